Source: an optimization exercise on an open RTL-to-GDS flow (aim: small area). Production flows keep margins and buffers that such runs may drop. RTL that was checked went through simulation tests only; none was proved equivalent to the original. Order is by start time. A run may have started before the one above it ended, and the first run may already hold edits. The series may have gaps, and a smaller design here may also do less where the tests do not look. For runs 1 to 4, only the layout was checked, not whether the RTL still works. Power and IR drop assume default switching activity.

## run.sh

```bash
#!/bin/bash
# synth_recipe.tcl (not shown) runs the flow's synth.tcl, then flattens the netlist and writes it again
# the make line also repeats each setting of config.mk as NAME=value (left out here)
make -C /OpenROAD-flow-scripts/flow DESIGN_CONFIG=/design/flow/config.mk WORK_HOME=/design/flow/orfs CLKGATE_MAP_FILE= SYNTH_SCRIPT=/design/flow/synth_recipe.tcl finish
```

## config.mk

```make
export PLATFORM = sky130hd
export DESIGN_NAME = axi_qspi_controller
export DESIGN_NICKNAME = axi_qspi_controller
export VERILOG_FILES = /design/flow/design.v
export SDC_FILE = /design/flow/constraint.sdc
export NUM_CORES = 4
export LEC_CHECK = 0
export CAP_MARGIN = 20
export CORE_MARGIN = 2
export CORE_UTILIZATION = 40
export SLEW_MARGIN = 20
```

## constraint.sdc

```tcl
create_clock -name core_clock -period 5.0 [get_ports {s_axi_aclk}]
set_input_delay 1.0000 -clock core_clock [delete_from_list [all_inputs] [get_ports {s_axi_aclk}]]
set_output_delay 1.0000 -clock core_clock [all_outputs]
set_load 0.01 [all_outputs]
```

## design.v

```verilog
`timescale 1ns/1ns
package axi_lite_pkg;
  typedef logic [31:0] addr_t;
  typedef logic [31:0] data_t;
  typedef logic [3:0] strb_t;
  typedef enum logic [1:0] {
    RESP_OKAY   = 2'b00,
    RESP_SLVERR = 2'b10
  } resp_t;
endpackage
`timescale 1ns/1ns
package spi_flash_pkg;
  typedef logic [7:0]  opcode_t;
  typedef logic [23:0] flash_addr_t;
  typedef logic [3:0]  dummy_t;
  typedef logic [5:0]  data_len_t;
  typedef logic [7:0]  clkdiv_t;
  typedef logic        cs_idx_t;
  typedef enum logic [2:0] {
    ENG_IDLE,
    ENG_COMMAND,
    ENG_ADDRESS,
    ENG_DUMMY,
    ENG_DATA,
    ENG_FINISH
  } engine_state_t;
  typedef enum logic [1:0] {
    XIP_IDLE,
    XIP_WAIT,
    XIP_RESPOND
  } xip_state_t;
endpackage
`timescale 1ns/1ns
module axi_qspi_controller
(
  input  logic       s_axi_aclk,
  input  logic       s_axi_aresetn,
  input  logic       s_axi_awvalid_i,
  input  axi_lite_pkg::addr_t      s_axi_awaddr_i,
  output logic       s_axi_awready_o,
  input  logic       s_axi_wvalid_i,
  input  axi_lite_pkg::data_t      s_axi_wdata_i,
  input  axi_lite_pkg::strb_t      s_axi_wstrb_i,
  output logic       s_axi_wready_o,
  output logic       s_axi_bvalid_o,
  output logic [1:0]               s_axi_bresp_o,
  input  logic       s_axi_bready_i,
  input  logic       s_axi_arvalid_i,
  input  axi_lite_pkg::addr_t      s_axi_araddr_i,
  output logic       s_axi_arready_o,
  output logic       s_axi_rvalid_o,
  output axi_lite_pkg::data_t      s_axi_rdata_o,
  output logic [1:0]               s_axi_rresp_o,
  input  logic       s_axi_rready_i,
  output logic       spi_clk_o,
  output logic [1:0] spi_csn_o,
  output logic       spi_sdo_o,
  input  logic       spi_sdi_i
);
  localparam logic [2:0] E_IDLE  = 3'd0;
  localparam logic [2:0] E_CMD   = 3'd1;
  localparam logic [2:0] E_ADDR  = 3'd2;
  localparam logic [2:0] E_DUMMY = 3'd3;
  localparam logic [2:0] E_DATA  = 3'd4;
  localparam logic [2:0] E_FIN   = 3'd5;
  logic [7:0]  clkdiv;
  logic        cpol;
  logic [7:0]  cmd;
  logic [23:0] addr;
  logic [5:0]  dlen;
  logic        addr_en;
  logic [3:0]  dummy;
  logic        wr_dir;
  logic [31:0] tx;
  logic        cs_def;
  logic [31:0] cs_a0;
  logic [31:0] cs_m0;
  logic [31:0] cs_a1;
  logic [31:0] cs_m1;
  logic        aw_q;
  logic        bvalid_q;
  logic        bresp_q;
  logic        trig_q;
  logic [2:0]  rs;
  logic [3:0]  ridx;
  logic [2:0]  es;
  logic [7:0]  div;
  logic        sclk;
  logic [5:0]  k;
  logic [31:0] rx;
  logic [1:0]  csn;
  logic        sdo;
  logic        wr_go;
  logic        wr_ok;
  logic [3:0]  wsel;
  logic        we;
  logic [3:0]  st;
  logic [31:0] wd;
  assign st    = s_axi_wstrb_i;
  assign wd    = s_axi_wdata_i;
  assign wsel  = s_axi_awaddr_i[5:2];
  assign wr_go = s_axi_awvalid_i & s_axi_wvalid_i & ~bvalid_q & ~aw_q;
  assign wr_ok = (s_axi_awaddr_i[31:6] == 26'h0) && (s_axi_awaddr_i[1:0] == 2'b00) &&
                 (wsel <= 4'd11);
  assign we    = aw_q & wr_ok;
  assign s_axi_awready_o = aw_q;
  assign s_axi_wready_o  = aw_q;
  assign s_axi_bvalid_o  = bvalid_q;
  assign s_axi_bresp_o   = {bresp_q, 1'b0};
  always_ff @(posedge s_axi_aclk or negedge s_axi_aresetn) begin
    if (!s_axi_aresetn) begin
      aw_q     <= 1'b0;
      bvalid_q <= 1'b0;
      trig_q   <= 1'b0;
    end else begin
      aw_q   <= wr_go;
      trig_q <= we && (wsel == 4'd6) && st[0] && wd[0];
      if (bvalid_q && s_axi_bready_i) bvalid_q <= 1'b0;
      if (aw_q) bvalid_q <= 1'b1;
    end
  end
  always_ff @(posedge s_axi_aclk) begin
    if (aw_q) bresp_q <= ~wr_ok;
  end
  always_ff @(posedge s_axi_aclk or negedge s_axi_aresetn) begin
    if (!s_axi_aresetn) begin
      clkdiv  <= 8'd4;
      cpol    <= 1'b0;
      cmd     <= '0;
      addr    <= '0;
      dlen    <= '0;
      addr_en <= 1'b0;
      dummy   <= '0;
      wr_dir  <= 1'b0;
      tx      <= '0;
      cs_def  <= 1'b0;
      cs_a0   <= '0;
      cs_m0   <= '0;
      cs_a1   <= '0;
      cs_m1   <= '0;
    end else if (we) begin
      case (wsel)
        4'd0: begin
          if (st[0]) clkdiv <= wd[7:0];
          if (st[1]) cpol <= wd[8];
        end
        4'd1: if (st[0]) cmd <= wd[7:0];
        4'd2: for (int i = 0; i < 3; i++) if (st[i]) addr[8*i +: 8] <= wd[8*i +: 8];
        4'd3: begin
          if (st[0]) dlen <= wd[5:0];
          if (st[1]) begin
            addr_en <= wd[8];
            dummy   <= wd[15:12];
          end
          if (st[2]) wr_dir <= wd[16];
        end
        4'd4: for (int i = 0; i < 4; i++) if (st[i]) tx[8*i +: 8] <= wd[8*i +: 8];
        4'd7: if (st[0]) cs_def <= wd[0];
        4'd8: for (int i = 0; i < 4; i++) if (st[i]) cs_a0[8*i +: 8] <= wd[8*i +: 8];
        4'd9: for (int i = 0; i < 4; i++) if (st[i]) cs_m0[8*i +: 8] <= wd[8*i +: 8];
        4'd10: for (int i = 0; i < 4; i++) if (st[i]) cs_a1[8*i +: 8] <= wd[8*i +: 8];
        4'd11: for (int i = 0; i < 4; i++) if (st[i]) cs_m1[8*i +: 8] <= wd[8*i +: 8];
        default: ;
      endcase
    end
  end
  logic        reg_sel;
  logic        busy;
  logic        rd_ok;
  logic [3:0]  rsel;
  logic [31:0] reg_rd;
  assign reg_sel = (s_axi_araddr_i[31:12] == 20'h0);
  assign busy    = (es != E_IDLE);
  assign rsel    = s_axi_araddr_i[5:2];
  assign rd_ok   = (s_axi_araddr_i[11:6] == 6'h0) && (s_axi_araddr_i[1:0] == 2'b00) &&
                   (rsel <= 4'd11);
  always_ff @(posedge s_axi_aclk or negedge s_axi_aresetn) begin
    if (!s_axi_aresetn) begin
      rs <= 3'b000;
    end else begin
      case (rs)
        3'b000: if (s_axi_arvalid_i) begin
          if (reg_sel) rs <= 3'b010;
          else if (!busy) rs <= 3'b110;
        end
        3'b010: rs <= 3'b001;
        3'b110: rs <= 3'b100;
        3'b100: if (es == E_FIN) rs <= 3'b101;
        3'b001, 3'b101: if (s_axi_rready_i) rs <= 3'b000;
        default: rs <= 3'b000;
      endcase
    end
  end
  always_ff @(posedge s_axi_aclk) begin
    if (rs == 3'b010) begin
      if (!rd_ok) ridx <= 4'd15;
      else if (rsel == 4'd6 && !busy) ridx <= 4'd12;
      else ridx <= rsel;
    end
  end
  always_comb begin
    case (ridx)
      4'd0:  reg_rd = {23'h0, cpol, clkdiv};
      4'd1:  reg_rd = {24'h0, cmd};
      4'd2:  reg_rd = {8'h0, addr};
      4'd3:  reg_rd = {15'h0, wr_dir, dummy, 3'h0, addr_en, 2'h0, dlen};
      4'd4:  reg_rd = tx;
      4'd5:  reg_rd = rx;
      4'd6:  reg_rd = 32'h1;
      4'd7:  reg_rd = {31'h0, cs_def};
      4'd8:  reg_rd = cs_a0;
      4'd9:  reg_rd = cs_m0;
      4'd10: reg_rd = cs_a1;
      4'd11: reg_rd = cs_m1;
      default: reg_rd = '0;
    endcase
  end
  assign s_axi_arready_o = rs[1];
  assign s_axi_rvalid_o  = rs[0];
  assign s_axi_rdata_o   = rs[2] ? {rx[7:0], rx[15:8], rx[23:16], rx[31:24]} : reg_rd;
  assign s_axi_rresp_o   = {~rs[2] & (ridx == 4'd15), 1'b0};
  logic        xip;
  logic        start;
  logic        cs_pick;
  logic [23:0] xoff;
  logic        e_addr_en;
  logic [3:0]  e_dummy;
  logic [5:0]  e_len;
  logic        e_rx;
  logic        last;
  logic [2:0]  nph;
  logic [31:0] ca;
  logic        bit_out;
  logic [5:0]  k_inc;
  assign xip     = rs[2];
  assign start   = (rs == 3'b110) | trig_q;
  assign cs_pick = ((s_axi_araddr_i & cs_m0) == cs_a0) ? 1'b0 :
                   ((s_axi_araddr_i & cs_m1) == cs_a1) ? 1'b1 : cs_def;
  assign xoff    = {s_axi_araddr_i[23:12] - 12'h1, s_axi_araddr_i[11:0]};
  assign e_addr_en = xip | addr_en;
  assign e_dummy   = xip ? 4'h0 : dummy;
  assign e_len     = xip ? 6'd32 : dlen;
  assign e_rx      = xip | (es == E_DATA && !wr_dir);
  assign k_inc     = k + 6'd1;
  always_comb begin
    case (es)
      E_CMD:   last = (k[2:0] == 3'b111);
      E_ADDR:  last = (k[4:0] == 5'b11111);
      E_DUMMY: last = (k_inc == {2'b00, e_dummy});
      default: last = (k_inc == e_len);
    endcase
  end
  always_comb begin
    nph = E_FIN;
    if (es == E_CMD && e_addr_en) begin
      nph = E_ADDR;
    end else if ((es == E_CMD || es == E_ADDR) && e_dummy != 4'h0) begin
      nph = E_DUMMY;
    end else if (es != E_DATA && e_len != 6'h0) begin
      nph = E_DATA;
    end
  end
  assign ca = {cmd, addr};
  always_comb begin
    case (es)
      E_CMD, E_ADDR: bit_out = xip ? rx[31] : ca[~k[4:0]];
      E_DATA:        bit_out = ~k[5] & tx[~k[4:0]];
      default:       bit_out = 1'b0;
    endcase
  end
  assign spi_clk_o = cpol ^ sclk;
  assign spi_csn_o = csn;
  assign spi_sdo_o = sdo;
  always_ff @(posedge s_axi_aclk or negedge s_axi_aresetn) begin
    if (!s_axi_aresetn) begin
      es   <= E_IDLE;
      sclk <= 1'b0;
      rx   <= '0;
      csn  <= 2'b11;
      sdo  <= 1'b0;
    end else begin
      case (es)
        E_IDLE: begin
          if (start) begin
            es  <= E_CMD;
            rx  <= xip ? {8'h03, xoff} : 32'h0;
            csn <= cs_pick & xip | cs_def & ~xip ? 2'b01 : 2'b10;
          end
        end
        E_FIN: begin
          es  <= E_IDLE;
          csn <= 2'b11;
        end
        default: begin
          if (div == clkdiv) begin
            sclk <= ~sclk;
            if (!sclk) begin
              sdo <= bit_out;
            end else begin
              if (e_rx) rx <= {rx[30:0], spi_sdi_i};
              if (last) es <= nph;
            end
          end
        end
      endcase
    end
  end
  always_ff @(posedge s_axi_aclk) begin
    if (es == E_IDLE) begin
      div <= '0;
      k   <= '0;
    end else if (div != clkdiv) begin
      div <= div + 8'd1;
    end else begin
      div <= '0;
      if (sclk) k <= (last && !(es == E_CMD && e_addr_en)) ? 6'd0 : k_inc;
    end
  end
endmodule
```

==> results.json, run 1 <==
{
  "outcome": "timing/DRC/antenna clean",
  "path_cells": "nand2b_1 -> nor2_2 -> buf_4 -> a22oi_1 -> nand4_1 -> a22o_1 -> clkdlybuf4s50_1",
  "synth_comb_area_leader": "multiplexers",
  "via_per_inst": 6.25,
  "slowest_delay_ns": 0.79,
  "place_hpwl_um": 40300,
  "synthCells": 1353,
  "die_x_um": 198,
  "yosysSeqAreaShare": 0.461,
  "synth_simple_gate_area_frac": 0.124,
  "power.total_uw": 7260,
  "synth_compound_area_frac": 0.128,
  "required_ns": 4.00,
  "cts.clk_slew.worst_paths_ns": 0.06,
  "portBuffers": 150,
  "cts.sinks": 278,
  "avgSynthCellArea_um2": 11.1,
  "min_period_ns": 4.64,
  "coreArea_um2": 36800,
  "mostFrequentLayoutCells": "dfrtp_1 (255), mux2_2 (223), clkdlybuf4s50_1 (149)",
  "crit_type": "reg2out",
  "final_common_cell": "dfrtp_1",
  "cts_resized": 0,
  "grt.overflow.total": 0,
  "synthAdderAreaFrac": 0.00417,
  "synth_xor_area_frac": 0.0560,
  "synthDistinctLibCells": 65,
  "final_max_slew_viol_count": 0,
  "synth_top_area_share": 0.427,
  "die_h_um": 198,
  "final-hold-violation-count": 0,
  "ys_ff_latch": 278,
  "crit_slowest_cell": "edfxtp_1",
  "numCtsBuffers": 34,
  "synth_area_um2": 15000,
  "finClkSkew_ns": 0.0184,
  "critical_path.max_fanout": 18,
  "synth_mux_area_frac": 0.202,
  "power_density_nw_per_um2": 400,
  "start_util": 0.408,
  "cts_max_level": 2,
  "rr_worst_depth": 9,
  "grt_max_degree": 89,
  "leakage_uw": 0.00800,
  "crit_arrival_ns": 3.64,
  "ir_drop_v": 0.000208,
  "drive_above_1_share": 0.229,
  "drt_iter0_drc": 1411,
  "post_cts_buffers": 0,
  "synth.largest_area_cell": "dfrtp_1",
  "cts_hold_buf": 0,
  "synth_ff_type": "dfrtp_1",
  "area_growth_pct": 20.8,
  "wl_per_cell_um": 27.3,
  "antenna_found_initial": 0,
  "ioPinCount": 153,
  "cts-root-buf": "clkbuf_16",
  "worst_skew_pair.late_latency_ns": 0.52,
  "drt-total-wl_um": 54400,
  "synth_edf_count": 5,
  "fmax_mhz": 215,
  "max_slew_margin": 0.273,
  "diodes": 0,
  "netlist_top_cells_area": "dfrtp_1 (43%), mux2_2 (17%), a22oi_1 (4.5%)",
  "dieArea_um2": 39100,
  "gp_congestion": 0.979,
  "first_global_vias": 12000,
  "min_path_cells": 1,
  "crit_path_end_kind": "output port",
  "final_antenna_net_count": 0,
  "period_share": 0.929,
  "ctsLongestPathBuffers": 3,
  "max_cap_violations": 0,
  "fp-row-count": 70,
  "rsz0062_at_grt": "false",
  "worst_pin_slew_ns": 1.09,
  "synth_warnings": 1,
  "vias": 12400,
  "finalSetupTns_ns": 0,
  "setup_violations": 0,
  "fin_nets": 1611,
  "critPathLaunchType": "flop",
  "grt.total_usage": 0.280,
  "cts_tree": "built",
  "drcViolationCount": 0,
  "grt_pass1_wl_um": 80800,
  "min_path_type": "reg2reg",
  "dr.pass1.iters": 6,
  "ys_async_sr_fraction": 0.932
}
## flip-flops by register name (all words and copies together) (netlist names), 8 cells and up
signal / count
cs_a1: 32
cs_m1: 32
tx: 32
rx: 32
cmd: 8
cs_m0: 32
addr: 24
clkdiv: 8
div: 8
cs_a0: 32
## critical path: cells and delay by family (launching register included)
| family | cells | cell delay (ns) |
|---|---|---|
| AOI/OAI and AO/OA | 2 | 0.34 |
| and+or+nand+nor | 3 | 1.04 |
| DFF | 1 | 0.79 |
| buffers and inverters | 2 | 0.95 |
## through the flow
stage / setup WS [ns] / cells / util / instance area, um2 / hold WS (ns)
3_5_place_dp: 1.05 / 1930 / 0.464 / 17100 / 0.453
4_1_cts: 0.490 / 1989 / 0.493 / 18100 / 0.460
6_report: 0.356 / 1989 / 0.493 / 18100 / 0.460
5_1_grt: 0.285 / 1989 / 0.493 / 18100 / 0.479
2_1_floorplan: 1.91 / 1354 / - / 15000 / 0.459
3_3_place_gp: 1.14 / 1930 / 0.464 / 17100 / 0.447
## synthesized netlist by cell type (5+ instances only)
master,count
and2_1,6
or2_2,5
mux2_2,223
nand2b_1,12
dfxtp_1,14
nor4_1,30
a31oi_1,16
xor2_1,30
nand2_1,146
and3_1,6
nor3_1,24
a21oi_1,39
a221oi_1,8
edfxtp_1,5
a22oi_1,90
or4_1,5
inv_1,12
ha_1,5
dfrtp_1,256
o21ai_0,16
mux4_2,19
a222oi_1,5
buf_4,8
clkbuf_1,51
buf_2,8
mux2i_1,8
nand4_1,16
a22o_1,58
nor2_1,63
nand3_1,50
xnor2_1,66
## cell type report
type,instances,area (um2)
clock inverters,7,93.8
multi-input cells,992,7770
repair buffers,179,1740
clock buffers,52,980
flip-flops and latches,278,6920
fillers,3312,18700
inverters,13,48.8
well taps,468,586
## report_power, final
| part | total (uW) | internal, uW | switching [uW] |
|---|---|---|---|
| Sequential | 2790 | 2420 | 368 |
| Clock | 2420 | 1450 | 962 |
| Combinational | 2050 | 933 | 1120 |
## cells by family (layout without fill, tap and decap cells)
group / count (synthesis) / count (layout)
simple gates: 382 / 382
flops: 278 / 278
compound gates: 256 / 256
mux: 251 / 251
xor+xnor: 96 / 96
buf+inv: 84 / 251
fa+ha+maj: 5 / 5
other cells: 1 / 2
## per-layer routing
layer  vias up  track usage  part of all wire
met4         2       0.0802             0.029
li1       5336            -                 -
met5         -      0.00639           0.00063
met2       628        0.432              0.45
met1      6371        0.399              0.43
met3        98       0.0541             0.088
## final timing paths
path	from	end	slack [ns]
hold / removal	bvalid_q	aw_q	0.46
hold reg to reg	bvalid_q	aw_q	0.46
max in group asynchronous	s_axi_aresetn	cs_m0[16]	3.41
setup reg to reg	k[0]	es[0]	1.58
setup / recovery	ridx[3]	s_axi_rdata_o[0]	0.36
min in group asynchronous	s_axi_aresetn	sclk	0.51
==> run 2: changes to the inputs <==
--- a/design.v
+++ b/design.v
@@ -122,46 +122,39 @@
   always_ff @(posedge s_axi_aclk) begin
     if (aw_q) bresp_q <= ~wr_ok;
   end
+  logic        clr;
+  logic [31:0] wdc;
+  logic [3:0]  ln;
+  assign wdc = wd & {32{~clr}};
+  assign ln  = st & {4{we}};
   always_ff @(posedge s_axi_aclk or negedge s_axi_aresetn) begin
     if (!s_axi_aresetn) begin
-      clkdiv  <= 8'd4;
-      cpol    <= 1'b0;
-      cmd     <= '0;
-      addr    <= '0;
-      dlen    <= '0;
-      addr_en <= 1'b0;
-      dummy   <= '0;
-      wr_dir  <= 1'b0;
-      tx      <= '0;
-      cs_def  <= 1'b0;
-      cs_a0   <= '0;
-      cs_m0   <= '0;
-      cs_a1   <= '0;
-      cs_m1   <= '0;
-    end else if (we) begin
-      case (wsel)
-        4'd0: begin
-          if (st[0]) clkdiv <= wd[7:0];
-          if (st[1]) cpol <= wd[8];
-        end
-        4'd1: if (st[0]) cmd <= wd[7:0];
-        4'd2: for (int i = 0; i < 3; i++) if (st[i]) addr[8*i +: 8] <= wd[8*i +: 8];
-        4'd3: begin
-          if (st[0]) dlen <= wd[5:0];
-          if (st[1]) begin
-            addr_en <= wd[8];
-            dummy   <= wd[15:12];
-          end
-          if (st[2]) wr_dir <= wd[16];
-        end
-        4'd4: for (int i = 0; i < 4; i++) if (st[i]) tx[8*i +: 8] <= wd[8*i +: 8];
-        4'd7: if (st[0]) cs_def <= wd[0];
-        4'd8: for (int i = 0; i < 4; i++) if (st[i]) cs_a0[8*i +: 8] <= wd[8*i +: 8];
-        4'd9: for (int i = 0; i < 4; i++) if (st[i]) cs_m0[8*i +: 8] <= wd[8*i +: 8];
-        4'd10: for (int i = 0; i < 4; i++) if (st[i]) cs_a1[8*i +: 8] <= wd[8*i +: 8];
-        4'd11: for (int i = 0; i < 4; i++) if (st[i]) cs_m1[8*i +: 8] <= wd[8*i +: 8];
-        default: ;
-      endcase
+      clr  <= 1'b1;
+      cpol <= 1'b0;
+    end else begin
+      clr <= 1'b0;
+      if (ln[1] && wsel == 4'd0) cpol <= wd[8];
+    end
+  end
+  always_ff @(posedge s_axi_aclk) begin
+    if (clr || (ln[0] && wsel == 4'd0)) clkdiv <= wdc[7:0] | {5'h0, clr, 2'h0};
+    if (clr || (ln[0] && wsel == 4'd1)) cmd <= wdc[7:0];
+    for (int i = 0; i < 3; i++) begin
+      if (clr || (ln[i] && wsel == 4'd2)) addr[8*i +: 8] <= wdc[8*i +: 8];
+    end
+    if (clr || (ln[0] && wsel == 4'd3)) dlen <= wdc[5:0];
+    if (clr || (ln[1] && wsel == 4'd3)) begin
+      addr_en <= wdc[8];
+      dummy   <= wdc[15:12];
+    end
+    if (clr || (ln[2] && wsel == 4'd3)) wr_dir <= wdc[16];
+    if (clr || (ln[0] && wsel == 4'd7)) cs_def <= wdc[0];
+    for (int i = 0; i < 4; i++) begin
+      if (clr || (ln[i] && wsel == 4'd4))  tx[8*i +: 8]    <= wdc[8*i +: 8];
+      if (clr || (ln[i] && wsel == 4'd8))  cs_a0[8*i +: 8] <= wdc[8*i +: 8];
+      if (clr || (ln[i] && wsel == 4'd9))  cs_m0[8*i +: 8] <= wdc[8*i +: 8];
+      if (clr || (ln[i] && wsel == 4'd10)) cs_a1[8*i +: 8] <= wdc[8*i +: 8];
+      if (clr || (ln[i] && wsel == 4'd11)) cs_m1[8*i +: 8] <= wdc[8*i +: 8];
     end
   end
   logic        reg_sel;
@@ -192,8 +185,9 @@
     end
   end
   always_ff @(posedge s_axi_aclk) begin
-    if (rs == 3'b010) begin
-      if (!rd_ok) ridx <= 4'd15;
+    if (rs[1]) begin
+      if (!reg_sel) ridx <= 4'd13;
+      else if (!rd_ok) ridx <= 4'd15;
       else if (rsel == 4'd6 && !busy) ridx <= 4'd12;
       else ridx <= rsel;
     end
@@ -212,13 +206,14 @@
       4'd9:  reg_rd = cs_m0;
       4'd10: reg_rd = cs_a1;
       4'd11: reg_rd = cs_m1;
+      4'd13: reg_rd = {rx[7:0], rx[15:8], rx[23:16], rx[31:24]};
       default: reg_rd = '0;
     endcase
   end
   assign s_axi_arready_o = rs[1];
   assign s_axi_rvalid_o  = rs[0];
-  assign s_axi_rdata_o   = rs[2] ? {rx[7:0], rx[15:8], rx[23:16], rx[31:24]} : reg_rd;
-  assign s_axi_rresp_o   = {~rs[2] & (ridx == 4'd15), 1'b0};
+  assign s_axi_rdata_o   = reg_rd;
+  assign s_axi_rresp_o   = {ridx == 4'd15, 1'b0};
   logic        xip;
   logic        start;
   logic        cs_pick;
@@ -275,7 +270,6 @@
     if (!s_axi_aresetn) begin
       es   <= E_IDLE;
       sclk <= 1'b0;
-      rx   <= '0;
       csn  <= 2'b11;
       sdo  <= 1'b0;
     end else begin
@@ -283,7 +277,6 @@
         E_IDLE: begin
           if (start) begin
             es  <= E_CMD;
-            rx  <= xip ? {8'h03, xoff} : 32'h0;
             csn <= cs_pick & xip | cs_def & ~xip ? 2'b01 : 2'b10;
           end
         end
@@ -297,7 +290,6 @@
             if (!sclk) begin
               sdo <= bit_out;
             end else begin
-              if (e_rx) rx <= {rx[30:0], spi_sdi_i};
               if (last) es <= nph;
             end
           end
@@ -305,6 +297,17 @@
       endcase
     end
   end
+  logic        rx_ld;
+  logic        rx_en;
+  assign rx_ld = clr | (es == E_IDLE && start);
+  assign rx_en = (es != E_IDLE) && (es != E_FIN) && (div == clkdiv) && sclk && e_rx;
+  always_ff @(posedge s_axi_aclk) begin
+    if (rx_ld) begin
+      rx <= xip ? {8'h03, xoff} : 32'h0;
+    end else if (rx_en) begin
+      rx <= {rx[30:0], spi_sdi_i};
+    end
+  end
   always_ff @(posedge s_axi_aclk) begin
     if (es == E_IDLE) begin
       div <= '0;
==> results.json, run 2 <==
{
  "final_max_slew_viol_count": 0,
  "finalSetupTns_ns": 0,
  "path_cells": "nand2b_1 -> nor2_2 -> buf_4 -> a22o_1 -> a221oi_1 -> nand3_1 -> clkdlybuf4s50_1",
  "cts.clk_slew.worst_paths_ns": 0.06,
  "crit_type": "reg2out",
  "cts.sinks": 279,
  "synth_edf_count": 250,
  "slowest_delay_ns": 0.65,
  "hold_slack_ns": 0.481,
  "synth_warnings": 1,
  "coreArea_um2": 33400,
  "finClkSkew_ns": 0.0204,
  "post_cts_buffers": 0,
  "cts_resized": 0,
  "cts-root-buf": "clkbuf_16",
  "synth_ff_type": "edfxtp_1",
  "grt.total_usage": 0.267,
  "max_slew_margin": 0.322,
  "worst-path-buf-inv": 2,
  "ioPinCount": 153,
  "gp_congestion": 0.957,
  "worst_pin_slew_ns": 1.01,
  "dp_slack_ns": 1.20,
  "wl_per_cell_um": 27.6,
  "ctsLongestPathBuffers": 3,
  "yosysSeqAreaShare": 0.603,
  "antenna_found_initial": 1,
  "die_h_um": 188,
  "rsz0062_at_grt": "false",
  "ir_drop_v": 0.000271,
  "power.total_uw": 6300,
  "die_x_um": 188,
  "fin_nets": 1347,
  "grt_max_degree": 52,
  "ys_top_cells_by_count": "edfxtp_1 (250), nand2_1 (132), a22oi_1 (65)",
  "setup_violations": 0,
  "final_common_cell": "edfxtp_1",
  "leakage_uw": 0.00592,
  "required_ns": 4.00,
  "crit_path_end_kind": "output port",
  "setup_ws_ns": 0.519,
  "synthCells": 1088,
  "drt_iter0_drc": 1563,
  "critical_path.max_fanout": 19,
  "dieArea_um2": 35400,
  "outcome": "timing/DRC/antenna clean",
  "period_share": 0.896,
  "yosysMostFrequentCell": "edfxtp_1",
  "power_density_nw_per_um2": 378,
  "final-hold-violation-count": 0,
  "critPathLaunchType": "flop",
  "cts_hold_buf": 0,
  "ys_ff_latch": 279,
  "fmax_mhz": 223,
  "crit_slowest_cell": "nor2_2",
  "final_antenna_net_count": 0,
  "drive_above_1_share": 0.0922,
  "fp-row-count": 67,
  "path_delay_family": "simple AND/OR/NAND/NOR gates",
  "utilization": 0.499,
  "area_growth_pct": 23.1,
  "vias": 10300,
  "mostFrequentLayoutCells": "edfxtp_1 (250), clkdlybuf4s50_1 (150), nand2_1 (132)",
  "min_path_type": "reg2reg",
  "drcViolationCount": 0,
  "cts_tree": "built",
  "numCtsBuffers": 31,
  "via_per_inst": 6.06,
  "diodes": 0,
  "crit_arrival_ns": 3.48,
  "worst_skew_pair.late_latency_ns": 0.57,
  "min_period_ns": 4.48,
  "grt.overflow.total": 0,
  "synthDistinctLibCells": 66,
  "avgSynthCellArea_um2": 12.4,
  "reg2reg_setup_slack_ns": 2.17,
  "nFillCells": 2918,
  "cts_max_level": 1,
  "synth.largest_area_cell": "edfxtp_1",
  "grt_pass1_wl_um": 69100,
  "synth_top_area_share": 0.554,
  "ys_async_sr_fraction": 0.0538,
  "drt-total-wl_um": 47200,
  "first_global_vias": 10200,
  "max_cap_violations": 0,
  "synth_area_um2": 13500,
  "start_util": 0.405,
  "portBuffers": 150,
  "dr.pass1.iters": 10,
  "place_hpwl_um": 35500,
  "netlist_top_cells_area": "edfxtp_1 (55%), nand2_1 (3.7%), a22oi_1 (3.6%)"
}
[run 2: cell count changes in the layout (fill, tap and decap cells not counted), moves of 16 or more]
cell,delta
a21o_1,+27
a21oi_1,-31
a221oi_1,+16
a22o_1,-32
a22oi_1,-25
dfrtp_1,-243
edfxtp_1,+245
mux2_2,-220
nor2_1,-17
nor2b_1,+30
xnor2_1,-25
xor2_1,+24
[run 2: layer usage]
layer  track usage  up-vias  share of wire  wire length, um
met1         0.381     5088           0.41            19200
met5             0        -              0                0
met3        0.0528      110           0.11             5330
met2         0.397      646           0.44            20600
li1              -     4487              -                -
met4         0.112        0          0.043             2030
[run 2: worst register-to-register path, cell delays in order (launching register included)]
cell     delay, ns
dfrtp_1       0.57
inv_1         0.16
nand2_1       0.35
nor2_1        0.22
nor2_4        0.80
nand2_1       0.11
buf_4         0.31
[run 2: cells by family after synthesis]
family,share of synthesized area
and+or+nand+nor,0.134
DFF,0.603
AOI/OAI and AO/OA,0.128
xor gates and xnor gates,0.0631
buffers and inverters,0.0238
muxes,0.0435
adders and majority gates,0.00462
other,0.000277
[run 2: area by class of cell]
class	instances	area, um2	area share
Timing Repair Buffer	171	1660	0.0995
Multi-Input combinational cell	733	5110	0.306
Clock inverter	24	332	0.0199
Clock buffer	33	783	0.0470
Inverter	18	67.6	0.00405
Tap cell	448	561	0.0336
Sequential cell	279	8170	0.490
[run 2: final timing paths]
| kind | startpoint | end | cells after the start |
|---|---|---|---|
| setup / recovery | ridx[1] | s_axi_rdata_o[0] | 7 |
| hold / removal | bvalid_q | aw_q | 1 |
| setup reg to reg | es[2] | rx[23] | 6 |
| hold reg to reg | bvalid_q | aw_q | 1 |
| max in group asynchronous | s_axi_aresetn | es[0] | 1 |
| min in group asynchronous | s_axi_aresetn | cpol | 1 |
[run 2: through the flow]
| step | cell area (um2) | std cells |
|---|---|---|
| floorplan | 13600 | 1090 |
| global placement | 15600 | 1649 |
| detailed placement | 15600 | 1649 |
| CTS | 16700 | 1706 |
| global route | 16700 | 1706 |
| finish | 16700 | 1706 |
[run 2: report_power, final]
group	internal, uW	switching, uW
clock network	1540	953
registers	2760	208
logic	352	484
==> run 3: changes to the inputs <==
--- a/config.mk
+++ b/config.mk
@@ -7,5 +7,6 @@
 export LEC_CHECK = 0
 export CAP_MARGIN = 20
 export CORE_MARGIN = 2
-export CORE_UTILIZATION = 40
+export CORE_UTILIZATION = 55
+export CTS_BUF_LIST = sky130_fd_sc_hd__clkbuf_4
 export SLEW_MARGIN = 20
==> results.json, run 3 <==
{
  "crit_arrival_ns": 3.66,
  "hold_slack_ns": 0.475,
  "cts-root-buf": "clkbuf_4",
  "synthCells": 1088,
  "grt_pass1_wl_um": 66600,
  "finalSetupTns_ns": 0,
  "ctsLongestPathBuffers": 3,
  "r2r_start": "k[0]",
  "avgSynthCellArea_um2": 12.4,
  "final_max_slew_viol_count": 0,
  "gp_congestion": 0.962,
  "yosysMostFrequentCell": "edfxtp_1",
  "fmax_mhz": 214,
  "grt.total_usage": 0.352,
  "path_cells": "nand2b_1 -> nor2_2 -> buf_4 -> a22oi_1 -> o2111ai_1 -> clkdlybuf4s50_1",
  "setup_violations": 0,
  "worst_pin_slew_ns": 1.14,
  "synth_area_um2": 13500,
  "final_common_cell": "edfxtp_1",
  "required_ns": 4.00,
  "ys_async_sr_fraction": 0.0538,
  "regArea_um2": 8170,
  "drt-total-wl_um": 45000,
  "grt.overflow.total": 0,
  "numCtsBuffers": 76,
  "max_slew_margin": 0.243,
  "crit_type": "reg2out",
  "max_cap_violations": 0,
  "vias": 10800,
  "die_x_um": 161,
  "antenna_found_initial": 1,
  "p_int_uw": 4190,
  "critical_path.max_fanout": 21,
  "postPlaceCellArea_um2": 15400,
  "mostFrequentLayoutCells": "edfxtp_1 (250), clkdlybuf4s50_1 (150), nand2_1 (132)",
  "first_global_vias": 10400,
  "synth_edf_count": 250,
  "final-hold-violation-count": 0,
  "coreArea_um2": 24200,
  "leakage_uw": 0.00596,
  "place_hpwl_um": 32800,
  "p_sw_frac": 0.281,
  "grt_max_degree": 52,
  "utilization": 0.675,
  "nFillCells": 1866,
  "power_frac_comb": 0.141,
  "min_period_ns": 4.66,
  "ioPinCount": 153,
  "synth_warnings": 1,
  "area_growth_pct": 20.8,
  "seq_power_share": 0.510,
  "rsz0062_at_grt": "false",
  "p_clk_frac": 0.349,
  "power_density_nw_per_um2": 356,
  "die_h_um": 161,
  "multi_input_area_um2": 5100,
  "path_delay_family": "buffers and inverters",
  "power.switching_uw": 1640,
  "crit_path_end_kind": "output port",
  "drt_iter0_drc": 1727,
  "crit_slowest_cell": "nor2_2",
  "ys_ff_latch": 279,
  "cts_max_level": 3,
  "fin_nets": 1391,
  "synth_top_area_share": 0.554,
  "yosysSeqAreaShare": 0.603,
  "slowest_delay_ns": 0.65,
  "post_cts_buffers": 0,
  "ir_drop_v": 0.000225,
  "via_per_inst": 6.53,
  "dr.pass1.iters": 6,
  "hp-start": "bvalid_q",
  "power.total_uw": 5830,
  "critPathLaunchType": "flop",
  "fp-row-count": 57,
  "worst_skew_pair.late_latency_ns": 0.71,
  "cts_hold_buf": 0,
  "netlist_top_cells_area": "edfxtp_1 (55%), nand2_1 (3.7%), a22oi_1 (3.6%)",
  "outcome": "timing/DRC/antenna clean",
  "start_util": 0.559,
  "ys_top_cells_by_count": "edfxtp_1 (250), nand2_1 (132), a22oi_1 (65)",
  "final_antenna_net_count": 0,
  "period_share": 0.932,
  "worst-path-buf-inv": 2,
  "drcViolationCount": 0,
  "min_path_type": "reg2reg",
  "cts.clk_slew.worst_paths_ns": 0.07,
  "drive_above_1_share": 0.138,
  "dieArea_um2": 25900,
  "cts.sinks": 279,
  "synthDistinctLibCells": 66,
  "postLayoutCellArea_um2": 16400,
  "portBuffers": 150,
  "finClkSkew_ns": 0.0516,
  "crit_start": "ridx[1]",
  "wl_per_cell_um": 27.1,
  "synth_ff_type": "edfxtp_1",
  "synth.largest_area_cell": "edfxtp_1",
  "cts_resized": 0,
  "cts_tree": "built"
}
==> run 3: changes by cell type in the layout (fill, tap and decap cells not counted), sizes merged <==
cell	before	now
clkbuf	33	112
clkinv	11	20
buf	21	20
diode	0	2
clkinvlp	5	1
bufinv	8	1
==> run 3: cell type report <==
| class | count | area share |
|---|---|---|
| clock buffer | 112 | 0.0514 |
| sequential | 279 | 0.499 |
| tap | 324 | 0.0248 |
| inverter | 18 | 0.00413 |
| multi-input combinational | 733 | 0.312 |
| timing repair buffer | 170 | 0.101 |
| clock inverter | 22 | 0.00742 |
| antenna | 2 | 0.000306 |
==> run 3: worst reg2reg max path: stages, from the launching register on <==
cell     delay, ns
dfxtp_1       0.89
buf_4         0.42
mux4_2        0.62
mux4_2        0.55
mux2i_1       0.20
nor3_1        0.06
o21ai_0       0.18
o21ai_0       0.11
==> run 3: metal layers <==
layer | wire length, um | share of wire | up-vias | track usage
li1 | - | - | 4635 | -
met1 | 17400 | 0.39 | 5249 | 0.476
met2 | 20400 | 0.45 | 804 | 0.545
met3 | 5090 | 0.11 | 154 | 0.0919
met4 | 2190 | 0.049 | 0 | 0.145
met5 | 0 | 0 | - | 0
==> run 3: cell families after synthesis <==
family,after synthesis,share of synthesized area
other,1,0.000277
muxes,33,0.0435
and+or+nand+nor,369,0.134
DFF,279,0.603
adders and majority gates,5,0.00462
AOI/OAI and AO/OA,227,0.128
buffers and inverters,78,0.0238
xor gates and xnor gates,96,0.0631
==> run 3: through the flow <==
stage | cells | setup WS, ns
2_1_floorplan | 1090 | 2.03
3_3_place_gp | 1524 | 1.21
3_5_place_dp | 1524 | 1.16
4_1_cts | 1658 | 0.423
5_1_grt | 1659 | 0.216
6_report | 1660 | 0.338
==> run 3: worst paths after layout <==
check / slack, ns / endpoint / cells past startpoint
max: 0.34 / s_axi_rdata_o[1] / 6
min: 0.47 / aw_q / 1
max reg2reg: 1.85 / sdo / 7
min reg2reg: 0.47 / aw_q / 1
max in group asynchronous: 3.63 / cpol / 1
min in group asynchronous: 0.79 / rs[1] / 1
==> run 3: power by group through the flow <==
stage | Combinational (uW) | Sequential (uW) | Clock, uW
3_5_place_dp | 809 | 3010 | 0
4_1_cts | 812 | 2960 | 2060
5_1_grt | 878 | 2980 | 2180
3_3_place_gp | 800 | 3010 | 0
6_report | 822 | 2970 | 2040
2_1_floorplan | 461 | 2890 | 0
==> run 4: changes to the inputs <==
==> flow/run.sh (new file) <==
#!/bin/bash
# The standard layout, with the port buffers made of the smallest buffer
# cell and a clock tree of fewer, larger sink clusters without dummy loads.
set -euo pipefail
export BUFFER_PORTS_ARGS="-buffer_cell sky130_fd_sc_hd__buf_1"
export CTS_ARGS="-sink_clustering_enable -repair_clock_nets -sink_clustering_size 25 -sink_clustering_max_diameter 100 -dont_use_dummy_load -buf_list sky130_fd_sc_hd__clkbuf_16"
bash standard.sh > standard.log 2>&1
==> standard.sh (new file) <==
#!/bin/bash
# synth_recipe.tcl (not shown) runs the flow's synth.tcl, then flattens the netlist and writes it again
# the make line also repeats each setting of config.mk as NAME=value (left out here)
make -C /OpenROAD-flow-scripts/flow DESIGN_CONFIG=/design/flow/config.mk WORK_HOME=/design/flow/orfs CLKGATE_MAP_FILE= SYNTH_SCRIPT=/design/flow/synth_recipe.tcl "${@:-finish}"
--- a/config.mk
+++ b/config.mk
@@ -7,6 +7,5 @@
 export LEC_CHECK = 0
 export CAP_MARGIN = 20
 export CORE_MARGIN = 2
-export CORE_UTILIZATION = 55
-export CTS_BUF_LIST = sky130_fd_sc_hd__clkbuf_4
+export CORE_UTILIZATION = 50
 export SLEW_MARGIN = 20
removed: run.sh
==> results.json, run 4 <==
{
  "outcome": "timing/DRC/antenna clean",
  "crit_path_end_kind": "output port",
  "ir_drop_v": 0.000264,
  "ys_ff_latch": 279,
  "final_max_slew_viol_count": 0,
  "numCtsBuffers": 15,
  "ys_top_cells_by_count": "edfxtp_1 (250), nand2_1 (132), a22oi_1 (65)",
  "rsz0062_at_grt": "false",
  "power_density_nw_per_um2": 333,
  "period_share": 0.808,
  "setup_ws_ns": 0.959,
  "drcViolationCount": 0,
  "slowest_delay_ns": 0.85,
  "cts-root-buf": "clkbuf_16",
  "path_delay_family": "simple AND/OR/NAND/NOR gates",
  "synth_warnings": 1,
  "yosysSeqAreaShare": 0.603,
  "vias": 10500,
  "postLayoutCellArea_um2": 14900,
  "ioPinCount": 153,
  "min_period_ns": 4.04,
  "crit_slowest_cell": "nor2_2",
  "drt-total-wl_um": 47000,
  "power.total_uw": 4950,
  "cts_tree": "built",
  "gp_congestion": 0.971,
  "setup_violations": 0,
  "max_slew_margin": 0.186,
  "die_h_um": 169,
  "coreArea_um2": 26800,
  "dieArea_um2": 28400,
  "fmax_mhz": 247,
  "cts.clk_slew.worst_paths_ns": 0.10,
  "critPathLaunchType": "flop",
  "synth_ff_type": "edfxtp_1",
  "grt_pass1_wl_um": 67900,
  "required_ns": 4.00,
  "dp_slack_ns": 1.57,
  "mostFrequentLayoutCells": "edfxtp_1 (250), buf_1 (149), nand2_1 (132)",
  "synth.largest_area_cell": "edfxtp_1",
  "fp-row-count": 60,
  "cts.sinks": 279,
  "synth_edf_count": 250,
  "area_growth_pct": 9.91,
  "finalSetupTns_ns": 0,
  "cts_max_level": 1,
  "crit_type": "reg2out",
  "die_x_um": 169,
  "worst-path-buf-inv": 2,
  "leakage_uw": 0.00518,
  "portBuffers": 150,
  "drive_above_1_share": 0.0658,
  "final_common_cell": "edfxtp_1",
  "synthCells": 1088,
  "worst_skew_pair.late_latency_ns": 0.52,
  "grt_max_degree": 64,
  "first_global_vias": 9805,
  "dr.pass1.iters": 7,
  "synth_top_area_share": 0.554,
  "yosysMostFrequentCell": "edfxtp_1",
  "antenna_found_initial": 1,
  "ctsLongestPathBuffers": 3,
  "ys_async_sr_fraction": 0.0538,
  "cts_resized": 0,
  "start_util": 0.505,
  "hold_slack_ns": 0.431,
  "critical_path.max_fanout": 14,
  "grt.total_usage": 0.330,
  "nFillCells": 2250,
  "via_per_inst": 6.77,
  "synthDistinctLibCells": 66,
  "wl_per_cell_um": 30.2,
  "post_cts_buffers": 0,
  "synth_area_um2": 13500,
  "avgSynthCellArea_um2": 12.4,
  "crit_arrival_ns": 3.04,
  "final-hold-violation-count": 0,
  "final_antenna_net_count": 0,
  "path_cells": "nand2b_1 -> nor2_2 -> buf_4 -> a22oi_1 -> nand4_1 -> buf_1",
  "min_path_type": "in2async",
  "grt.overflow.total": 0,
  "place_hpwl_um": 34800,
  "fin_nets": 1330,
  "max_cap_violations": 0,
  "cts_hold_buf": 0,
  "worst_pin_slew_ns": 1.22,
  "drt_iter0_drc": 1814,
  "finClkSkew_ns": 0.0351,
  "netlist_top_cells_area": "edfxtp_1 (55%), nand2_1 (3.7%), a22oi_1 (3.6%)",
  "postPlaceCellArea_um2": 14500
}
-- run 4: cell types whose count changed in the layout (fill, tap and decap cells not counted), sizes merged, moves of 19 or more --
cell / change
buf: +149
clkdlybuf4s50: -150
clkinv: -19
clkbuf: -96
-- run 4: path summary, 6_finish.rpt --
| kind | depth (start not counted) | endpoint | start | slack, ns |
|---|---|---|---|---|
| hold / removal | 1 | sdo | s_axi_aresetn | 0.43 |
| max in group asynchronous | 1 | clr | s_axi_aresetn | 4.19 |
| min in group core_clock | 1 | aw_q | bvalid_q | 0.46 |
| setup reg to reg | 7 | k[2] | k[1] | 1.95 |
| hold reg to reg | 1 | aw_q | bvalid_q | 0.46 |
| setup / recovery | 6 | s_axi_rdata_o[7] | ridx[2] | 0.96 |
-- run 4: cells by family after synthesis --
family                   count (synthesis)  share of synthesized area
AND/OR/NAND/NOR                        369                      0.134
flip-flops                             279                      0.603
AO/OA/AOI/OAI                          227                      0.128
XOR/XNOR                                96                     0.0631
buffers and inverters                   78                     0.0238
multiplexers                            33                     0.0435
adder cells (fa/ha/maj)                  5                    0.00462
other                                    1                   0.000277
-- run 4: power breakdown --
group          internal [uW]  switching, uW  leakage, uW
logic                    248            472      0.00214
registers               2750            214      0.00285
clock network            541            723     0.000185
total                   3540           1410      0.00518
-- run 4: metrics by stage --
stage / cells / utilization
floorplan: 1090 / -
global placement: 1540 / 0.541
detailed placement: 1540 / 0.541
CTS: 1555 / 0.555
global route: 1556 / 0.555
finish: 1557 / 0.556
-- run 4: area by class of cell --
class | instances | area (um2) | share of cell area
Antenna cell | 1 | 2.50 | 0.000168
Clock buffer | 15 | 375 | 0.0252
Inverter | 18 | 67.6 | 0.00454
Multi-Input combinational cell | 733 | 5110 | 0.343
Sequential cell | 279 | 8170 | 0.549
Tap cell | 341 | 427 | 0.0287
Timing Repair Buffer | 170 | 739 | 0.0497
-- run 4: layer usage --
metal  global-route usage  share of wire  vias to the layer above  wire [um]
met4                0.121          0.042                        0       2000
li1                     -              -                     4426          -
met2                0.515           0.45                      755      21300
met1                0.474           0.40                     5234      18600
met3               0.0472           0.11                      119       5130
met5                    0              0                        -          0
==> run 5: changes to the inputs <==
--- a/design.v
+++ b/design.v
@@ -88,7 +88,7 @@
   logic        sclk;
   logic [5:0]  k;
   logic [31:0] rx;
-  logic [1:0]  csn;
+  logic        cs_q;
   logic        sdo;
   logic        wr_go;
   logic        wr_ok;
@@ -264,32 +264,26 @@
     endcase
   end
   assign spi_clk_o = cpol ^ sclk;
-  assign spi_csn_o = csn;
+  assign spi_csn_o = {~busy | ~cs_q, ~busy | cs_q};
   assign spi_sdo_o = sdo;
   always_ff @(posedge s_axi_aclk or negedge s_axi_aresetn) begin
     if (!s_axi_aresetn) begin
       es   <= E_IDLE;
       sclk <= 1'b0;
-      csn  <= 2'b11;
-      sdo  <= 1'b0;
     end else begin
       case (es)
         E_IDLE: begin
           if (start) begin
             es  <= E_CMD;
-            csn <= cs_pick & xip | cs_def & ~xip ? 2'b01 : 2'b10;
           end
         end
         E_FIN: begin
           es  <= E_IDLE;
-          csn <= 2'b11;
         end
         default: begin
           if (div == clkdiv) begin
             sclk <= ~sclk;
-            if (!sclk) begin
-              sdo <= bit_out;
-            end else begin
+            if (sclk) begin
               if (last) es <= nph;
             end
           end
@@ -302,6 +296,12 @@
   assign rx_ld = clr | (es == E_IDLE && start);
   assign rx_en = (es != E_IDLE) && (es != E_FIN) && (div == clkdiv) && sclk && e_rx;
   always_ff @(posedge s_axi_aclk) begin
+    if (es == E_IDLE && start) cs_q <= xip ? cs_pick : cs_def;
+  end
+  always_ff @(posedge s_axi_aclk) begin
+    if (clr || (es != E_IDLE && es != E_FIN && div == clkdiv && !sclk)) sdo <= bit_out;
+  end
+  always_ff @(posedge s_axi_aclk) begin
     if (rx_ld) begin
       rx <= xip ? {8'h03, xoff} : 32'h0;
     end else if (rx_en) begin
==> flow/run.sh (replaced) <==
#!/bin/bash
# The standard layout with three changes:
#  - synthesis maps the logic with an area-oriented ABC script (flow/abc_area.script)
#    instead of the speed script; everything else in the synthesis is the standard flow's own
#    synth_recipe.tcl, so the registers are the same as in the standard synthesis;
#  - the port buffers are the smallest buffer cell;
#  - the clock tree uses fewer, larger sink clusters and no dummy loads.
set -euo pipefail
here=$(pwd)
{
  head -n 1 synth_recipe.tcl
  echo "proc abc {args} {"
  echo "  set j [lsearch \$args -script]"
  echo "  if {\$j >= 0} { lset args [expr {\$j + 1}] $here/flow/abc_area.script }"
  echo "  yosys abc {*}\$args"
  echo "}"
  tail -n +2 synth_recipe.tcl
} > area_synth.tcl
export BUFFER_PORTS_ARGS="-buffer_cell sky130_fd_sc_hd__buf_1"
export CTS_ARGS="-sink_clustering_enable -repair_clock_nets -sink_clustering_size 25 -sink_clustering_max_diameter 100 -dont_use_dummy_load -buf_list sky130_fd_sc_hd__clkbuf_16"
bash standard.sh SYNTH_SCRIPT=$here/area_synth.tcl finish > standard.log 2>&1
==> flow/abc_area.script (new file) <==
&get -n
&st
&dch
&nf -R 1000
&st
&dch
&nf -R 1000
&st
&dch
&nf -R 1000
&put
--- a/config.mk
+++ b/config.mk
@@ -8,4 +8,5 @@
 export CAP_MARGIN = 20
 export CORE_MARGIN = 2
 export CORE_UTILIZATION = 50
+export GPL_TIMING_DRIVEN = 0
 export SLEW_MARGIN = 20
==> results.json, run 5 <==
{
  "outcome": "timing/DRC/antenna clean",
  "avgSynthCellArea_um2": 12.6,
  "diodes": 0,
  "numCtsBuffers": 15,
  "ys_async_sr_fraction": 0.0432,
  "ys_ff_latch": 278,
  "cpMostUsedCell": "xnor2_1",
  "ys_top_cells_by_count": "edfxtp_1 (252), nand2_1 (128), nor2_1 (64)",
  "antenna_found_initial": 0,
  "place_hpwl_um": 36000,
  "cts.sinks": 278,
  "post_cts_buffers": 0,
  "finClkSkew_ns": 0.0408,
  "cts-root-buf": "clkbuf_16",
  "dr.pass1.iters": 9,
  "worst_skew_pair.late_latency_ns": 0.50,
  "yosysSeqAreaShare": 0.634,
  "cts_tree": "built",
  "crit_path_end_kind": "flop",
  "portBuffers": 150,
  "start_util": 0.511,
  "final_common_cell": "edfxtp_1",
  "netlist_top_cells_area": "edfxtp_1 (59%), a222oi_1 (4.6%), nand2_1 (3.7%)",
  "power_density_nw_per_um2": 360,
  "first_global_vias": 9908,
  "power_frac_comb": 0.182,
  "max_slew_margin": 0.202,
  "drt_iter0_drc": 2083,
  "die_x_um": 164,
  "drcViolationCount": 0,
  "synth_ff_type": "edfxtp_1",
  "path_delay_family": "simple AND/OR/NAND/NOR gates",
  "power.switching_uw": 1610,
  "die_h_um": 164,
  "critical_path.max_fanout": 20,
  "cts_hold_buf": 0,
  "crit_slowest_cell": "dfxtp_1",
  "vias": 10800,
  "coreArea_um2": 25200,
  "dieArea_um2": 27000,
  "rsz0062_at_grt": "false",
  "cts_max_level": 1,
  "critPathLaunchType": "flop",
  "synth_warnings": 1,
  "postPlaceCellArea_um2": 14200,
  "path_cells": "and2_1 -> nand4_1 -> xnor2_1 -> xnor2_1 -> or4_1 -> o21ai_0 -> a31oi_1 -> a21oi_1 -> mux2_1",
  "min_path_type": "reg2reg",
  "p_int_uw": 3650,
  "area_growth_pct": 13.7,
  "ioPinCount": 153,
  "grt_max_degree": 66,
  "synth.largest_area_cell": "edfxtp_1",
  "final-hold-violation-count": 0,
  "yosysMostFrequentCell": "edfxtp_1",
  "synth_area_um2": 12900,
  "fmax_mhz": 232,
  "synthCells": 1023,
  "grt.overflow.total": 0,
  "seq_power_share": 0.580,
  "fp-row-count": 58,
  "p_sw_frac": 0.306,
  "ir_drop_v": 0.000323,
  "worst-path-buf-inv": 0,
  "power.total_uw": 5270,
  "fin_nets": 1325,
  "finalSetupTns_ns": 0,
  "synthDistinctLibCells": 57,
  "ctsLongestPathBuffers": 3,
  "worst_pin_slew_ns": 1.19,
  "min_period_ns": 4.32,
  "final_max_slew_viol_count": 0,
  "utilization": 0.581,
  "wl_per_cell_um": 31.6,
  "mostFrequentLayoutCells": "edfxtp_1 (252), buf_1 (150), nand2_1 (128)",
  "grt_pass1_wl_um": 69000,
  "setup_violations": 0,
  "p_clk_frac": 0.239,
  "drive_above_1_share": 0.0496,
  "period_share": 0.863,
  "postLayoutCellArea_um2": 14600,
  "leakage_uw": 0.00502,
  "crit_type": "reg2reg",
  "cts_resized": 0,
  "grt.total_usage": 0.361,
  "synth_edf_count": 252,
  "drt-total-wl_um": 48600,
  "crit_arrival_ns": 4.69,
  "via_per_inst": 7.01,
  "synth_top_area_share": 0.588,
  "final_antenna_net_count": 0,
  "slowest_delay_ns": 1.08,
  "max_cap_violations": 0,
  "gp_congestion": 0.965,
  "required_ns": 5.38,
  "cts.clk_slew.worst_paths_ns": 0.09
}
## run 5: area by class of cell
cell class	instances	area, um2
Fill cell	2086	10600
Buffer	4	30.0
Multi-Input combinational cell	732	4760
Timing Repair Buffer	170	851
Clock buffer	15	375
Inverter	11	41.3
Tap cell	330	413
Sequential cell	278	8150
## run 5: metal layers
layer | GRT usage | up-vias | wire, um
met4 | 0.122 | 0 | 2030
met5 | 0 | - | 0
met3 | 0.0679 | 126 | 6240
li1 | - | 4544 | -
met2 | 0.558 | 868 | 21700
met1 | 0.513 | 5256 | 18700
## run 5: metrics by stage
stage               setup slack, ns  instances  hold slack [ns]
finish                        0.685       1540            0.472
global route                  0.565       1540            0.493
CTS                           0.779       1540            0.475
detailed placement            0.754       1525            0.472
global placement              -3.22       1505            0.468
floorplan                     0.877       1025            0.448
## run 5: power by group through the flow
| stage | clock [uW] | combinational (uW) | sequential (uW) |
|---|---|---|---|
| final | 1260 | 956 | 3050 |
| after global placement | 0 | 891 | 3080 |
| after CTS | 1270 | 941 | 3030 |
| after global routing | 1330 | 1030 | 3070 |
| after floorplan | 0 | 573 | 2960 |
| after detailed placement | 0 | 939 | 3080 |
## run 5: path summary, 6_finish.rpt
kind	cells past startpoint	slack (ns)	to	start
min	1	0.47	aw_q	bvalid_q
min reg2reg	1	0.47	aw_q	bvalid_q
min in group asynchronous	1	0.62	rs[0]	s_axi_aresetn
max reg2reg	9	0.68	es[1]	k[1]
max	9	0.68	es[1]	k[1]
max in group asynchronous	1	3.75	aw_q	s_axi_aresetn
## run 5: cell families (layout without fill, tap and decap cells)
family          after synthesis  in the layout  synth area share
mux                           8              8           0.00740
flops                       278            278             0.634
simple gates                381            381             0.145
compound gates              293            293             0.175
fa+ha+maj                     5              5           0.00487
buf+inv                      15            200           0.00555
other cells                   1              3          0.000292
xor+xnor                     42             42            0.0286
==> run 6: changes to the inputs <==
--- a/config.mk
+++ b/config.mk
@@ -8,5 +8,4 @@
 export CAP_MARGIN = 20
 export CORE_MARGIN = 2
 export CORE_UTILIZATION = 50
-export GPL_TIMING_DRIVEN = 0
 export SLEW_MARGIN = 20
==> results.json, run 6 <==
{
  "ys_top_cells_by_count": "edfxtp_1 (252), nand2_1 (128), nor2_1 (64)",
  "critical_path.max_fanout": 17,
  "synth_area_um2": 12900,
  "cts.sinks": 278,
  "p_sw_frac": 0.305,
  "min_path_type": "in2async",
  "via_per_inst": 7.05,
  "cts_max_level": 1,
  "coreArea_um2": 25200,
  "numCtsBuffers": 15,
  "cts.clk_slew.worst_paths_ns": 0.10,
  "drcViolationCount": 0,
  "outcome": "timing/DRC/antenna clean",
  "synth_warnings": 1,
  "die_x_um": 164,
  "netlist_top_cells_area": "edfxtp_1 (59%), a222oi_1 (4.6%), nand2_1 (3.7%)",
  "critPathLaunchType": "flop",
  "first_global_vias": 10200,
  "ctsLongestPathBuffers": 3,
  "worst_skew_pair.late_latency_ns": 0.51,
  "area_growth_pct": 12.4,
  "crit_path_end_kind": "output port",
  "final_max_slew_viol_count": 0,
  "vias": 10900,
  "yosysMostFrequentCell": "edfxtp_1",
  "synthCells": 1023,
  "synth_ff_type": "edfxtp_1",
  "crit_arrival_ns": 3.13,
  "avgSynthCellArea_um2": 12.6,
  "setup_violations": 0,
  "place_inst": 1528,
  "drt-total-wl_um": 48100,
  "gp_congestion": 0.988,
  "max_slew_margin": 0.215,
  "finClkSkew_ns": 0.0375,
  "period_share": 0.826,
  "finalSetupTns_ns": 0,
  "wl_per_cell_um": 31.2,
  "cts-root-buf": "clkbuf_16",
  "ys_async_sr_fraction": 0.0432,
  "dieArea_um2": 27000,
  "drive_above_1_share": 0.0478,
  "cts_resized": 0,
  "seq_power_share": 0.579,
  "start_util": 0.511,
  "die_h_um": 164,
  "mostFrequentLayoutCells": "edfxtp_1 (252), buf_1 (149), nand2_1 (128)",
  "grt_pass1_wl_um": 69500,
  "p_int_uw": 3650,
  "place_hpwl_um": 35400,
  "rsz0062_at_grt": "false",
  "final-hold-violation-count": 0,
  "synthDistinctLibCells": 57,
  "synth_edf_count": 252,
  "required_ns": 4.00,
  "postPlaceCellArea_um2": 14100,
  "worst_pin_slew_ns": 1.17,
  "final_cells": 1544,
  "min_period_ns": 4.13,
  "portBuffers": 150,
  "power_density_nw_per_um2": 363,
  "grt.overflow.total": 0,
  "final_antenna_net_count": 0,
  "fp-row-count": 58,
  "postLayoutCellArea_um2": 14500,
  "dr.pass1.iters": 11,
  "grt_max_degree": 35,
  "fmax_mhz": 242,
  "yosysSeqAreaShare": 0.634,
  "final_common_cell": "edfxtp_1",
  "ioPinCount": 153,
  "cts_hold_buf": 0,
  "grt.total_usage": 0.361,
  "synth_top_area_share": 0.588,
  "drt_iter0_drc": 2064,
  "max_cap_violations": 0,
  "cts_tree": "built",
  "crit_type": "reg2out",
  "power.switching_uw": 1600,
  "synth.largest_area_cell": "edfxtp_1",
  "leakage_uw": 0.00499,
  "p_clk_frac": 0.241,
  "fin_nets": 1328,
  "antenna_found_initial": 1,
  "ys_ff_latch": 278,
  "ir_drop_v": 0.000258,
  "post_cts_buffers": 0,
  "power_frac_comb": 0.180
}
==> run 6: worst paths after layout <==
check                           cells past startpoint  slack, ns           from                end
worst max-delay path                                7       0.87        ridx[2]  s_axi_rdata_o[18]
worst min-delay path                                1       0.43  s_axi_aresetn             trig_q
worst max register to register                     11       1.61           k[0]              es[1]
worst min register to register                      1       0.48       bvalid_q               aw_q
max in group asynchronous                           1       4.20  s_axi_aresetn           bvalid_q
min in group core_clock                             1       0.48       bvalid_q               aw_q
==> run 6: layer usage <==
metal | up-vias | global-route usage | wire (um)
met5 | - | 0 | 0
met4 | 0 | 0.140 | 2290
met3 | 136 | 0.0934 | 6570
met2 | 931 | 0.546 | 21100
met1 | 5280 | 0.502 | 18100
li1 | 4545 | - | -
==> run 6: kinds of logic (layout without fill, tap and decap cells) <==
| family | after synthesis | in the layout | share of synthesized area |
|---|---|---|---|
| xor gates and xnor gates | 42 | 42 | 0.0286 |
| adders and majority gates | 5 | 5 | 0.00487 |
| and+or+nand+nor | 381 | 381 | 0.145 |
| AOI/OAI and AO/OA | 293 | 293 | 0.175 |
| muxes | 8 | 8 | 0.00740 |
| buffers and inverters | 15 | 203 | 0.00555 |
| DFF | 278 | 278 | 0.634 |
| other | 1 | 4 | 0.000292 |
==> run 6: worst max-delay path, stage by stage (launching register included) <==
cell,delay [ns]
edfxtp_1,0.52
nand2b_1,0.29
nor2_2,0.87
buf_4,0.34
buf_4,0.19
a22oi_1,0.10
nand3_1,0.14
buf_1,0.17
==> run 6: final cells by class <==
| type | instances | area, um2 |
|---|---|---|
| Antenna cell | 1 | 2.50 |
| Sequential cell | 278 | 8150 |
| Tap cell | 330 | 413 |
| Multi-Input combinational cell | 732 | 4710 |
| Inverter | 11 | 41.3 |
| Clock buffer | 15 | 375 |
| Fill cell | 2124 | 10700 |
| Timing Repair Buffer | 177 | 767 |
==> run 6: power groups by stage <==
stage                     Sequential [uW]  Clock, uW  Combinational [uW]
after global placement               3070          0                 918
after floorplan                      2960          0                 573
after CTS                            3020       1260                 930
after detailed placement             3070          0                 927
after global routing                 3050       1350                1030
final                                3040       1260                 945
==> run 6: stage by stage <==
stage	setup WS [ns]	utilization	hold slack (ns)	power (uW)
floorplan	0.877	-	0.448	3530
global placement	1.11	0.559	0.468	3990
detailed placement	0.945	0.559	0.471	3990
CTS	1.01	0.574	0.480	5210
global route	0.820	0.574	0.460	5430
finish	0.871	0.574	0.433	5240
==> run 7: changes to the inputs <==
--- a/config.mk
+++ b/config.mk
@@ -5,7 +5,7 @@
 export SDC_FILE = /design/flow/constraint.sdc
 export NUM_CORES = 4
 export LEC_CHECK = 0
-export CAP_MARGIN = 20
+export CAP_MARGIN = 5
 export CORE_MARGIN = 2
 export CORE_UTILIZATION = 50
-export SLEW_MARGIN = 20
+export SLEW_MARGIN = 5
==> results.json, run 7 <==
{
  "outcome": "timing/DRC/antenna clean",
  "final-hold-violation-count": 0,
  "crit_start": "ridx[2]",
  "rr_worst_depth": 11,
  "numCtsBuffers": 15,
  "ioPinCount": 153,
  "cp-endpoint": "s_axi_rdata_o[17]",
  "setup_violations": 0,
  "ctsLongestPathBuffers": 3,
  "final_max_slew_viol_count": 0,
  "grt.total_usage": 0.361,
  "post_cts_buffers": 0,
  "yosysSeqAreaShare": 0.634,
  "synth_warnings": 1,
  "cts_max_level": 1,
  "grt.overflow.total": 0,
  "finClkSkew_ns": 0.0375,
  "setup_ws_ns": 0.895,
  "synth_area_um2": 12900,
  "die_h_um": 164,
  "netlist_top_cells_area": "edfxtp_1 (59%), a222oi_1 (4.6%), nand2_1 (3.7%)",
  "antenna_found_initial": 1,
  "ir_drop_v": 0.000259,
  "reg2reg_setup_slack_ns": 1.60,
  "portBuffers": 150,
  "diodes": 0,
  "synth_top_area_share": 0.588,
  "final_common_cell": "edfxtp_1",
  "rsz0062_at_grt": "false",
  "cts_hold_buf": 0,
  "drive_above_1_share": 0.0462,
  "place_hpwl_um": 35400,
  "synth_ff_type": "edfxtp_1",
  "max_cap_violations": 0,
  "die_x_um": 164,
  "cts.clk_slew.worst_paths_ns": 0.10,
  "worst_skew_pair.late_latency_ns": 0.51,
  "critical_path.max_fanout": 17,
  "mostFrequentLayoutCells": "edfxtp_1 (252), buf_1 (150), nand2_1 (128)",
  "wl_per_cell_um": 31.1,
  "final_antenna_net_count": 0,
  "crit_type": "reg2out",
  "utilization": 0.574,
  "crit_arrival_ns": 3.10,
  "power_density_nw_per_um2": 363,
  "critPathLaunchType": "flop",
  "cts_tree": "built",
  "grt_max_degree": 35,
  "dr.pass1.iters": 9,
  "drt-total-wl_um": 48100,
  "ys_ff_latch": 278,
  "max_slew_margin": 0.226,
  "fp-row-count": 58,
  "grt_pass1_wl_um": 69500,
  "ys_async_sr_fraction": 0.0432,
  "fmax_mhz": 244,
  "synth_edf_count": 252,
  "synthDistinctLibCells": 57,
  "worst_pin_slew_ns": 1.15,
  "via_per_inst": 7.03,
  "synthCells": 1023,
  "area_growth_pct": 12.3,
  "reg2reg_to": "es[1]",
  "avgSynthCellArea_um2": 12.6,
  "start_util": 0.511,
  "yosysMostFrequentCell": "edfxtp_1",
  "required_ns": 4.00,
  "vias": 10800,
  "dieArea_um2": 27000,
  "min_path_type": "reg2reg",
  "crit_path_end_kind": "output port",
  "drt_iter0_drc": 2153,
  "coreArea_um2": 25200,
  "fin_nets": 1328,
  "synth.largest_area_cell": "edfxtp_1",
  "cts_resized": 0,
  "gp_congestion": 0.988,
  "cts.sinks": 278,
  "period_share": 0.821,
  "ys_top_cells_by_count": "edfxtp_1 (252), nand2_1 (128), nor2_1 (64)",
  "leakage_uw": 0.00499,
  "finalSetupTns_ns": 0,
  "first_global_vias": 10200,
  "dp_slack_ns": 0.945,
  "r2r_start": "k[0]",
  "drcViolationCount": 0,
  "min_period_ns": 4.10,
  "cts-root-buf": "clkbuf_16"
}
## run 7: kinds of logic after synthesis
group           Yosys count  synth area share
xor+xnor                 42            0.0286
other cells               1          0.000292
flops                   278             0.634
simple gates            381             0.145
mux                       8           0.00740
compound gates          293             0.175
fa+ha+maj                 5           0.00487
buf+inv                  15           0.00555
## run 7: final cells by class
type                       count  area [um2]
multi-input combinational    732        4700
clock buffer                  15         375
inverter                      11        41.3
timing repair buffer         177         766
fill                        2125       10700
sequential                   278        8150
tap                          330         413
## run 7: worst max-delay path: stages, from the launching register on
cell and delay (ns):
edfxtp_1 0.52, nand2b_1 0.29, nor2_2 0.85, buf_4 0.35, buf_4 0.19, a22oi_1 0.09
nand3_1 0.14, buf_1 0.16
## run 7: power breakdown
part / total (uW) / internal (uW) / switching (uW) / leakage, uW
registers: 3040 / 2770 / 269 / 0.00284
clock network: 1260 / 541 / 721 / 0.000185
logic: 943 / 337 / 606 / 0.00196
total: 5240 / 3650 / 1600 / 0.00499
## run 7: how the worst min path moves through the flow
stage / cells after the start / slack, ns / endpoint / from
CTS: 1 / 0.48 / aw_q / bvalid_q
finish: 1 / 0.48 / aw_q / bvalid_q
global placement: 1 / 0.47 / div[0] / div[0]
detailed placement: 1 / 0.47 / aw_q / bvalid_q
floorplan: 1 / 0.45 / div[0] / div[0]
global route: 1 / 0.49 / aw_q / bvalid_q
## run 7: per-stage QoR
| step | cells | instance area [um2] | hold slack (ns) | power [uW] |
|---|---|---|---|---|
| 2_1_floorplan | 1025 | 12900 | 0.448 | 3530 |
| 3_3_place_gp | 1528 | 14100 | 0.468 | 3990 |
| 3_5_place_dp | 1528 | 14100 | 0.471 | 3990 |
| 4_1_cts | 1543 | 14400 | 0.480 | 5210 |
| 5_1_grt | 1543 | 14400 | 0.486 | 5430 |
| 6_report | 1543 | 14400 | 0.481 | 5240 |
## run 7: metal layers
layer  part of all wire  wire length (um)  global-route usage
met3               0.14              6560              0.0934
met4              0.045              2160               0.140
met5            0.00021                10                   0
met1               0.37             18000               0.502
met2               0.44             21300               0.546
==> run 8: changes to the inputs <==
--- a/design.v
+++ b/design.v
@@ -58,11 +58,11 @@
   input  logic       spi_sdi_i
 );
   localparam logic [2:0] E_IDLE  = 3'd0;
-  localparam logic [2:0] E_CMD   = 3'd1;
-  localparam logic [2:0] E_ADDR  = 3'd2;
-  localparam logic [2:0] E_DUMMY = 3'd3;
-  localparam logic [2:0] E_DATA  = 3'd4;
-  localparam logic [2:0] E_FIN   = 3'd5;
+  localparam logic [2:0] E_CMD   = 3'd4;
+  localparam logic [2:0] E_ADDR  = 3'd5;
+  localparam logic [2:0] E_DUMMY = 3'd6;
+  localparam logic [2:0] E_DATA  = 3'd7;
+  localparam logic [2:0] E_FIN   = 3'd1;
   logic [7:0]  clkdiv;
   logic        cpol;
   logic [7:0]  cmd;
--- a/flow/run.sh
+++ b/flow/run.sh
@@ -17,5 +17,5 @@
   tail -n +2 synth_recipe.tcl
 } > area_synth.tcl
 export BUFFER_PORTS_ARGS="-buffer_cell sky130_fd_sc_hd__buf_1"
-export CTS_ARGS="-sink_clustering_enable -repair_clock_nets -sink_clustering_size 25 -sink_clustering_max_diameter 100 -dont_use_dummy_load -buf_list sky130_fd_sc_hd__clkbuf_16"
+export CTS_ARGS="-sink_clustering_enable -repair_clock_nets -sink_clustering_size 25 -sink_clustering_max_diameter 100 -dont_use_dummy_load -buf_list sky130_fd_sc_hd__clkbuf_16 -root_buf sky130_fd_sc_hd__clkbuf_2 -tree_buf sky130_fd_sc_hd__clkbuf_2"
 bash standard.sh SYNTH_SCRIPT=$here/area_synth.tcl finish > standard.log 2>&1
--- a/config.mk
+++ b/config.mk
@@ -5,7 +5,7 @@
 export SDC_FILE = /design/flow/constraint.sdc
 export NUM_CORES = 4
 export LEC_CHECK = 0
-export CAP_MARGIN = 5
+export CAP_MARGIN = 20
 export CORE_MARGIN = 2
-export CORE_UTILIZATION = 50
-export SLEW_MARGIN = 5
+export CORE_UTILIZATION = 65
+export SLEW_MARGIN = 20
==> results.json, run 8 <==
{
  "cts_max_level": 1,
  "synth_area_um2": 12800,
  "rsz0062_at_grt": "false",
  "cts_resized": 0,
  "ys_top_cells_by_count": "edfxtp_1 (252), nand2_1 (118), nor2_1 (75)",
  "fmax_mhz": 223,
  "fp-row-count": 51,
  "power.switching_uw": 1570,
  "synth_top_area_share": 0.590,
  "yosysMostFrequentCell": "edfxtp_1",
  "critPathLaunchType": "flop",
  "gp_congestion": 1.09,
  "reg2reg_setup_slack_ns": 1.45,
  "crit_type": "reg2out",
  "coreArea_um2": 19400,
  "antenna_found_initial": 1,
  "place_hpwl_um": 33400,
  "power_frac_comb": 0.190,
  "crit_path_end_kind": "output port",
  "dieArea_um2": 20900,
  "ctsLongestPathBuffers": 3,
  "drive_above_1_share": 0.0415,
  "required_ns": 4.00,
  "power_density_nw_per_um2": 360,
  "max_slew_margin": 0.208,
  "area_growth_pct": 11.1,
  "drt-total-wl_um": 45700,
  "crit_arrival_ns": 3.48,
  "min_path_type": "in2async",
  "outcome": "timing/DRC/antenna clean",
  "p_clk_frac": 0.220,
  "fin_nets": 1320,
  "worst_pin_slew_ns": 1.18,
  "drcViolationCount": 0,
  "avgSynthCellArea_um2": 12.6,
  "ys_ff_latch": 278,
  "setup_violations": 0,
  "worst_skew_pair.late_latency_ns": 0.89,
  "dr.pass1.iters": 13,
  "grt_max_degree": 50,
  "grt.total_usage": 0.441,
  "vias": 11200,
  "cts_hold_buf": 0,
  "reg2reg_to": "sdo",
  "numCtsBuffers": 15,
  "grt.overflow.total": 0,
  "final_antenna_net_count": 0,
  "cts.sinks": 278,
  "synthCells": 1020,
  "critical_path.max_fanout": 19,
  "min_period_ns": 4.48,
  "die_h_um": 144,
  "portBuffers": 150,
  "cts-root-buf": "clkbuf_2",
  "p_int_uw": 3550,
  "netlist_top_cells_area": "edfxtp_1 (59%), a222oi_1 (5.1%), nand2_1 (3.5%)",
  "ys_async_sr_fraction": 0.0432,
  "synthDistinctLibCells": 52,
  "nFillCells": 1422,
  "post_cts_buffers": 0,
  "synth_edf_count": 252,
  "die_x_um": 144,
  "first_global_vias": 10200,
  "final-hold-violation-count": 0,
  "drt_iter0_drc": 2367,
  "synth.largest_area_cell": "edfxtp_1",
  "period_share": 0.896,
  "wl_per_cell_um": 31.1,
  "cts_tree": "built",
  "r2r_start": "k[1]",
  "final_cells": 1472,
  "final_max_slew_viol_count": 0,
  "rr_worst_depth": 7,
  "leakage_uw": 0.00489,
  "mostFrequentLayoutCells": "edfxtp_1 (252), buf_1 (150), nand2_1 (118)",
  "start_util": 0.661,
  "seq_power_share": 0.590,
  "via_per_inst": 7.62,
  "finClkSkew_ns": 0.115,
  "cts.clk_slew.worst_paths_ns": 0.11,
  "finalSetupTns_ns": 0,
  "yosysSeqAreaShare": 0.635,
  "final_common_cell": "edfxtp_1",
  "grt_pass1_wl_um": 65800,
  "max_cap_violations": 0,
  "synth_ff_type": "edfxtp_1",
  "synth_warnings": 1,
  "p_sw_frac": 0.307,
  "ioPinCount": 153,
  "place_inst": 1454,
  "ir_drop_v": 0.000347
}
run 8: how the worst max path moves through the flow:
| stage | cells past startpoint | startpoint | to | slack [ns] |
|---|---|---|---|---|
| after floorplan | 5 | rs[0] | rx[0] | 0.91 |
| after global placement | 7 | s_axi_awaddr_i[7] | cs_m1[2] | 1.23 |
| after detailed placement | 7 | s_axi_awaddr_i[7] | cs_m1[4] | 1.13 |
| after CTS | 7 | ridx[2] | s_axi_rdata_o[10] | 0.61 |
| after global routing | 8 | ridx[1] | s_axi_rdata_o[1] | 0.50 |
| final | 7 | ridx[2] | s_axi_rdata_o[10] | 0.52 |
run 8: logic make-up (layout without fill, tap and decap cells):
group,after synthesis,after routing,synth area share
simple gates,378,378,0.144
mux,9,9,0.00722
buf+inv,16,199,0.00585
flops,278,278,0.635
fa+ha+maj,5,5,0.00488
compound gates,293,293,0.175
other cells,1,5,0.000292
xor+xnor,40,40,0.0273
run 8: through the flow:
stage | power [uW] | utilization | setup WS [ns] | area (um2) | hold slack, ns
finish | 5130 | 0.735 | 0.520 | 14300 | 0.154
global route | 5270 | 0.735 | 0.500 | 14300 | 0.232
CTS | 5050 | 0.733 | 0.608 | 14200 | 0.166
detailed placement | 3990 | 0.717 | 1.13 | 13900 | 0.461
global placement | 3980 | 0.717 | 1.23 | 13900 | 0.449
floorplan | 3540 | - | 0.909 | 12800 | 0.448
run 8: critical path, cell delays in order, from the launching register on:
cell and delay, ns:
edfxtp_1 0.49, nand2b_1 0.29, nor2_2 0.95, buf_4 0.31, a22o_1 0.18, a221oi_1 0.07
nand3_1 0.14, buf_1 0.16
run 8: area by class of cell:
class                      instances  area, um2  share of cell area
multi-input combinational        728       4660               0.327
antenna                            2       5.00            0.000351
timing repair buffer             172        748              0.0525
clock buffer                      15        315              0.0221
inverter                          12       45.0             0.00316
sequential                       278       8150               0.572
tap                              265        332              0.0233
run 8: power by group through the flow:
stage,clock [uW],sequential [uW],combinational (uW)
3_3_place_gp,0,3050,924
6_report,1130,3020,977
5_1_grt,1190,3030,1050
2_1_floorplan,0,2970,571
4_1_cts,1110,3000,942
3_5_place_dp,0,3050,937
run 8: layer usage:
metal / track usage / share of wire
met5: 0 / 0
met4: 0.194 / 0.068
met3: 0.131 / 0.17
met2: 0.656 / 0.42
met1: 0.608 / 0.34
==> run 9: changes to the inputs <==
--- a/config.mk
+++ b/config.mk
@@ -7,5 +7,5 @@
 export LEC_CHECK = 0
 export CAP_MARGIN = 20
 export CORE_MARGIN = 2
-export CORE_UTILIZATION = 65
+export CORE_UTILIZATION = 50
 export SLEW_MARGIN = 20
==> results.json, run 9 <==
{
  "coreArea_um2": 25200,
  "min_period_ns": 4.45,
  "crit_type": "reg2out",
  "ioPinCount": 153,
  "cts_hold_buf": 0,
  "rsz0062_at_grt": "false",
  "regArea_um2": 8150,
  "worst-path-buf-inv": 2,
  "wl_per_cell_um": 31.5,
  "yosysMostFrequentCell": "edfxtp_1",
  "power_density_nw_per_um2": 358,
  "ys_async_sr_fraction": 0.0432,
  "first_global_vias": 9973,
  "grt_max_degree": 39,
  "die_h_um": 164,
  "post_cts_buffers": 0,
  "leakage_uw": 0.00490,
  "ys_top_cells_by_count": "edfxtp_1 (252), nand2_1 (118), nor2_1 (75)",
  "synth_area_um2": 12800,
  "crit_start": "ridx[2]",
  "multi_input_area_um2": 4670,
  "max_slew_margin": 0.196,
  "setup_violations": 0,
  "drive_above_1_share": 0.0448,
  "max_cap_violations": 0,
  "worst_pin_slew_ns": 1.20,
  "area_growth_pct": 11.9,
  "path_cells": "nand2b_1 -> nor2_2 -> buf_4 -> a22o_1 -> a221oi_1 -> nand3_1 -> buf_1",
  "start_util": 0.509,
  "drcViolationCount": 0,
  "final_max_slew_viol_count": 0,
  "synthCells": 1020,
  "slowest_delay_ns": 0.83,
  "cts-root-buf": "clkbuf_2",
  "vias": 10900,
  "critPathLaunchType": "flop",
  "min_path_type": "in2async",
  "critical_path.max_fanout": 18,
  "r2r_start": "k[0]",
  "synthDistinctLibCells": 52,
  "postPlaceCellArea_um2": 14000,
  "grt.overflow.total": 0,
  "via_per_inst": 7.06,
  "netlist_top_cells_area": "edfxtp_1 (59%), a222oi_1 (5.1%), nand2_1 (3.5%)",
  "grt.total_usage": 0.359,
  "gp_congestion": 0.984,
  "cts_max_level": 1,
  "cts.clk_slew.worst_paths_ns": 0.10,
  "crit_slowest_cell": "nor2_2",
  "synth_warnings": 1,
  "required_ns": 4.00,
  "numCtsBuffers": 15,
  "synth_ff_type": "edfxtp_1",
  "yosysSeqAreaShare": 0.635,
  "fp-row-count": 58,
  "crit_path_end_kind": "output port",
  "fmax_mhz": 225,
  "grt_pass1_wl_um": 69000,
  "drt-total-wl_um": 48500,
  "fin_nets": 1321,
  "antenna_found_initial": 1,
  "place_hpwl_um": 36500,
  "finalSetupTns_ns": 0,
  "worst_skew_pair.late_latency_ns": 0.86,
  "avgSynthCellArea_um2": 12.6,
  "final_antenna_net_count": 0,
  "period_share": 0.891,
  "crit_arrival_ns": 3.45,
  "dieArea_um2": 27000,
  "die_x_um": 164,
  "final_common_cell": "edfxtp_1",
  "synth_edf_count": 252,
  "cts.sinks": 278,
  "synth.largest_area_cell": "edfxtp_1",
  "finClkSkew_ns": 0.0460,
  "drt_iter0_drc": 2344,
  "mostFrequentLayoutCells": "edfxtp_1 (252), buf_1 (150), nand2_1 (118)",
  "cts_tree": "built",
  "path_delay_family": "simple AND/OR/NAND/NOR gates",
  "postLayoutCellArea_um2": 14400,
  "portBuffers": 150,
  "final-hold-violation-count": 0,
  "cts_resized": 0,
  "ys_ff_latch": 278,
  "dr.pass1.iters": 8,
  "synth_top_area_share": 0.590,
  "ctsLongestPathBuffers": 3,
  "nFillCells": 2157,
  "outcome": "timing/DRC/antenna clean",
  "ir_drop_v": 0.000241
}
[run 9: cell types whose count changed in the layout (fill, tap and decap cells not counted), sizes merged]
cell	change
diode	-1
buf	+1
[run 9: area by class of cell]
type,instances,area share
Inverter,12,0.00314
Clock buffer,15,0.0220
Tap cell,330,0.0288
Timing Repair Buffer,173,0.0529
Multi-Input combinational cell,728,0.326
Antenna cell,1,0.000174
Sequential cell,278,0.568
[run 9: final timing paths]
check                               endpoint  slack [ns]  cells past startpoint
max in group asynchronous             trig_q        4.33                      1
max reg2reg                            es[0]        1.38                     10
max                        s_axi_rdata_o[21]        0.55                      7
min in group core_clock                 aw_q        0.32                      3
min reg2reg                             aw_q        0.47                      1
min                                     cpol        0.17                      1
[run 9: per-stage QoR]
step | total power (uW) | instances | setup slack (ns) | hold slack (ns) | utilization
finish | 5140 | 1537 | 0.546 | 0.172 | 0.570
global route | 5300 | 1537 | 0.415 | 0.220 | 0.570
CTS | 5110 | 1535 | 0.575 | 0.159 | 0.569
detailed placement | 4010 | 1520 | 1.21 | 0.459 | 0.556
global placement | 4000 | 1519 | 1.23 | 0.454 | 0.556
floorplan | 3540 | 1022 | 0.909 | 0.448 | -
[run 9: report_power, final]
group,internal [uW],switching (uW)
sequential,2770,255
combinational,347,623
clock,435,712
[run 9: kinds of logic after synthesis]
group	count (synthesis)	synth area share
AND/OR/NAND/NOR	378	0.144
AO/OA/AOI/OAI	293	0.175
flip-flops	278	0.635
XOR/XNOR	40	0.0273
buffers and inverters	16	0.00585
multiplexers	9	0.00722
adder cells (fa/ha/maj)	5	0.00488
other	1	0.000292
[run 9: worst register-to-register path: stages (launching register included)]
cell and delay (ns):
dfxtp_1 0.32, buf_4 0.37, and2_0 0.79, nand4_1 0.21, xnor2_1 0.28, xor2_1 0.19
nand3_1 0.10, o21ai_0 0.27, a21oi_1 0.12, a211oi_1 0.49, mux2_1 0.38
[run 9: routing by layer]
layer,wire length [um],vias up,global-route usage,share of wire
met4,2120,0,0.132,0.044
met5,0,-,0,0
li1,-,4550,-,-
met1,18400,5288,0.506,0.38
met3,6400,126,0.0813,0.13
met2,21600,887,0.548,0.45
==> run 10: changes to the inputs <==
--- a/flow/run.sh
+++ b/flow/run.sh
@@ -1,6 +1,7 @@
 #!/bin/bash
 # The standard layout with three changes:
-#  - synthesis maps the logic with an area-oriented ABC script (flow/abc_area.script)
+#  - synthesis maps the logic with an area-oriented ABC script (flow/abc_area.script,
+#    a time-limited &deepsyn restructuring followed by area-recovering mapping)
 #    instead of the speed script; everything else in the synthesis is the standard flow's own
 #    synth_recipe.tcl, so the registers are the same as in the standard synthesis;
 #  - the port buffers are the smallest buffer cell;
==> flow/abc_area.script (replaced) <==
&get -n
&st
&deepsyn -S 2 -T 100
&st
&deepsyn -S 2 -T 100
&dch
&nf -R 1000
&st
&dch
&nf -R 1000
&put
==> results.json, run 10 <==
{
  "outcome": "timing/DRC/antenna clean",
  "antenna_found_initial": 2,
  "r2r_start": "k[0]",
  "ioPinCount": 153,
  "cts_tree": "built",
  "fmax_mhz": 223,
  "avgSynthCellArea_um2": 12.5,
  "max_slew_margin": 0.283,
  "cts.clk_slew.worst_paths_ns": 0.11,
  "wl_per_cell_um": 31.8,
  "synthDistinctLibCells": 50,
  "first_global_vias": 9981,
  "synth_ff_type": "edfxtp_1",
  "synth.largest_area_cell": "edfxtp_1",
  "yosysSeqAreaShare": 0.645,
  "final_max_slew_viol_count": 0,
  "finClkSkew_ns": 0.0473,
  "cts-root-buf": "clkbuf_2",
  "grt.total_usage": 0.371,
  "cts_max_level": 1,
  "post_cts_buffers": 0,
  "ctsLongestPathBuffers": 3,
  "synth_edf_count": 252,
  "drive_above_1_share": 0.0557,
  "dp_slack_ns": 1.10,
  "gp_congestion": 1.01,
  "critical_path.max_fanout": 23,
  "fin_nets": 1335,
  "critPathLaunchType": "flop",
  "ys_async_sr_fraction": 0.0432,
  "worst_skew_pair.late_latency_ns": 0.91,
  "cts_resized": 0,
  "synth_top_area_share": 0.599,
  "fp-row-count": 58,
  "synth_area_um2": 12600,
  "rr_worst_depth": 10,
  "vias": 10800,
  "finalSetupTns_ns": 0,
  "final-hold-violation-count": 0,
  "power.total_uw": 4810,
  "cts_hold_buf": 0,
  "yosysMostFrequentCell": "edfxtp_1",
  "leakage_uw": 0.00487,
  "synth_warnings": 1,
  "dieArea_um2": 26600,
  "drcViolationCount": 0,
  "power_density_nw_per_um2": 337,
  "crit_start": "ridx[2]",
  "start_util": 0.506,
  "utilization": 0.572,
  "grt.overflow.total": 0,
  "grt_pass1_wl_um": 69700,
  "netlist_top_cells_area": "edfxtp_1 (60%), a222oi_1 (5.1%), nand2_1 (4.5%)",
  "place_hpwl_um": 36400,
  "ys_ff_latch": 278,
  "numCtsBuffers": 15,
  "required_ns": 4.00,
  "setup_ws_ns": 0.512,
  "rsz0062_at_grt": "false",
  "portBuffers": 150,
  "coreArea_um2": 25000,
  "drt-total-wl_um": 49300,
  "hold_slack_ns": 0.266,
  "die_h_um": 163,
  "crit_path_end_kind": "output port",
  "ir_drop_v": 0.000323,
  "final_antenna_net_count": 0,
  "via_per_inst": 6.99,
  "grt_max_degree": 36,
  "min_period_ns": 4.49,
  "period_share": 0.898,
  "crit_arrival_ns": 3.49,
  "area_growth_pct": 12.9,
  "mostFrequentLayoutCells": "edfxtp_1 (252), nand2_1 (151), buf_1 (150)",
  "synthCells": 1015,
  "worst_pin_slew_ns": 1.08,
  "ys_top_cells_by_count": "edfxtp_1 (252), nand2_1 (151), a222oi_1 (65)",
  "max_cap_violations": 0,
  "crit_type": "reg2out",
  "cts.sinks": 278,
  "die_x_um": 163,
  "dr.pass1.iters": 9,
  "final_common_cell": "edfxtp_1",
  "min_path_type": "in2async",
  "setup_violations": 0,
  "drt_iter0_drc": 2498
}
-- run 10: critical path, cell delays in order, from the launching register on --
cell and delay, ns:
edfxtp_1 0.52, nand2b_1 0.30, nor2_2 0.57, buf_4 0.46
a22oi_1 0.19, and3_1 0.26, nand3_1 0.10, buf_1 0.17
-- run 10: cells by family (layout without fill, tap and decap cells) --
family,count (synthesis),count (layout),synth area share
muxes,2,2,0.00178
buffers and inverters,13,216,0.00505
adders and majority gates,5,5,0.00495
and+or+nand+nor,396,396,0.148
DFF,278,278,0.645
xor gates and xnor gates,31,31,0.0215
AOI/OAI and AO/OA,289,289,0.174
other,1,5,0.000297
-- run 10: power breakdown --
part           switching, uW  internal [uW]  leakage [uW]
Clock                    717            435      0.000160
Sequential               233           2760       0.00284
Combinational            445            225       0.00187
-- run 10: area by class of cell --
cell class                      count  area, um2
Antenna cell                        2       5.00
Clock buffer                       15        315
Fill cell                        2148      10700
Inverter                            9       33.8
Multi-Input combinational cell    726       4480
Sequential cell                   278       8150
Tap cell                          330        413
Timing Repair Buffer              192        878
-- run 10: stage by stage --
stage | cell area (um2) | std cells
floorplan | 12600 | 1017
global placement | 14000 | 1535
detailed placement | 14000 | 1535
CTS | 14300 | 1550
global route | 14300 | 1551
finish | 14300 | 1552
-- run 10: worst paths after layout --
kind,end,slack (ns)
worst max-delay path,s_axi_rdata_o[4],0.51
worst min-delay path,aw_q,0.27
worst max register to register,k[0],1.76
worst min register to register,aw_q,0.47
max in group asynchronous,es[0],4.08
min in group core_clock,bvalid_q,0.29
-- run 10: metal layers --
layer,wire [um],vias up,track usage
met4,2210,0,0.143
met3,6800,146,0.0876
met1,18800,5204,0.524
li1,-,4552,-
met2,21600,945,0.558
met5,0,-,0
==> run 11: changes to the inputs <==
--- a/flow/run.sh
+++ b/flow/run.sh
@@ -18,5 +18,5 @@
   tail -n +2 synth_recipe.tcl
 } > area_synth.tcl
 export BUFFER_PORTS_ARGS="-buffer_cell sky130_fd_sc_hd__buf_1"
-export CTS_ARGS="-sink_clustering_enable -repair_clock_nets -sink_clustering_size 25 -sink_clustering_max_diameter 100 -dont_use_dummy_load -buf_list sky130_fd_sc_hd__clkbuf_16 -root_buf sky130_fd_sc_hd__clkbuf_2 -tree_buf sky130_fd_sc_hd__clkbuf_2"
+export CTS_ARGS="-sink_clustering_enable -repair_clock_nets -sink_clustering_size 28 -sink_clustering_max_diameter 110 -dont_use_dummy_load -buf_list sky130_fd_sc_hd__clkbuf_16 -root_buf sky130_fd_sc_hd__clkbuf_2 -tree_buf sky130_fd_sc_hd__clkbuf_2"
 bash standard.sh SYNTH_SCRIPT=$here/area_synth.tcl finish > standard.log 2>&1
==> results.json, run 11 <==
{
  "final_common_cell": "edfxtp_1",
  "via_per_inst": 7.02,
  "grt_max_degree": 36,
  "ys_ff_latch": 278,
  "cts-root-buf": "clkbuf_2",
  "synth_warnings": 1,
  "finClkSkew_ns": 0.0474,
  "drive_above_1_share": 0.0542,
  "finalSetupTns_ns": 0,
  "area_growth_pct": 12.5,
  "cts_tree": "built",
  "required_ns": 4.00,
  "coreArea_um2": 25000,
  "max_cap_violations": 0,
  "crit_slowest_cell": "nor2_2",
  "max_slew_margin": 0.266,
  "fmax_mhz": 226,
  "synth_area_um2": 12600,
  "yosysSeqAreaShare": 0.645,
  "min_period_ns": 4.42,
  "power_frac_comb": 0.142,
  "min_path_type": "in2async",
  "numCtsBuffers": 13,
  "yosysMostFrequentCell": "edfxtp_1",
  "grt_pass1_wl_um": 69700,
  "cts.clk_slew.worst_paths_ns": 0.12,
  "worst-path-buf-inv": 2,
  "grt.total_usage": 0.371,
  "synth_ff_type": "edfxtp_1",
  "seq_power_share": 0.631,
  "ir_drop_v": 0.000251,
  "grt.overflow.total": 0,
  "worst_pin_slew_ns": 1.10,
  "ioPinCount": 153,
  "antenna_found_initial": 1,
  "dr.pass1.iters": 11,
  "path_cells": "nand2b_1 -> nor2_2 -> buf_4 -> a222oi_1 -> and2_0 -> nand2_1 -> buf_1",
  "crit_arrival_ns": 3.42,
  "power_density_nw_per_um2": 333,
  "synth.largest_area_cell": "edfxtp_1",
  "netlist_top_cells_area": "edfxtp_1 (60%), a222oi_1 (5.1%), nand2_1 (4.5%)",
  "synth_edf_count": 252,
  "start_util": 0.506,
  "critPathLaunchType": "flop",
  "gp_congestion": 1.01,
  "drcViolationCount": 0,
  "slowest_delay_ns": 0.76,
  "path_delay_family": "simple AND/OR/NAND/NOR gates",
  "leakage_uw": 0.00485,
  "cts_max_level": 1,
  "synth_top_area_share": 0.599,
  "setup_violations": 0,
  "ctsLongestPathBuffers": 3,
  "fin_nets": 1333,
  "die_h_um": 163,
  "drt_iter0_drc": 2454,
  "rsz0062_at_grt": "false",
  "avgSynthCellArea_um2": 12.5,
  "fp-row-count": 58,
  "place_inst": 1535,
  "final_max_slew_viol_count": 0,
  "power.switching_uw": 1390,
  "drt-total-wl_um": 49400,
  "nFillCells": 2156,
  "first_global_vias": 9989,
  "p_int_uw": 3350,
  "place_hpwl_um": 36400,
  "dieArea_um2": 26600,
  "ys_async_sr_fraction": 0.0432,
  "cts_hold_buf": 0,
  "mostFrequentLayoutCells": "edfxtp_1 (252), nand2_1 (151), buf_1 (150)",
  "synthCells": 1015,
  "cts_resized": 0,
  "die_x_um": 163,
  "ys_top_cells_by_count": "edfxtp_1 (252), nand2_1 (151), a222oi_1 (65)",
  "crit_path_end_kind": "output port",
  "worst_skew_pair.late_latency_ns": 0.85,
  "outcome": "timing/DRC/antenna clean",
  "vias": 10900,
  "final_cells": 1549,
  "p_sw_frac": 0.293,
  "p_clk_frac": 0.227,
  "critical_path.max_fanout": 19,
  "synthDistinctLibCells": 50,
  "final-hold-violation-count": 0,
  "crit_type": "reg2out",
  "post_cts_buffers": 0,
  "final_antenna_net_count": 0,
  "portBuffers": 150,
  "period_share": 0.884,
  "cts.sinks": 278,
  "wl_per_cell_um": 31.9
}
==> run 11: cell counts after synthesis <==
Identical to the previous run, type by type.
==> run 11: path summary, 6_finish.rpt <==
kind / start / to / slack [ns] / cells after the start
min: s_axi_aresetn / es[0] / 0.28 / 1
max reg2reg: k[0] / k[0] / 1.79 / 10
min in group core_clock: s_axi_bready_i / bvalid_q / 0.37 / 2
min reg2reg: bvalid_q / aw_q / 0.47 / 1
max in group asynchronous: s_axi_aresetn / bvalid_q / 4.08 / 1
max: ridx[1] / s_axi_rdata_o[12] / 0.58 / 7
==> run 11: final cells by class <==
cell class,count,area [um2],area share
inverters,9,33.8,0.00238
well taps,330,413,0.0290
flip-flops and latches,278,8150,0.573
repair buffers,192,878,0.0618
diodes,1,2.50,0.000176
clock buffers,13,265,0.0187
multi-input cells,726,4480,0.315
==> run 11: cell families after synthesis <==
kind of cell	Yosys count	synth area share
AO/OA/AOI/OAI	289	0.174
buffers and inverters	13	0.00505
multiplexers	2	0.00178
adder cells (fa/ha/maj)	5	0.00495
other	1	0.000297
AND/OR/NAND/NOR	396	0.148
XOR/XNOR	31	0.0215
flip-flops	278	0.645
==> run 11: worst register-to-register path, delay by kind of cell, from the launching register on <==
kind | cells | cell delay [ns]
xor+xnor | 2 | 0.38
mux | 1 | 0.32
compound gates | 2 | 0.52
simple gates | 5 | 1.33
flops | 1 | 0.56
==> run 11: stage by stage <==
stage	setup slack, ns	hold slack [ns]	total power [uW]	utilization	cell area, um2
after detailed placement	1.10	0.456	3670	0.559	14000
after floorplan	0.982	0.447	3270	-	12600
after CTS	0.633	0.293	4700	0.570	14200
final	0.582	0.277	4740	0.570	14200
after global placement	1.15	0.470	3670	0.559	14000
after global routing	0.506	0.349	4850	0.570	14200
==> run 11: per-layer routing <==
layer  share of wire  routed length (um)  track usage
met3            0.14                6920       0.0853
met2            0.44               21600        0.561
met4           0.040                1970        0.136
met5               0                   0            0
met1            0.38               18900        0.527
==> run 11: power groups by stage <==
stage,Combinational (uW),Sequential [uW],Clock [uW]
6_report,671,2990,1080
5_1_grt,725,2990,1140
4_1_cts,659,2970,1070
3_5_place_dp,655,3020,0
3_3_place_gp,653,3020,0
2_1_floorplan,366,2910,0

==> what the ideal ports hide <==
Ports are ideal in the flow. The routed layouts listed here were re-timed in OpenROAD.
Step 1 sets driving cells, clkbuf_16 on the clock port and buf_2 on the other inputs (assumed; they add their load-dependent delay and slew).
Step 2 moves the port delays by t, midway between the first and last clock arrival at a register: inputs arrive t later, outputs are due t later. That takes back most of the time a late clock gives input paths.
Three values: ideal, step 1, step 2; two values: the first two.
run	shift t [ns]	setup slack, ns	slew at the worst register clock pin (ns)	pins driven straight from the clock port
run 1	0.561	0.356 / 0.301 / 0.863	0.06 / 0.06	1
run 2	0.617	0.519 / 0.465 / 1.082	0.06 / 0.06	1
run 3	0.732	0.338 / 0.292 / 1.024	0.07 / 0.07	1
run 4	0.547	0.959 / 0.909 / 1.456	0.11 / 0.11	1
run 5	0.532	0.685 / 0.685 / 0.636	0.11 / 0.11	1
run 6	0.544	0.871 / 0.818 / 0.752	0.11 / 0.11	1
run 7	0.543	0.895 / 0.844 / 0.723	0.11 / 0.11	1
run 8	0.869	0.520 / 0.478 / 1.042	0.11 / 0.11	1
run 9	0.889	0.546 / 0.502 / 1.185	0.11 / 0.11	1
run 10	0.930	0.512 / 0.465 / 1.012	0.11 / 0.11	1
run 11	0.869	0.582 / 0.540 / 1.012	0.12 / 0.12	1
After both steps every run listed still meets setup and hold. The setup slack of run 7, which loses most, moves by -0.051 ns with the drivers and by -0.172 ns with both steps.
